What follows belongs to an exercise in optimizing a design on an open flow for small area, a short achievable clock period and few clock cycles; a production flow would make more cautious choices. Where RTL was checked, it was by simulation tests only, not by an equivalence proof against the original. Order is by start time. A run may have started before the one above it ended, and the first run may already hold edits. Some runs may be left out. An edit can pass the tests and still lose a function that they never use. Only the layout flow was run in runs 2, 4 and 5; the RTL was not checked for function there. No activity file was given, so power comes from the tool's default toggle rates.

### flow/run.sh
#!/bin/bash
# synth_recipe.tcl (not shown) runs the flow's synth.tcl, then flattens the netlist and writes it again
# the make line also repeats each setting of config.mk as NAME=value (left out here)
make -C /OpenROAD-flow-scripts/flow DESIGN_CONFIG=/design/flow/config.mk WORK_HOME=/design/flow/orfs CLKGATE_MAP_FILE= SYNTH_SCRIPT=/design/flow/synth_recipe.tcl finish
### flow/design.v
module rgb2ac1c2_stream_ctrl #(
    parameter int unsigned WIDTH  = 640,
    parameter int unsigned HEIGHT = 480
) (
    input  logic        i_clk,
    input  logic        i_rst,
    input  logic        i_start,
    input  logic        i_coef_we,
    input  logic [3:0]  i_coef_addr,
    input  logic [15:0] i_coef_data,
    input  logic        i_valid,
    output logic        o_ready,
    input  logic [7:0]  i_R,
    input  logic [7:0]  i_G,
    input  logic [7:0]  i_B,
    output logic        o_valid,
    input  logic        i_ready,
    output logic [31:0] o_A,
    output logic [31:0] o_C1,
    output logic [31:0] o_C2,
    output logic        o_sof,
    output logic        o_eol,
    output logic        o_eof,
    output logic        o_busy,
    output logic        o_done
);
    localparam int unsigned COL_W = (WIDTH  > 1) ? $clog2(WIDTH)  : 1;
    localparam int unsigned ROW_W = (HEIGHT > 1) ? $clog2(HEIGHT) : 1;
    localparam logic [COL_W-1:0] COL_LAST = COL_W'(WIDTH - 1);
    localparam logic [ROW_W-1:0] ROW_LAST = ROW_W'(HEIGHT - 1);
    typedef enum logic [1:0] {
        IDLE  = 2'd0,
        RUN   = 2'd1,
        FLUSH = 2'd2
    } state_t;
    state_t              state;
    logic [COL_W-1:0]    col;
    logic [ROW_W-1:0]    row;
    logic signed [15:0]  coef [9];
    logic                s1_valid;
    logic                s1_sof;
    logic                s1_eol;
    logic                s1_eof;
    logic signed [24:0]  s1_p [9];
    logic                advance;
    logic                accept;
    logic                last_px;
    logic                drained;
    logic signed [8:0]   px [3];
    assign px[0] = $signed({1'b0, i_R});
    assign px[1] = $signed({1'b0, i_G});
    assign px[2] = $signed({1'b0, i_B});
    assign advance = !o_valid || i_ready;
    assign o_ready = (state == RUN) && advance;
    assign accept  = i_valid && o_ready;
    assign last_px = (col == COL_LAST) && (row == ROW_LAST);
    assign drained = !s1_valid && (!o_valid || i_ready);
    function automatic logic signed [24:0] sum3(
        input logic signed [24:0] a,
        input logic signed [24:0] b,
        input logic signed [24:0] c
    );
        sum3 = a + b + c;
    endfunction
    function automatic logic [31:0] fmt(input logic signed [24:0] s);
        logic [24:0] v;
        v = s;
        fmt = {4'b0, v, 3'b0};
    endfunction
    always_ff @(posedge i_clk) begin
        if (i_rst) begin
            state  <= IDLE;
            col    <= '0;
            row    <= '0;
            o_busy <= 1'b0;
            o_done <= 1'b0;
        end else begin
            o_done <= 1'b0;
            case (state)
                IDLE: begin
                    if (i_start) begin
                        state  <= RUN;
                        o_busy <= 1'b1;
                        col    <= '0;
                        row    <= '0;
                    end
                end
                RUN: begin
                    if (accept) begin
                        if (col == COL_LAST) begin
                            col <= '0;
                            row <= (row == ROW_LAST) ? '0 : row + 1'b1;
                        end else begin
                            col <= col + 1'b1;
                        end
                        if (last_px) begin
                            state <= FLUSH;
                        end
                    end
                end
                FLUSH: begin
                    if (drained) begin
                        state  <= IDLE;
                        o_busy <= 1'b0;
                        o_done <= 1'b1;
                    end
                end
                default: begin
                    state  <= IDLE;
                    o_busy <= 1'b0;
                end
            endcase
        end
    end
    always_ff @(posedge i_clk) begin
        if (i_rst) begin
            coef[0] <= 16'sd7865;
            coef[1] <= 16'sd15462;
            coef[2] <= 16'sd1638;
            coef[3] <= 16'sd1383;
            coef[4] <= -16'sd1636;
            coef[5] <= 16'sd254;
            coef[6] <= 16'sd477;
            coef[7] <= 16'sd942;
            coef[8] <= -16'sd1415;
        end else if ((state == IDLE) && i_coef_we) begin
            for (int k = 0; k < 9; k++) begin
                if (i_coef_addr == 4'(k)) begin
                    coef[k] <= $signed(i_coef_data);
                end
            end
        end
    end
    always_ff @(posedge i_clk) begin
        if (i_rst) begin
            s1_valid <= 1'b0;
            s1_sof   <= 1'b0;
            s1_eol   <= 1'b0;
            s1_eof   <= 1'b0;
            for (int k = 0; k < 9; k++) begin
                s1_p[k] <= '0;
            end
            o_valid  <= 1'b0;
            o_A      <= '0;
            o_C1     <= '0;
            o_C2     <= '0;
            o_sof    <= 1'b0;
            o_eol    <= 1'b0;
            o_eof    <= 1'b0;
        end else if (advance) begin
            s1_valid <= accept;
            s1_sof   <= (col == '0) && (row == '0);
            s1_eol   <= (col == COL_LAST);
            s1_eof   <= last_px;
            for (int k = 0; k < 9; k++) begin
                s1_p[k] <= 25'(coef[k]) * 25'(px[k % 3]);
            end
            o_valid  <= s1_valid;
            o_A      <= fmt(sum3(s1_p[0], s1_p[1], s1_p[2]));
            o_C1     <= fmt(sum3(s1_p[3], s1_p[4], s1_p[5]));
            o_C2     <= fmt(sum3(s1_p[6], s1_p[7], s1_p[8]));
            o_sof    <= s1_sof;
            o_eol    <= s1_eol;
            o_eof    <= s1_eof;
        end
    end
endmodule
### flow/config.mk
export PLATFORM = sky130hd
export DESIGN_NAME = rgb2ac1c2_stream_ctrl
export DESIGN_NICKNAME = rgb2ac1c2_stream_ctrl
export VERILOG_FILES = /design/flow/design.v
export SDC_FILE = /design/flow/constraint.sdc
export NUM_CORES = 4
export LEC_CHECK = 0
export CAP_MARGIN = 20
export CORE_MARGIN = 2
export CORE_UTILIZATION = 40
export SLEW_MARGIN = 20
### flow/constraint.sdc
create_clock -name core_clock -period 6.0 [get_ports {i_clk}]
set_input_delay 1.2000 -clock core_clock [delete_from_list [all_inputs] [get_ports {i_clk}]]
set_output_delay 1.2000 -clock core_clock [all_outputs]
set_load 0.01 [all_outputs]
==> metrics.yaml, run 1 <==
global_routing:
  track_usage_pct: 22.3
  grt_first_pass_wirelength_um: 279000
  grt_pass1_vias: 51300
  grt_max_degree: 148
  grt-ovfl-total: 0
  antenna_found_initial: 8
logic_synthesis:
  synth_area_leaders: "fa_1 32%, dfxtp_1 15%, ha_1 10%"
  synth_most_common_cell: "inv_1"
  async_flop_share_pct: 0
  avgSynthCellArea_um2: 8.42
  synth_common_cells: "1408 x inv_1, 1253 x nand2_1, 993 x fa_1"
  yosys.area.top_type: "fa_1"
  synth_top_area_share_pct: 31.8
  ys_warn_count: 4
  synth-seq-cells: 475
  synth_edf_count: 0
  ys.flop_type: "dfxtp_1"
  syn-cell-area_mm2: 0.0625
  ys_seq_area_share_pct: 15.2
  syn_inst: 7422
  synth.distinct_cells: 79
cells_and_area:
  instances_no_fill: 9919
  drive_above_1_share_pct: 9.03
  nets: 9374
  syn2layout_area_growth_pct: 14.7
outcome:
  status: "no timing/DRC/antenna violations"
worst_setup_path:
  cp.arrival_ns: 6.40
  critPathRequiredTime_ns: 6.59
  reg2reg_to: "s1_p[0][20]"
  ff2ff_path_depth: 18
  rrSetupSlack_ns: 0.76
  startpoint_type: "primary input"
  cp-end-kind: "register"
  r2r-start: "coef[0][4]"
  worstPathMaxFanout: 20
  critical_path_class: "primary input to register"
  setup.worst_path.end: "s1_p[5][23]"
  startpoint: "i_B[4]"
detailed_routing:
  firstDrtPassIters: 8
  drc: 0
  wl_um: 174000
  routedWlPerCell_um: 17.5
  vias_per_cell: 5.01
  antenna_left: 0
  num_vias: 49700
  drt_iter0_markers: 2685
floorplan:
  die-area_mm2: 0.159
  core_area_mm2: 0.156
  num_rows: 145
  start_util_pct: 40.1
  ioPinCount: 153
  dieWidth_um: 399
  die_h_um: 399
place:
  dp_hpwl_um: 137000
  gp_congestion: 0.903
  dpl.cell_count: 9804
  portBuffers: 131
hold_path:
  min_from: "o_C1[15]"
  hp-class: "register to register"
power:
  power_frac_comb_pct: 67.4
  powerDensity_mw_per_mm2: 368
  pwr-share-seq_pct: 17.0
  swShare_pct: 44.0
  power.total_mw: 26.4
  power.leakage_nw: 36.1
  peakVddDrop_mv: 0.306
  p_int_mw: 14.8
  clkPwrFrac_pct: 15.6
  p_switching_mw: 11.6
sta:
  period_share_pct: 96.8
  max_slew_margin_pct: 26.4
  final.min_clock_period_ns: 5.81
  final-setup-viol-count: 0
  tightest_slew_ns: 1.10
  hold_viol_final: 0
  slew_viol_final: 0
  skew_ns: 0.0567
  rsz0062_at_grt: "no"
  fmax_mhz: 172
flow_run:
  drv_cap: 0
clocking:
  cts_tree: "built"
  cts_htree_levels: 2
  cts_sinks: 475
  insertion_delay_ns: 0.72
  cts_buffer_depth: 3
  clk_pin_slew_ns: 0.06
  root_buffer: "clkbuf_16"
  cts_setup_buffers: 0
  cts_buffers: 60
[state kept, by name, summed over array words and instances (netlist names), 2 cells and up]
signal	count
row	9
col	10
coef	144
o_C1	25
s1_p	225
state	2
o_C2	25
o_A	25
[metrics by stage]
| stage | util, % | worst slack (ns) | TNS, ns | hold slack, ns | instance area [um2] |
|---|---|---|---|---|---|
| finish | 46.0 | 0.190 | 0 | 0.449 | 71600 |
| global placement | 44.5 | -0.583 | -22.20 | 0.437 | 69300 |
| CTS | 46.0 | 0.154 | 0 | 0.453 | 71600 |
| detailed placement | 44.5 | -0.625 | -26.39 | 0.446 | 69300 |
| floorplan | - | -0.0565 | -0.0565 | 0.432 | 62600 |
| global route | 46.0 | 0.00106 | 0 | 0.460 | 71600 |
[cell families (layout without fill, tap and decap cells)]
family | count (synthesis) | count (layout) | synth area share, %
flops | 475 | 475 | 15.2
mux | 38 | 38 | 0.613
simple gates | 2402 | 2402 | 18.0
xor+xnor | 255 | 255 | 3.58
compound gates | 971 | 971 | 9.58
other cells | 1 | 23 | 0.00600
fa+ha+maj | 1516 | 1516 | 42.3
buf+inv | 1764 | 2181 | 10.7
[layout by cell type, fill, tap and decap left out, types with 118 or more instances in the layout]
master	synthesis	layout
nor2_1	209	207
inv_1	1408	1408
and2_1	633	633
nand3_1	118	118
a21oi_1	413	411
o21ai_0	173	168
fa_1	993	993
nand2_1	1253	1252
dfxtp_1	475	475
xnor2_1	172	172
buf_4	23	496
ha_1	523	523
[power by group through the flow]
stage                     Sequential (mW)  Combinational (mW)  Clock [mW]
after floorplan                      4.32                11.4           0
after global placement               4.55                17.5           0
after detailed placement             4.56                17.8           0
after CTS                            4.49                17.9        4.19
after global routing                 4.54                20.1        4.30
final                                4.48                17.8        4.10
[what timing repair did]
item	CTS	global route
endpoints found under the setup margin	0	16
endpoints found under the hold margin	0	0
hold buffers	0	0
resized for setup	0	18
[how the worst min path moves through the flow]
stage / end / slack, ns / cells past startpoint
floorplan: s1_p[4][0] / 0.43 / 2
global placement: o_A[18] / 0.44 / 2
detailed placement: o_eof / 0.45 / 2
CTS: o_A[7] / 0.45 / 2
global route: o_C1[15] / 0.46 / 2
finish: o_C1[15] / 0.45 / 2
[metal layers]
metal / global-route usage, % / part of all wire [%] / vias up
li1: - / - / 23500
met2: 38.0 / 48 / 1117
met1: 28.3 / 42 / 24800
met3: 2.79 / 5.4 / 285
met4: 9.67 / 4.9 / 6
met5: 0 / 0.020 / -
[layout make-up]
type	count	area [um2]
Multi-Input combinational cell	5203	46400
Clock inverter	37	562
Clock buffer	76	1680
Inverter	1409	5290
Antenna cell	2	5.00
Sequential cell	475	9510
Tap cell	2058	2570
Timing Repair Buffer	659	5570
Fill cell	15300	84000
[worst max-delay path, cell delays in order]
cell and delay (ns):
clkdlybuf4s50_1 0.46, buf_4 0.18, buf_8 0.21, nand2_1 0.10
fa_1 0.50, fa_1 0.55, inv_1 0.05, fa_1 0.47
inv_1 0.05, fa_1 0.47, inv_1 0.05, ha_1 0.32
nand3_1 0.09, o22ai_1 0.32, o2111a_1 0.27, o21ai_0 0.15
a21oi_1 0.20, o221ai_1 0.15, nand3b_1 0.20, a21o_1 0.17
a32o_1 0.24
Testbench counts, summed over its fixed seeds: cycles 1,228,848.
--- run 2: outline of the changes from run 1 ---
flow/design.v: 167 -> 3497 lines; modules unchanged: 0
  rgb2ac1c2_stream_ctrl: edited, 167 -> 3478 lines, shown in part
  ac_fa: new, 10 lines
  ac_ha: new, 9 lines
==> module rgb2ac1c2_stream_ctrl, changes in run 2, first 49 of 3554 lines <==
@@ -28,88 +28,46 @@
     localparam int unsigned ROW_W = (HEIGHT > 1) ? $clog2(HEIGHT) : 1;
     localparam logic [COL_W-1:0] COL_LAST = COL_W'(WIDTH - 1);
     localparam logic [ROW_W-1:0] ROW_LAST = ROW_W'(HEIGHT - 1);
-    typedef enum logic [1:0] {
-        IDLE  = 2'd0,
-        RUN   = 2'd1,
-        FLUSH = 2'd2
-    } state_t;
-    state_t              state;
-    logic [COL_W-1:0]    col;
-    logic [ROW_W-1:0]    row;
-    logic signed [15:0]  coef [9];
-    logic                s1_valid;
-    logic                s1_sof;
-    logic                s1_eol;
-    logic                s1_eof;
-    logic signed [24:0]  s1_p [9];
-    logic                advance;
-    logic                accept;
-    logic                last_px;
-    logic                drained;
-    logic signed [8:0]   px [3];
-    assign px[0] = $signed({1'b0, i_R});
-    assign px[1] = $signed({1'b0, i_G});
-    assign px[2] = $signed({1'b0, i_B});
-    assign advance = !o_valid || i_ready;
-    assign o_ready = (state == RUN) && advance;
-    assign accept  = i_valid && o_ready;
-    assign last_px = (col == COL_LAST) && (row == ROW_LAST);
-    assign drained = !s1_valid && (!o_valid || i_ready);
-    function automatic logic signed [24:0] sum3(
-        input logic signed [24:0] a,
-        input logic signed [24:0] b,
-        input logic signed [24:0] c
-    );
-        sum3 = a + b + c;
-    endfunction
-    function automatic logic [31:0] fmt(input logic signed [24:0] s);
-        logic [24:0] v;
-        v = s;
-        fmt = {4'b0, v, 3'b0};
-    endfunction
+    logic [COL_W-1:0]   col;
+    logic [ROW_W-1:0]   row;
+    logic               all_in;
+    logic signed [15:0] coef [9];
+    logic               p_valid, p_sof, p_eol, p_eof;
+    logic [7:0]         p_R, p_G, p_B;
==> module ac_fa as of run 2 <==
module ac_fa (
    input  logic a,
    input  logic b,
    input  logic c,
    output logic s,
    output logic co
);
    assign s  = a ^ b ^ c;
    assign co = (a & b) | (a & c) | (b & c);
endmodule
==> module ac_ha as of run 2 <==
module ac_ha (
    input  logic a,
    input  logic b,
    output logic s,
    output logic co
);
    assign s  = a ^ b;
    assign co = a & b;
endmodule
--- a/flow/config.mk
+++ b/flow/config.mk
@@ -9,3 +9,4 @@
 export CORE_MARGIN = 2
 export CORE_UTILIZATION = 40
 export SLEW_MARGIN = 20
+export SYNTH_HIERARCHICAL = 1
==> metrics.yaml, run 2 <==
outcome:
  status: "failed layout checks"
  so_faults: "negative setup slack"
logic_synthesis:
  synth_area_leaders: "fa_1 50%, nand2_1 13%, dfxtp_1 8.3%"
  ys.flop_type: "dfxtp_1"
  synth_top_area_share_pct: 49.7
  ys_warn_count: 8
  syn-cell-area_mm2: 0.0405
  async_flop_share_pct: 0
  avgSynthCellArea_um2: 10.1
  syn_inst: 4022
  synth-seq-cells: 273
  synth_edf_count: 105
  yosys.area.top_type: "fa_1"
  synth_most_common_cell: "nand2_1"
  synth.distinct_cells: 82
  ys_seq_area_share_pct: 16.1
  synth_common_cells: "1412 x nand2_1, 1005 x fa_1, 252 x clkbuf_1"
clocking:
  cts_buffer_depth: 3
  insertion_delay_ns: 0.63
  root_buffer: "clkbuf_16"
  cts_tree: "built"
  cts_htree_levels: 2
  cts_buffers: 38
  clk_pin_slew_ns: 0.06
  cts_sinks: 273
sta:
  rsz0062_at_grt: "yes"
  period_share_pct: 104
  whs_ns: 0.417
  final-setup-viol-count: 23
  final.setup.worst_slack_ns: -0.244
  tightest_slew_ns: 1.11
  hold_viol_final: 0
  max_slew_margin_pct: 25.9
  slew_viol_final: 0
  fmax_mhz: 160
  skew_ns: 0.0261
  final.min_clock_period_ns: 6.24
detailed_routing:
  wl_um: 126000
  vias_per_cell: 5.37
  drc: 0
  antenna_left: 0
  routedWlPerCell_um: 22.0
  firstDrtPassIters: 5
  drt_iter0_markers: 2530
  num_vias: 30600
place:
  dp_hpwl_um: 100000
  portBuffers: 131
  gp_congestion: 0.938
floorplan:
  core_area_mm2: 0.100
  die-area_mm2: 0.104
  start_util_pct: 40.4
  num_rows: 116
  die_h_um: 322
  dieWidth_um: 322
  ioPinCount: 153
cells_and_area:
  largest_reg_flops: 144
  syn2layout_area_growth_pct: 22.4
  antennaDiodeCount: 0
  final_common_cell: "nand2_1"
  top_register: "coef"
  drive_above_1_share_pct: 19.3
  mostFrequentLayoutCells: "1377 x nand2_1, 876 x fa_1, 398 x buf_4"
  nets: 5593
worst_setup_path:
  ff2ff_path_depth: 19
  cpMostUsedCell: "fa_2"
  worstPathMaxFanout: 6
  cp.arrival_ns: 6.61
  path_cells: "buf_6 -> buf_12 -> buf_8 -> nand2_1 -> fa_2 -> fa_2 -> fa_1 -> fa_2 -> fa_2 -> fa_2 -> fa_1 -> ha_1 -> a21o_1 -> a21o_1 -> a21oi_4 -> a32o_2 -> a31oi_2 -> or4b_1 -> and3_1"
  cp-end-kind: "register"
  critical-path-max-stage-delay_ns: 0.61
  critPathRequiredTime_ns: 6.36
  startpoint_type: "register"
  crit_path_top_delay_cell: "fa_2"
  critical_path_class: "register to register"
global_routing:
  grt_max_degree: 92
  track_usage_pct: 24.8
  grt_pass1_vias: 33100
  grt-ovfl-total: 0
  grt_first_pass_wirelength_um: 196000
  antenna_found_initial: 4
hold_path:
  hold-path-cell-count: 0
  hp-class: "register to register"
flow_run:
  drv_cap: 0
[run 2: path summary, 6_finish.rpt]
check / startpoint / endpoint / slack [ns]
min: p_eof / o_eof / 0.42
max: p_G[0] / o_C1[27] / -0.24
max reg2reg: p_G[0] / o_C1[27] / -0.24
min reg2reg: p_eof / o_eof / 0.42
[run 2: worst max-delay path: cells and delay by family, from the launching register on]
kind / cells / cell delay [ns]
compound gates: 5 / 0.82
fa+ha+maj: 8 / 3.54
buf+inv: 3 / 0.46
flops: 1 / 0.39
simple gates: 3 / 0.76
[run 2: cell type report]
cell class | count | area (um2)
Clock buffer | 57 | 1230
Clock inverter | 13 | 174
Fill cell | 9080 | 50600
Inverter | 140 | 528
Multi-Input combinational cell | 3282 | 33300
Sequential cell | 273 | 6520
Tap cell | 1298 | 1620
Timing Repair Buffer | 637 | 6140
[run 2: repair_timing]
action / in CTS / in global routing
pin swaps: 103 / 156
setup buffers: 27 / 23
setup endpoints to repair: 34 / 39
hold buffers: 0 / 0
gates resized for setup: 180 / 169
cloned: 2 / 3
[run 2: kinds of logic after synthesis]
kind of cell | count (synthesis) | synth area share (%)
flip-flops | 273 | 16.1
buffers and inverters | 487 | 4.80
AO/OA/AOI/OAI | 280 | 4.46
XOR/XNOR | 81 | 1.75
other | 1 | 0.00926
adder cells (fa/ha/maj) | 1171 | 54.8
multiplexers | 5 | 0.127
AND/OR/NAND/NOR | 1724 | 17.9
[run 2: per-module statistics from Yosys (local to each module, per instance)]
module | cells | flip-flops and latches | cell area (um2)
rgb2ac1c2_stream_ctrl | 2960 | 273 | 19700
ac_ha | 1 | 0 | 12.5
ac_fa | 1 | 0 | 20.0
[run 2: layer usage]
layer | routed length (um) | vias to the layer above | GRT usage [%]
met5 | 30 | - | 0
met4 | 3910 | 6 | 6.87
met3 | 10700 | 218 | 5.34
met2 | 58900 | 1253 | 39.6
met1 | 52000 | 15900 | 34.3
li1 | - | 13200 | -
[run 2: through the flow]
stage | setup TNS, ns | util [%] | setup slack (ns) | instances | cell area, um2
floorplan | -0.0303 | - | -0.0303 | 4042 | 40800
global placement | -5.45 | 46.3 | -0.367 | 5583 | 46300
detailed placement | -6.35 | 46.3 | -0.437 | 5583 | 46300
CTS | -2.12 | 48.6 | -0.230 | 5679 | 48700
global route | -7.01 | 49.5 | -0.385 | 5700 | 49500
finish | -1.78 | 49.5 | -0.244 | 5700 | 49500
Power of run 2 is left out: the tool's default activity adds up to more than one toggle a clock period on the data nets, which glitch-free logic cannot reach.
==> run 3: changes to the inputs <==
--- a/flow/design.v
+++ b/flow/design.v
@@ -34,6 +34,8 @@
     logic signed [15:0] coef [9];
     logic               p_valid, p_sof, p_eol, p_eof;
     logic [7:0]         p_R, p_G, p_B;
+    logic               q_valid, q_sof, q_eol, q_eof;
+    logic [24:0]        q_sA_a, q_sA_b, q_sC1_a, q_sC1_b, q_sC2_a, q_sC2_b;
     logic [24:0]        sA, sC1, sC2;
     logic advance, accept, col_last, row_last;
     assign advance  = !o_valid || i_ready;
@@ -49,7 +51,7 @@
             o_done <= 1'b0;
             if (!o_busy) begin
                 if (i_start) o_busy <= 1'b1;
-            end else if (all_in && !p_valid && advance) begin
+            end else if (all_in && !p_valid && !q_valid && advance) begin
                 o_busy <= 1'b0;
                 o_done <= 1'b1;
             end
@@ -1227,7 +1229,6 @@
     wire fc1112 = fc1062 | hs1063;
     wire [24:0] sA_a = {fc1112, fc1110, fc1108, fc1106, fc1104, fc1102, fc1100, fc1098, fc1096, fc1094, fc1092, fc1090, fc1088, fc1086, fc1084, fc1082, fc1080, fc1078, fc1076, fc1074, fc1072, fc1070, fc1068, hc1066, hs1065};
     wire [24:0] sA_b = {hc1064, fs1111, fs1109, fs1107, fs1105, fs1103, fs1101, fs1099, fs1097, fs1095, fs1093, fs1091, fs1089, fs1087, fs1085, fs1083, fs1081, fs1079, fs1077, fs1075, fs1073, fs1071, fs1069, fs1067, pp257};
-    assign sA = ~(sA_a + sA_b);
     wire pp1113 = ~(p_R[0] & coef3[0]);
     wire pp1114 = ~(p_R[0] & coef3[1]);
     wire pp1115 = ~(p_R[0] & coef3[2]);
@@ -2342,7 +2343,6 @@
     wire fc2224 = fc2174 | hs2175;
     wire [24:0] sC1_a = {fc2224, fc2222, fc2220, fc2218, fc2216, fc2214, fc2212, fc2210, fc2208, fc2206, fc2204, fc2202, fc2200, fc2198, fc2196, fc2194, fc2192, fc2190, fc2188, fc2186, fc2184, fc2182, fc2180, hc2178, hs2177};
     wire [24:0] sC1_b = {hc2176, fs2223, fs2221, fs2219, fs2217, fs2215, fs2213, fs2211, fs2209, fs2207, fs2205, fs2203, fs2201, fs2199, fs2197, fs2195, fs2193, fs2191, fs2189, fs2187, fs2185, fs2183, fs2181, fs2179, pp1369};
-    assign sC1 = ~(sC1_a + sC1_b);
     wire pp2225 = ~(p_R[0] & coef6[0]);
     wire pp2226 = ~(p_R[0] & coef6[1]);
     wire pp2227 = ~(p_R[0] & coef6[2]);
@@ -3457,12 +3457,34 @@
     wire fc3336 = fc3286 | hs3287;
     wire [24:0] sC2_a = {fc3336, fc3334, fc3332, fc3330, fc3328, fc3326, fc3324, fc3322, fc3320, fc3318, fc3316, fc3314, fc3312, fc3310, fc3308, fc3306, fc3304, fc3302, fc3300, fc3298, fc3296, fc3294, fc3292, hc3290, hs3289};
     wire [24:0] sC2_b = {hc3288, fs3335, fs3333, fs3331, fs3329, fs3327, fs3325, fs3323, fs3321, fs3319, fs3317, fs3315, fs3313, fs3311, fs3309, fs3307, fs3305, fs3303, fs3301, fs3299, fs3297, fs3295, fs3293, fs3291, pp2481};
-    assign sC2 = ~(sC2_a + sC2_b);
+    always_ff @(posedge i_clk) begin
+        if (i_rst) begin
+            q_valid <= 1'b0;
+        end else if (advance) begin
+            q_valid <= p_valid;
+        end
+    end
+    always_ff @(posedge i_clk) begin
+        if (advance) begin
+            q_sA_a  <= sA_a;
+            q_sA_b  <= sA_b;
+            q_sC1_a <= sC1_a;
+            q_sC1_b <= sC1_b;
+            q_sC2_a <= sC2_a;
+            q_sC2_b <= sC2_b;
+            q_sof   <= p_sof;
+            q_eol   <= p_eol;
+            q_eof   <= p_eof;
+        end
+    end
+    assign sA = ~(q_sA_a + q_sA_b);
+    assign sC1 = ~(q_sC1_a + q_sC1_b);
+    assign sC2 = ~(q_sC2_a + q_sC2_b);
     always_ff @(posedge i_clk) begin
         if (i_rst) begin
             o_valid <= 1'b0;
         end else if (advance) begin
-            o_valid <= p_valid;
+            o_valid <= q_valid;
         end
     end
     always_ff @(posedge i_clk) begin
@@ -3470,9 +3492,9 @@
             o_A   <= {4'b0, sA,  3'b0};
             o_C1  <= {4'b0, sC1, 3'b0};
             o_C2  <= {4'b0, sC2, 3'b0};
-            o_sof <= p_sof;
-            o_eol <= p_eol;
-            o_eof <= p_eof;
+            o_sof <= q_sof;
+            o_eol <= q_eol;
+            o_eof <= q_eof;
         end
     end
 endmodule
==> metrics.yaml, run 3 <==
outcome:
  status: "no timing/DRC/antenna violations"
cells_and_area:
  nets: 5335
  drive_above_1_share_pct: 3.51
  syn2layout_area_growth_pct: 8.84
  mostFrequentLayoutCells: "1416 x nand2_1, 1005 x fa_1, 258 x edfxtp_1"
  finish.utilization_pct: 43.8
  top_register: "coef"
  final_common_cell: "nand2_1"
  largest_reg_flops: 144
  n_fill_cell: 10400
detailed_routing:
  wl_um: 122000
  drc: 0
  num_vias: 30500
  firstDrtPassIters: 5
  antenna_left: 0
  routedWlPerCell_um: 21.5
  drt_iter0_markers: 2383
  vias_per_cell: 5.39
worst_setup_path:
  worstPathMaxFanout: 21
  rrSetupSlack_ns: 0.92
  cp.arrival_ns: 5.46
  critical_path_class: "register to register"
  critPathRequiredTime_ns: 6.38
  startpoint_type: "register"
  cp-end-kind: "register"
power:
  p_int_mw: 12.2
  clkPwrFrac_pct: 15.3
  peakVddDrop_mv: 0.343
  power_frac_comb_pct: 58.5
  pwr-share-seq_pct: 26.2
  powerDensity_mw_per_mm2: 412
  swShare_pct: 39.6
  power.total_mw: 20.3
  p_switching_mw: 8.01
  power.leakage_nw: 18.4
global_routing:
  antenna_found_initial: 14
  grt-ovfl-total: 0
  grt_first_pass_wirelength_um: 193000
  grt_max_degree: 117
  track_usage_pct: 21.5
  grt_pass1_vias: 33500
floorplan:
  die_h_um: 340
  ioPinCount: 153
  core_area_mm2: 0.112
  dieWidth_um: 340
  start_util_pct: 40.3
  die-area_mm2: 0.116
  num_rows: 123
flow_run:
  drv_cap: 0
logic_synthesis:
  yosys.area.top_type: "fa_1"
  synth_top_area_share_pct: 44.5
  async_flop_share_pct: 0
  synth-seq-cells: 427
  synth_most_common_cell: "nand2_1"
  syn-cell-area_mm2: 0.0452
  syn_inst: 4221
  ys_seq_area_share_pct: 24.6
  avgSynthCellArea_um2: 10.7
  synth_area_leaders: "fa_1 45%, edfxtp_1 17%, nand2_1 12%"
  synth.distinct_cells: 64
  ys.flop_type: "edfxtp_1"
  synth_common_cells: "1416 x nand2_1, 1005 x fa_1, 261 x clkbuf_1"
  ys_warn_count: 8
  synth_edf_count: 258
clocking:
  cts_htree_levels: 2
  insertion_delay_ns: 0.67
  cts_buffers: 50
  root_buffer: "clkbuf_16"
  cts_sinks: 427
  clk_pin_slew_ns: 0.06
  cts_tree: "built"
  cts_buffer_depth: 3
  cts_setup_buffers: 0
  cts_resized: 0
  ctsHoldBuffers: 0
sta:
  rsz0062_at_grt: "no"
  final-setup-viol-count: 0
  final.min_clock_period_ns: 5.08
  final.setup.worst_slack_ns: 0.923
  fmax_mhz: 197
  tightest_slew_ns: 1.00
  skew_ns: 0.0311
  max_slew_margin_pct: 33.3
  hold_viol_final: 0
  tns_ns: 0
  slew_viol_final: 0
  period_share_pct: 84.6
  whs_ns: 0.419
place:
  dp_hpwl_um: 89500
  portBuffers: 131
  gp_congestion: 0.834
  pre_cts_slack_ns: 0.970
hold_path:
  hp-class: "register to register"
run 3: cell families (layout without fill, tap and decap cells):
| group | Yosys count | after routing | synth area share [%] |
|---|---|---|---|
| and+or+nand+nor | 1756 | 1756 | 16.4 |
| xor gates and xnor gates | 73 | 73 | 1.42 |
| muxes | 2 | 2 | 0.0443 |
| other | 1 | 26 | 0.00830 |
| AOI/OAI and AO/OA | 287 | 287 | 3.91 |
| adders and majority gates | 1171 | 1171 | 49.1 |
| DFF | 427 | 427 | 24.6 |
| buffers and inverters | 504 | 418 | 4.51 |
run 3: cell type report:
| cell class | count | area, um2 | area share [%] |
|---|---|---|---|
| Sequential cell | 427 | 11100 | 22.6 |
| Inverter | 148 | 559 | 1.14 |
| Timing Repair Buffer | 177 | 1850 | 3.77 |
| Antenna cell | 5 | 12.5 | 0.0254 |
| Clock inverter | 17 | 140 | 0.285 |
| Tap cell | 1500 | 1880 | 3.82 |
| Multi-Input combinational cell | 3310 | 32100 | 65.3 |
| Clock buffer | 76 | 1510 | 3.07 |
run 3: stage by stage:
step	std cells	instance area, um2
6_report	5660	49200
5_1_grt	5658	49200
3_3_place_gp	5562	47500
4_1_cts	5655	49200
3_5_place_dp	5562	47500
2_1_floorplan	4241	45300
run 3: worst paths after layout:
kind	from	end	cells after the start
max	p_G[1]	q_sC1_b[16]	9
max reg2reg	p_G[1]	q_sC1_b[16]	9
min reg2reg	q_eol	o_eol	0
min	q_eol	o_eol	0
run 3: critical path, stage by stage, from the launching register on:
cell      delay (ns)
edfxtp_1        0.95
buf_12          0.27
nand2_1         0.10
fa_1            0.52
fa_1            0.53
fa_1            0.46
fa_1            0.51
fa_1            0.43
fa_1            0.56
fa_1            0.43
run 3: Yosys stat by module (local to each module, per instance):
module                 flip-flops and latches  times used
rgb2ac1c2_stream_ctrl                     427           1
ac_fa                                       0        1002
ac_ha                                       0          60
run 3: power groups by stage:
stage          combinational [mW]  sequential [mW]  clock [mW]
3_3_place_gp                 11.7             5.39           0
6_report                     11.9             5.31        3.09
2_1_floorplan                8.60             5.39           0
4_1_cts                      12.1             5.33        3.19
3_5_place_dp                 12.1             5.39           0
5_1_grt                      13.7             5.40        3.29
run 3: metal layers:
metal  wire length [um]  vias to the layer above  track usage [%]
met4               4370                       18             7.74
met3               9900                      246             4.02
met1              48500                    16000             28.4
met2              58600                     1279             35.5
li1                   -                    13000                -
met5                129                        -                0
Testbench counts for the RTL of run 3, summed over its fixed seeds: cycles 1,228,852.
==> run 4: too many edits to list; what changed since run 3 <==
flow/design.v: 3519 -> 1959 lines; modules unchanged: 2
  rgb2ac1c2_stream_ctrl: edited, 3500 -> 1940 lines, shown in part
==> module rgb2ac1c2_stream_ctrl, changes in run 4, first 50 of 4913 lines <==
@@ -33,10 +33,21 @@
     logic               all_in;
     logic signed [15:0] coef [9];
     logic               p_valid, p_sof, p_eol, p_eof;
-    logic [7:0]         p_R, p_G, p_B;
     logic               q_valid, q_sof, q_eol, q_eof;
-    logic [24:0]        q_sA_a, q_sA_b, q_sC1_a, q_sC1_b, q_sC2_a, q_sC2_b;
     logic [24:0]        sA, sC1, sC2;
+    logic [7:0] sel_rg1_d, sel_rg2_d, sel_rg3_d, sel_rg1, sel_rg2, sel_rg3;
+    logic [3:0] sel_b1_d, sel_b2_d, sel_b3_d, sel_b1, sel_b2, sel_b3;
+    logic [16:0] t01_0;
+    logic [17:0] t3_0;
+    logic [16:0] t01_1;
+    logic [17:0] t3_1;
+    logic [16:0] t01_2;
+    logic [17:0] t3_2;
+    logic [7:0] p_sel_rg1, p_sel_rg2, p_sel_rg3;
+    logic [3:0] p_sel_b1, p_sel_b2, p_sel_b3;
+    logic [48:0] q_cs0;
+    logic [48:0] q_cs1;
+    logic [48:0] q_cs2;
     logic advance, accept, col_last, row_last;
     assign advance  = !o_valid || i_ready;
     assign o_ready  = o_busy && !all_in && advance;
@@ -90,22 +101,49 @@
         end
     end
     always_ff @(posedge i_clk) begin
+        t01_0 <= 17'(coef[0]) + 17'(coef[1]);
+        t3_0  <= 18'(coef[2]) + (18'(coef[2]) << 1);
+        t01_1 <= 17'(coef[3]) + 17'(coef[4]);
+        t3_1  <= 18'(coef[5]) + (18'(coef[5]) << 1);
+        t01_2 <= 17'(coef[6]) + 17'(coef[7]);
+        t3_2  <= 18'(coef[8]) + (18'(coef[8]) << 1);
+    end
+    always_ff @(posedge i_clk) begin
         if (i_rst) begin
             p_valid <= 1'b0;
+            q_valid <= 1'b0;
+            o_valid <= 1'b0;
         end else if (advance) begin
             p_valid <= accept;
+            q_valid <= p_valid;
+            o_valid <= q_valid;
         end
     end
     always_ff @(posedge i_clk) begin
         if (advance) begin
-            p_R   <= i_R;
-            p_G   <= i_G;
==> metrics.yaml, run 4 <==
cells_and_area:
  finish.utilization_pct: 44.0
  drive_above_1_share_pct: 5.21
  top_register: "coef"
  syn2layout_area_growth_pct: 9.32
  final_common_cell: "a222oi_1"
  n_fill_cell: 9926
  nets: 4512
  largest_reg_flops: 144
  mostFrequentLayoutCells: "588 x a222oi_1, 492 x fa_1, 365 x nand2_1"
floorplan:
  ioPinCount: 153
  dieWidth_um: 332
  num_rows: 120
  die-area_mm2: 0.110
  die_h_um: 332
  start_util_pct: 40.3
  core_area_mm2: 0.107
clocking:
  cts_sinks: 541
  cts_tree: "built"
  cts_buffer_depth: 3
  ctsHoldBuffers: 0
  insertion_delay_ns: 0.65
  cts_htree_levels: 3
  cts_setup_buffers: 0
  clk_pin_slew_ns: 0.06
  cts_buffers: 67
  root_buffer: "clkbuf_16"
  cts_resized: 0
worst_setup_path:
  critical_path_class: "register to register"
  startpoint_type: "register"
  worstPathMaxFanout: 33
  crit_path_top_delay_cell: "nor2_1"
  path_cells: "buf_4 -> nor2_1 -> nor2b_1 -> a21oi_1 -> ha_1 -> fa_1 -> fa_1 -> fa_1 -> fa_1"
  critPathRequiredTime_ns: 6.37
  cp.arrival_ns: 5.04
  cpMostUsedCell: "fa_1"
  critical-path-max-stage-delay_ns: 0.76
  cp-end-kind: "register"
logic_synthesis:
  ys_warn_count: 8
  synth-seq-cells: 541
  yosys.area.top_type: "fa_1"
  avgSynthCellArea_um2: 10.9
  synth_edf_count: 267
  synth_top_area_share_pct: 22.9
  syn_inst: 3950
  async_flop_share_pct: 0
  synth_most_common_cell: "a222oi_1"
  synth_area_leaders: "fa_1 23%, edfxtp_1 19%, a222oi_1 14%"
  ys.flop_type: "dfxtp_1"
  ys_seq_area_share_pct: 31.4
  syn-cell-area_mm2: 0.0430
  synth_common_cells: "588 x a222oi_1, 492 x fa_1, 365 x nand2_1"
  synth.distinct_cells: 72
detailed_routing:
  dr_wl_met3_um: 17300
  firstDrtPassIters: 22
  top_layer_used: "met5"
  vias_per_cell: 6.65
  wl_met2_um: 62000
  antenna_left: 0
  num_vias: 34500
  drt_iter0_markers: 7554
  wl_um: 140000
  routedWlPerCell_um: 26.9
  drc: 0
  met1_length_um: 54000
sta:
  whs_ns: 0.417
  hold_viol_final: 0
  final.min_clock_period_ns: 4.67
  tightest_slew_ns: 1.16
  skew_ns: 0.0297
  max_slew_margin_pct: 22.7
  rsz0062_at_grt: "no"
  tns_ns: 0
  period_share_pct: 77.8
  final-setup-viol-count: 0
  slew_viol_final: 0
  fmax_mhz: 214
power:
  powerDensity_mw_per_mm2: 433
  peakVddDrop_mv: 0.221
  power.total_mw: 20.4
  power.leakage_nw: 17.5
place:
  gp_congestion: 0.905
  portBuffers: 131
  dp_hpwl_um: 95200
flow_run:
  drv_cap: 0
global_routing:
  grt_first_pass_wirelength_um: 213000
  grt-ovfl-total: 0
  antenna_found_initial: 6
  grt_max_degree: 140
  grt_pass1_vias: 34400
  track_usage_pct: 24.7
outcome:
  status: "no timing/DRC/antenna violations"
hold_path:
  hp-class: "register to register"
run 4: cell types whose count changed after synthesis, moves of 75 or more:
cell      previous run  this run
nand2_1           1416       365
fa_1              1005       492
a222oi_1             0       588
a21oi_1            132       213
dfxtp_1            169       274
ha_1               166       241
buf_1               56       160
run 4: logic make-up (layout without fill, tap and decap cells):
family	after synthesis	in the layout	synth area share, %
AO/OA/AOI/OAI	1067	1067	20.5
XOR/XNOR	156	156	3.17
adder cells (fa/ha/maj)	733	733	29.9
buffers and inverters	678	491	6.11
flip-flops	541	541	31.4
multiplexers	4	4	0.0930
other	1	24	0.00871
AND/OR/NAND/NOR	770	770	8.80
run 4: power by group:
group	leakage (nW)	switching [mW]	internal (mW)	total (mW)
clock	1.12	1.74	2.45	4.18
sequential	5.07	0.458	5.59	6.05
combinational	11.3	5.58	4.54	10.1
total	17.5	7.78	12.6	20.4
run 4: critical path, delay by kind of cell, from the launching register on:
kind,cells,cell delay (ns)
adders and majority gates,5,2.18
and+or+nand+nor,2,0.90
DFF,1,0.67
buffers and inverters,1,0.40
AOI/OAI and AO/OA,1,0.22
run 4: layout make-up:
type                            count  area (um2)  area share [%]
Clock buffer                       98        2060            4.39
Inverter                          172         649            1.38
Sequential cell                   541       13500            28.7
Tap cell                         1403        1760            3.73
Multi-Input combinational cell   2751       27000            57.4
Antenna cell                        3        7.51          0.0160
Clock inverter                     25         198           0.420
Timing Repair Buffer              196        1880            4.01
run 4: worst paths after layout:
check / cells after the start / slack [ns] / from / to
setup reg to reg: 9 / 1.33 / p_sel_b1[1] / q_cs0[36]
hold reg to reg: 0 / 0.42 / p_sof / q_sof
setup / recovery: 9 / 1.33 / p_sel_b1[1] / q_cs0[36]
hold / removal: 0 / 0.42 / p_sof / q_sof
run 4: layer usage:
layer	up-vias	track usage, %
met3	480	6.82
met4	10	10.2
met5	-	0
li1	14600	-
met1	16900	33.0
met2	2534	37.9
run 4: stage by stage:
step / instances / area (um2) / setup WS, ns
after floorplan: 3970 / 43100 / 0.130
after global placement: 5063 / 44800 / 1.48
after detailed placement: 5063 / 44800 / 1.45
after CTS: 5186 / 47000 / 1.39
after global routing: 5186 / 47000 / 1.27
final: 5189 / 47000 / 1.33
run 4: Yosys stat by module, one instance, submodules excluded:
| module | area (um2) | cells inside | copies in the design |
|---|---|---|---|
| ac_fa | 20.0 | 1 | 483 |
| rgb2ac1c2_stream_ctrl | 32700 | 3413 | 1 |
| ac_ha | 12.5 | 1 | 54 |
==> run 5: changes to the inputs <==
--- a/flow/design.v
+++ b/flow/design.v
@@ -83,20 +83,12 @@
             end
         end
     end
+    localparam logic [143:0] COEF_RST = {16'hFA79, 16'd942, 16'd477, 16'd254, 16'hF99C,
+        16'd1383, 16'd1638, 16'd15462, 16'd7865};
     always_ff @(posedge i_clk) begin
-        if (i_rst) begin
-            coef[0] <= 16'sd7865;
-            coef[1] <= 16'sd15462;
-            coef[2] <= 16'sd1638;
-            coef[3] <= 16'sd1383;
-            coef[4] <= -16'sd1636;
-            coef[5] <= 16'sd254;
-            coef[6] <= 16'sd477;
-            coef[7] <= 16'sd942;
-            coef[8] <= -16'sd1415;
-        end else if (!o_busy && i_coef_we) begin
-            for (int k = 0; k < 9; k++) begin
-                if (i_coef_addr == 4'(k)) coef[k] <= $signed(i_coef_data);
+        for (int k = 0; k < 9; k++) begin
+            if (i_rst || (!o_busy && i_coef_we && i_coef_addr == 4'(k))) begin
+                coef[k] <= i_rst ? COEF_RST[16*k +: 16] : i_coef_data;
             end
         end
     end
==> metrics.yaml, run 5 <==
sta:
  final-setup-viol-count: 0
  hold_viol_final: 0
  final.min_clock_period_ns: 4.59
  period_share_pct: 76.6
  tightest_slew_ns: 1.22
  fmax_mhz: 218
  slew_viol_final: 0
  skew_ns: 0.0440
  tns_ns: 0
  max_slew_margin_pct: 18.9
  rsz0062_at_grt: "no"
worst_setup_path:
  critical_path_class: "register to register"
  cp.arrival_ns: 4.96
  critPathRequiredTime_ns: 6.37
  worstPathMaxFanout: 28
  cp-end-kind: "register"
  startpoint_type: "register"
clocking:
  root_buffer: "clkbuf_16"
  clk_pin_slew_ns: 0.06
  cts_htree_levels: 3
  cts_resized: 0
  ctsHoldBuffers: 0
  cts_setup_buffers: 0
  cts_buffers: 69
  insertion_delay_ns: 0.65
  cts_sinks: 541
  cts_buffer_depth: 3
  cts_tree: "built"
power:
  power.total_mw: 24.8
  power.leakage_nw: 17.1
  powerDensity_mw_per_mm2: 531
  pwr-share-seq_pct: 29.0
  power_frac_comb_pct: 53.6
  peakVddDrop_mv: 0.384
  p_switching_mw: 9.77
  swShare_pct: 39.4
  p_int_mw: 15.0
  clkPwrFrac_pct: 17.5
detailed_routing:
  drc: 0
  firstDrtPassIters: 23
  routedWlPerCell_um: 27.7
  wl_um: 132000
  drt_iter0_markers: 7515
  vias_per_cell: 6.73
  num_vias: 32000
  antenna_left: 0
logic_synthesis:
  ys_warn_count: 8
  synth_top_area_share_pct: 29.2
  synth_common_cells: "588 x a222oi_1, 492 x fa_1, 411 x edfxtp_1"
  avgSynthCellArea_um2: 12.3
  syn_inst: 3454
  synth_edf_count: 411
  ys.flop_type: "edfxtp_1"
  async_flop_share_pct: 0
  yosys.area.top_type: "edfxtp_1"
  ys_seq_area_share_pct: 35.3
  syn-cell-area_mm2: 0.0423
  synth-seq-cells: 541
  synth_area_leaders: "edfxtp_1 29%, fa_1 23%, a222oi_1 14%"
  synth.distinct_cells: 78
  synth_most_common_cell: "a222oi_1"
hold_path:
  hp-class: "register to register"
place:
  portBuffers: 131
  dp_hpwl_um: 94300
  gp_congestion: 0.916
floorplan:
  dieWidth_um: 329
  die_h_um: 329
  core_area_mm2: 0.105
  start_util_pct: 40.3
  num_rows: 119
  ioPinCount: 153
  die-area_mm2: 0.108
global_routing:
  grt-ovfl-total: 0
  grt_pass1_vias: 31800
  grt_max_degree: 142
  track_usage_pct: 23.9
  antenna_found_initial: 5
  grt_first_pass_wirelength_um: 200000
cells_and_area:
  n_fill_cell: 9633
  top_register: "coef"
  drive_above_1_share_pct: 6.31
  syn2layout_area_growth_pct: 10.3
  nets: 4086
  final_common_cell: "a222oi_1"
  largest_reg_flops: 144
  mostFrequentLayoutCells: "588 x a222oi_1, 492 x fa_1, 411 x edfxtp_1"
outcome:
  status: "no timing/DRC/antenna violations"
flow_run:
  drv_cap: 0
-- run 5: cell types whose count changed after synthesis, sizes merged, moves of 21 or more --
| cell | previous run | this run |
|---|---|---|
| a21oi | 213 | 132 |
| buf | 187 | 208 |
| clkbuf | 319 | 231 |
| dfxtp | 274 | 130 |
| edfxtp | 267 | 411 |
| nand2 | 365 | 73 |
| nand3b | 73 | 2 |
-- run 5: cells by family after synthesis --
family                   Yosys count  share of synthesized area [%]
AO/OA/AOI/OAI                   1021                           20.7
XOR/XNOR                         150                           3.10
adder cells (fa/ha/maj)          733                           30.4
buffers and inverters            619                           5.68
flip-flops                       541                           35.3
multiplexers                       4                         0.0946
other                              1                        0.00886
AND/OR/NAND/NOR                  385                           4.73
-- run 5: routing by layer --
metal	vias up	part of all wire, %	GRT usage [%]
met5	-	0.056	0
met1	15700	40	33.1
met2	2516	43	35.9
met3	454	13	6.44
li1	13300	-	-
met4	10	4.4	9.35
-- run 5: per-module statistics from Yosys (local to each module, per instance) --
module	times used	cells	cell area, um2	flip-flops and latches
ac_fa	483	1	20.0	0
ac_ha	54	1	12.5	0
rgb2ac1c2_stream_ctrl	1	2917	32000	541
-- run 5: path summary, 6_finish.rpt --
check / from / endpoint / slack (ns) / depth (start not counted)
setup / recovery: p_sel_rg1[0] / q_cs0[24] / 1.41 / 7
setup reg to reg: p_sel_rg1[0] / q_cs0[24] / 1.41 / 7
hold reg to reg: p_eof / q_eof / 0.42 / 0
hold / removal: p_eof / q_eof / 0.42 / 0
-- run 5: power groups by stage --
| stage | combinational (mW) | sequential (mW) | clock [mW] |
|---|---|---|---|
| floorplan | 9.31 | 6.78 | 0 |
| global placement | 13.0 | 7.21 | 0 |
| detailed placement | 13.4 | 7.22 | 0 |
| CTS | 13.4 | 7.15 | 4.42 |
| global route | 15.0 | 7.26 | 4.56 |
| finish | 13.3 | 7.18 | 4.33 |
-- run 5: through the flow --
stage | worst slack, ns | utilization (%) | std cells | hold slack, ns | cell area (um2)
floorplan | 0.102 | - | 3474 | 0.375 | 42400
global placement | 1.31 | 42.2 | 4623 | 0.407 | 44300
detailed placement | 1.29 | 42.2 | 4623 | 0.413 | 44300
CTS | 1.28 | 44.4 | 4750 | 0.424 | 46700
global route | 1.37 | 44.4 | 4750 | 0.426 | 46700
finish | 1.41 | 44.4 | 4751 | 0.421 | 46700
-- run 5: critical path, stage by stage (launching register included) --
cell	delay (ns)
edfxtp_1	1.16
buf_4	0.49
a222oi_1	0.22
fa_1	0.57
fa_1	0.47
fa_1	0.46
fa_1	0.52
fa_1	0.42
-- run 5: area by class of cell --
| class | count | area (um2) | area share [%] |
|---|---|---|---|
| Multi-Input combinational cell | 2314 | 25000 | 53.7 |
| Sequential cell | 541 | 14900 | 32.0 |
| Timing Repair Buffer | 197 | 1930 | 4.14 |
| Tap cell | 1391 | 1740 | 3.73 |
| Clock inverter | 33 | 409 | 0.876 |
| Clock buffer | 94 | 1920 | 4.12 |
| Inverter | 180 | 679 | 1.46 |
| Antenna cell | 1 | 2.50 | 0.00536 |
==> run 6: too many edits to list; what changed since run 5 <==
flow/design.v: 1951 -> 3045 lines; modules unchanged: 2
  rgb2ac1c2_stream_ctrl: edited, 1932 -> 2996 lines, shown in part
  ac_pg: new, 11 lines
  ac_g: new, 8 lines
  ac_sel3: new, 11 lines
==> module rgb2ac1c2_stream_ctrl, changes in run 6, first 54 of 4000 lines <==
@@ -35,19 +35,33 @@
     logic               p_valid, p_sof, p_eol, p_eof;
     logic               q_valid, q_sof, q_eol, q_eof;
     logic [24:0]        sA, sC1, sC2;
-    logic [7:0] sel_rg1_d, sel_rg2_d, sel_rg3_d, sel_rg1, sel_rg2, sel_rg3;
-    logic [3:0] sel_b1_d, sel_b2_d, sel_b3_d, sel_b1, sel_b2, sel_b3;
+    logic [7:0] sel0_p1;
+    logic [7:0] sel0_p2;
+    logic [7:0] sel0_p3;
+    logic [3:0] sel0_u1;
+    logic [3:0] sel0_u2;
+    logic [3:0] sel0_u3;
+    logic [7:0] sel1_p1;
+    logic [7:0] sel1_p2;
+    logic [7:0] sel1_p3;
+    logic [3:0] sel1_u1;
+    logic [3:0] sel1_u2;
+    logic [3:0] sel1_u3;
+    logic [7:0] sel2_p1;
+    logic [7:0] sel2_p2;
+    logic [7:0] sel2_p3;
+    logic [3:0] sel2_u1;
+    logic [3:0] sel2_u2;
+    logic [3:0] sel2_u3;
     logic [16:0] t01_0;
     logic [17:0] t3_0;
     logic [16:0] t01_1;
     logic [17:0] t3_1;
     logic [16:0] t01_2;
     logic [17:0] t3_2;
-    logic [7:0] p_sel_rg1, p_sel_rg2, p_sel_rg3;
-    logic [3:0] p_sel_b1, p_sel_b2, p_sel_b3;
-    logic [48:0] q_cs0;
-    logic [48:0] q_cs1;
-    logic [48:0] q_cs2;
+    logic [92:0] q_cs0;
+    logic [92:0] q_cs1;
+    logic [92:0] q_cs2;
     logic advance, accept, col_last, row_last;
     assign advance  = !o_valid || i_ready;
     assign o_ready  = o_busy && !all_in && advance;
@@ -113,29 +127,29 @@
     end
     always_ff @(posedge i_clk) begin
         if (advance) begin
-            p_sel_rg1 <= sel_rg1_d;
-            p_sel_rg2 <= sel_rg2_d;
-            p_sel_rg3 <= sel_rg3_d;
-            p_sel_b1 <= sel_b1_d;
-            p_sel_b2 <= sel_b2_d;
-            p_sel_b3 <= sel_b3_d;
+            sel0_p1 <= i_R & ~i_G;
+            sel0_p2 <= ~i_R & i_G;
+            sel0_p3 <= i_R & i_G;
==> module ac_pg as of run 6 <==
module ac_pg (
    input  logic g1,
    input  logic p1,
    input  logic g0,
    input  logic p0,
    output logic g,
    output logic p
);
    assign g = g1 | (p1 & g0);
    assign p = p1 & p0;
endmodule
==> module ac_g as of run 6 <==
module ac_g (
    input  logic g1,
    input  logic p1,
    input  logic g0,
    output logic g
);
    assign g = g1 | (p1 & g0);
endmodule
==> module ac_sel3 as of run 6 <==
module ac_sel3 (
    input  logic s1,
    input  logic a,
    input  logic s2,
    input  logic b,
    input  logic s3,
    input  logic c,
    output logic y
);
    assign y = ~((s1 & a) | (s2 & b) | (s3 & c));
endmodule
--- a/flow/config.mk
+++ b/flow/config.mk
@@ -8,5 +8,9 @@
 export CAP_MARGIN = 20
 export CORE_MARGIN = 2
 export CORE_UTILIZATION = 40
+export CTS_BUF_LIST = sky130_fd_sc_hd__clkbuf_16
+export CTS_CLUSTER_DIAMETER = 80
+export CTS_CLUSTER_SIZE = 25
+export SETUP_SLACK_MARGIN = 2.8
 export SLEW_MARGIN = 20
 export SYNTH_HIERARCHICAL = 1
==> metrics.yaml, run 6 <==
detailed_routing:
  drc: 0
  wl_um: 140000
  num_vias: 33200
  firstDrtPassIters: 20
  routedWlPerCell_um: 28.4
  drt_iter0_markers: 8337
  antenna_left: 0
  vias_per_cell: 6.75
logic_synthesis:
  synth_edf_count: 543
  ys.flop_type: "edfxtp_1"
  synth_most_common_cell: "a222oi_1"
  syn-cell-area_mm2: 0.0449
  synth_area_leaders: "edfxtp_1 36%, fa_1 22%, a222oi_1 13%"
  synth.distinct_cells: 68
  synth-seq-cells: 673
  synth_common_cells: "600 x a222oi_1, 543 x edfxtp_1, 489 x fa_1"
  avgSynthCellArea_um2: 14.3
  ys_seq_area_share_pct: 42.1
  ys_warn_count: 8
  synth_top_area_share_pct: 36.3
  syn_inst: 3150
  async_flop_share_pct: 0
  yosys.area.top_type: "edfxtp_1"
worst_setup_path:
  cp-end-kind: "register"
  path_cells: "buf_6 -> a222oi_1 -> fa_1 -> fa_1 -> fa_1"
  crit_path_top_delay_cell: "a222oi_1"
  startpoint_type: "register"
  worstPathMaxFanout: 51
  critPathRequiredTime_ns: 6.39
  cpMostUsedCell: "fa_1"
  critical-path-max-stage-delay_ns: 0.76
  critical_path_class: "register to register"
  cp.arrival_ns: 3.61
sta:
  rsz0062_at_grt: "yes"
  whs_ns: 0.422
  final-setup-viol-count: 0
  max_slew_margin_pct: 34.1
  skew_ns: 0.0320
  tightest_slew_ns: 0.986
  period_share_pct: 53.6
  hold_viol_final: 0
  fmax_mhz: 311
  final.min_clock_period_ns: 3.22
  slew_viol_final: 0
place:
  gp_congestion: 0.879
  portBuffers: 131
  dp_hpwl_um: 89500
cells_and_area:
  drive_above_1_share_pct: 7.70
  antennaDiodeCount: 0
  syn2layout_area_growth_pct: 13.4
  top_register: "coef"
  final_common_cell: "a222oi_1"
  nets: 4182
  mostFrequentLayoutCells: "600 x a222oi_1, 543 x edfxtp_1, 488 x fa_1"
  largest_reg_flops: 144
clocking:
  cts_htree_levels: 2
  cts_buffers: 43
  insertion_delay_ns: 0.67
  cts_tree: "built"
  cts_sinks: 673
  cts_buffer_depth: 3
  root_buffer: "clkbuf_16"
  clk_pin_slew_ns: 0.10
  ctsHoldBuffers: 0
global_routing:
  grt_first_pass_wirelength_um: 207000
  grt-ovfl-total: 0
  grt_max_degree: 148
  grt_pass1_vias: 34100
  antenna_found_initial: 1
  track_usage_pct: 23.4
floorplan:
  ioPinCount: 153
  die-area_mm2: 0.115
  start_util_pct: 40.5
  dieWidth_um: 339
  die_h_um: 339
  core_area_mm2: 0.111
  num_rows: 122
flow_run:
  drv_cap: 0
hold_path:
  hp-class: "register to register"
outcome:
  status: "no timing/DRC/antenna violations"
-- run 6: repair_timing --
item / CTS / global route
gates resized for setup: 40 / 63
pin swaps: 7 / 30
setup buffers: 17 / 18
setup endpoints to repair: 138 / 80
cloned: 2 / 5
-- run 6: critical path, delay by kind of cell, from the launching register on --
kind | cells | cell delay, ns
buffers and inverters | 1 | 0.28
flip-flops | 1 | 0.39
adder cells (fa/ha/maj) | 3 | 1.47
AO/OA/AOI/OAI | 1 | 0.76
-- run 6: area by class of cell --
type	count	area, um2
clock buffer	45	1130
inverter	146	552
multi-input combinational	2315	25900
sequential	673	18900
fill	9993	60000
timing repair buffer	217	2230
tap	1488	1860
clock inverter	34	370
-- run 6: per-layer routing --
metal	GRT usage (%)	part of all wire [%]	up-vias	wire length [um]
met1	29.9	37	16500	51200
met5	0	0	-	0
met3	5.50	12	574	16700
met2	38.2	47	2496	65100
met4	9.63	4.8	0	6760
li1	-	-	13700	-
-- run 6: final timing paths --
| path | slack, ns | startpoint | cells past startpoint | to |
|---|---|---|---|---|
| worst max-delay path | 2.78 | sel0_p3[7] | 5 | q_cs0[48] |
| worst min-delay path | 0.42 | p_eof | 0 | q_eof |
| worst max register to register | 2.78 | sel0_p3[7] | 5 | q_cs0[48] |
| worst min register to register | 0.42 | p_eof | 0 | q_eof |
-- run 6: logic make-up (layout without fill, tap and decap cells) --
kind of cell,count (synthesis),count (layout),share of synthesized area (%)
simple gates,390,390,4.81
fa+ha+maj,736,736,28.7
mux,2,2,0.0446
compound gates,1008,1011,19.7
flops,673,673,42.1
other cells,2,24,0.0167
xor+xnor,152,152,2.96
buf+inv,187,442,1.74
-- run 6: Yosys stat by module, one instance, submodules excluded --
module / cells / flip-flops and latches / cell area (um2) / copies in the design
ac_sel3: 1 / 0 / 10.0 / 576
ac_fa: 1 / 0 / 20.0 / 483
rgb2ac1c2_stream_ctrl: 1719 / 673 / 26200 / 1
ac_g: 1 / 0 / 7.51 / 69
ac_ha: 1 / 0 / 12.5 / 129
ac_pg: 2 / 0 / 13.8 / 87
-- run 6: per-stage QoR --
| stage | util (%) | std cells | instance area [um2] | TNS, ns | setup slack (ns) |
|---|---|---|---|---|---|
| 6_report | 45.9 | 4918 | 50900 | 0 | 2.78 |
| 4_1_cts | 45.3 | 4895 | 50300 | 0 | 2.69 |
| 5_1_grt | 45.9 | 4918 | 50900 | 0 | 2.75 |
| 3_3_place_gp | 43.7 | 4797 | 48400 | 0 | 2.20 |
| 2_1_floorplan | - | 3172 | 45000 | -754.39 | -2.46 |
| 3_5_place_dp | 43.7 | 4797 | 48400 | 0 | 2.18 |
Testbench counts for the RTL of run 6, summed over its fixed seeds: cycles 1,228,852.
Power of run 6 is not shown: the default activity estimate is doubtful for this run.
==> run 7: changes to the inputs <==
--- a/flow/config.mk
+++ b/flow/config.mk
@@ -7,10 +7,10 @@
 export LEC_CHECK = 0
 export CAP_MARGIN = 20
 export CORE_MARGIN = 2
-export CORE_UTILIZATION = 40
+export CORE_UTILIZATION = 55
 export CTS_BUF_LIST = sky130_fd_sc_hd__clkbuf_16
-export CTS_CLUSTER_DIAMETER = 80
-export CTS_CLUSTER_SIZE = 25
+export CTS_CLUSTER_DIAMETER = 60
+export CTS_CLUSTER_SIZE = 20
 export SETUP_SLACK_MARGIN = 2.8
 export SLEW_MARGIN = 20
 export SYNTH_HIERARCHICAL = 1
==> metrics.yaml, run 7 <==
outcome:
  status: "no timing/DRC/antenna violations"
clocking:
  cts_sinks: 673
  cts_buffers: 67
  clk_pin_slew_ns: 0.07
  root_buffer: "clkbuf_16"
  cts_htree_levels: 3
  insertion_delay_ns: 0.64
  cts_buffer_depth: 3
  cts_tree: "built"
global_routing:
  track_usage_pct: 34.0
  antenna_found_initial: 1
  grt_pass1_vias: 35700
  met1_usage_pct: 43.3
  grt-ovfl-total: 0
  grtUsageMet3_pct: 7.13
  grt.busiest_layer: "met2"
  grt_max_degree: 144
  grt_first_pass_wirelength_um: 215000
  globalRouteMet2Util_pct: 56.4
detailed_routing:
  firstDrtPassIters: 19
  antenna_left: 0
  num_vias: 34100
  vias_per_cell: 7.49
  drc: 0
  wl_um: 143000
  drt_iter0_markers: 8335
  routedWlPerCell_um: 31.5
hold_path:
  hp-class: "register to register"
  hold-path-cell-count: 0
  hold_end: "q_eol"
  min_from: "p_eol"
logic_synthesis:
  synth_edf_count: 543
  ys_warn_count: 8
  synth_area_leaders: "edfxtp_1 36%, fa_1 22%, a222oi_1 13%"
  yosys.area.top_type: "edfxtp_1"
  synth_top_area_share_pct: 36.3
  async_flop_share_pct: 0
  syn-cell-area_mm2: 0.0449
  synth.distinct_cells: 68
  synth_common_cells: "600 x a222oi_1, 543 x edfxtp_1, 489 x fa_1"
  synth_most_common_cell: "a222oi_1"
  ys.flop_type: "edfxtp_1"
  synth-seq-cells: 673
  ys_seq_area_share_pct: 42.1
  syn_inst: 3150
  avgSynthCellArea_um2: 14.3
worst_setup_path:
  critPathRequiredTime_ns: 6.36
  rrSetupSlack_ns: 2.73
  r2r-start: "q_cs0[7]"
  critical_path_class: "register to register"
  crit_buf_inv: 1
  cp.arrival_ns: 3.64
  worstPathMaxFanout: 5
  reg2reg_to: "o_A[26]"
  crit_family: "adder cells"
  startpoint_type: "register"
  cp-end-kind: "register"
  ff2ff_path_depth: 10
  crit_path_top_delay_cell: "fa_2"
  critical-path-max-stage-delay_ns: 0.62
  path_cells: "fa_2 -> fa_1 -> ha_4 -> and2_1 -> a21o_1 -> a21o_4 -> a21o_4 -> buf_12 -> a21o_1 -> xnor2_1"
place:
  gp_congestion: 0.919
  dpl.cell_count: 4366
  dp_hpwl_um: 92000
  portBuffers: 131
floorplan:
  die-area_mm2: 0.0840
  start_util_pct: 55.7
  die_h_um: 290
  dieWidth_um: 290
  ioPinCount: 153
  num_rows: 104
  core_area_mm2: 0.0807
sta:
  hold_viol_final: 0
  max_slew_margin_pct: 33.4
  final-setup-viol-count: 0
  rsz0062_at_grt: "yes"
  final.min_clock_period_ns: 3.27
  slew_viol_final: 0
  skew_ns: 0.0329
  fmax_mhz: 306
  period_share_pct: 54.5
  tightest_slew_ns: 0.999
  tns_ns: 0
cells_and_area:
  instances_no_fill: 4552
  top_register: "coef"
  syn2layout_area_growth_pct: 14.3
  drive_above_1_share_pct: 8.88
  finish.utilization_pct: 63.6
  final_common_cell: "a222oi_1"
  largest_reg_flops: 144
  mostFrequentLayoutCells: "600 x a222oi_1, 543 x edfxtp_1, 487 x fa_1"
  nets: 4223
flow_run:
  drv_cap: 0
run 7: cell counts after synthesis:
No cell type changed its count.
run 7: logic make-up (layout without fill, tap and decap cells):
| group | Yosys count | after routing | synth area share, % |
|---|---|---|---|
| buffers and inverters | 187 | 506 | 1.74 |
| other | 2 | 25 | 0.0167 |
| xor gates and xnor gates | 152 | 152 | 2.96 |
| adders and majority gates | 736 | 736 | 28.7 |
| and+or+nand+nor | 390 | 390 | 4.81 |
| muxes | 2 | 2 | 0.0446 |
| AOI/OAI and AO/OA | 1008 | 1008 | 19.7 |
| DFF | 673 | 673 | 42.1 |
run 7: final cells by class:
type / count / area, um2
diodes: 1 / 2.50
clock buffers: 68 / 1700
clock inverters: 55 / 701
fillers: 6045 / 29300
inverters: 146 / 552
multi-input cells: 2312 / 25700
flip-flops and latches: 673 / 18900
well taps: 1060 / 1330
repair buffers: 237 / 2430
run 7: metal layers:
metal  part of all wire [%]  wire [um]
met3                     12      17100
met5                      0          0
met4                    5.4       7670
met1                     35      50100
met2                     48      68300
run 7: worst max path at each step:
stage | from | endpoint | slack (ns) | depth (start not counted)
2_1_floorplan | i_ready | col[1] | -2.46 | 7
5_1_grt | q_cs0[57] | o_A[26] | 2.66 | 10
3_3_place_gp | i_ready | o_ready | 2.18 | 6
6_report | q_cs0[7] | o_A[26] | 2.73 | 10
4_1_cts | i_ready | o_ready | 2.67 | 6
3_5_place_dp | i_ready | row[7] | 2.08 | 9
run 7: per-stage QoR:
step                instance area, um2  hold WS [ns]  worst slack, ns
detailed placement               47800         0.408             2.08
CTS                              50800         0.428             2.67
floorplan                        45000         0.400            -2.46
global placement                 47800         0.403             2.18
finish                           51300         0.425             2.73
global route                     51300         0.440             2.66
run 7: modules after synthesis, one instance, submodules excluded:
module,area (um2),flip-flops and latches,times used,cells
ac_sel3,10.0,0,576,1
ac_ha,12.5,0,129,1
ac_pg,13.8,0,87,2
rgb2ac1c2_stream_ctrl,26200,673,1,1719
ac_fa,20.0,0,483,1
ac_g,7.51,0,69,1
run 7: repair_timing:
action                                  CTS  global route
pin swaps                                20            29
hold buffers                              0             0
resized for setup                        36            51
endpoints found under the setup margin  166            89
setup buffers                            41            19
cloned                                    0             2
Power of run 7 is not shown: the default activity estimate is doubtful for this run.
==> run 8: changes to the inputs <==
--- a/flow/design.v
+++ b/flow/design.v
@@ -59,12 +59,25 @@
     logic [17:0] t3_1;
     logic [16:0] t01_2;
     logic [17:0] t3_2;
+    logic t01_0_c0;
+    logic t01_0_c1;
+    logic t3_0_c0;
+    logic t3_0_c1;
+    logic t01_1_c0;
+    logic t01_1_c1;
+    logic t3_1_c0;
+    logic t3_1_c1;
+    logic t01_2_c0;
+    logic t01_2_c1;
+    logic t3_2_c0;
+    logic t3_2_c1;
     logic [92:0] q_cs0;
     logic [92:0] q_cs1;
     logic [92:0] q_cs2;
     logic advance, accept, col_last, row_last;
+    logic [1:0] settle;
     assign advance  = !o_valid || i_ready;
-    assign o_ready  = o_busy && !all_in && advance;
+    assign o_ready  = o_busy && !all_in && (settle == 2'd0) && advance;
     assign accept   = i_valid && o_ready;
     assign col_last = (col == COL_LAST);
     assign row_last = (row == ROW_LAST);
@@ -84,6 +97,13 @@
     end
     always_ff @(posedge i_clk) begin
         if (!o_busy) begin
+            settle <= 2'd2;
+        end else if (settle != 2'd0) begin
+            settle <= settle - 2'd1;
+        end
+    end
+    always_ff @(posedge i_clk) begin
+        if (!o_busy) begin
             col    <= '0;
             row    <= '0;
             all_in <= 1'b0;
@@ -106,13 +126,235 @@
             end
         end
     end
+    wire ts2155, tc2156;
+    ac_ha u_ts2155 (.a(coef[0][0]), .b(coef[1][0]), .s(ts2155), .co(tc2156));
+    wire ts2157, tc2158;
+    ac_fa u_ts2157 (.a(coef[0][1]), .b(coef[1][1]), .c(tc2156), .s(ts2157), .co(tc2158));
+    wire ts2159, tc2160;
+    ac_fa u_ts2159 (.a(coef[0][2]), .b(coef[1][2]), .c(tc2158), .s(ts2159), .co(tc2160));
+    wire ts2161, tc2162;
+    ac_fa u_ts2161 (.a(coef[0][3]), .b(coef[1][3]), .c(tc2160), .s(ts2161), .co(tc2162));
+    wire ts2163, tc2164;
+    ac_fa u_ts2163 (.a(coef[0][4]), .b(coef[1][4]), .c(tc2162), .s(ts2163), .co(tc2164));
+    wire ts2165, tc2166;
+    ac_fa u_ts2165 (.a(coef[0][5]), .b(coef[1][5]), .c(tc2164), .s(ts2165), .co(tc2166));
+    wire ts2167, tc2168;
+    ac_fa u_ts2167 (.a(coef[0][6]), .b(coef[1][6]), .c(t01_0_c0), .s(ts2167), .co(tc2168));
+    wire ts2169, tc2170;
+    ac_fa u_ts2169 (.a(coef[0][7]), .b(coef[1][7]), .c(tc2168), .s(ts2169), .co(tc2170));
+    wire ts2171, tc2172;
+    ac_fa u_ts2171 (.a(coef[0][8]), .b(coef[1][8]), .c(tc2170), .s(ts2171), .co(tc2172));
+    wire ts2173, tc2174;
+    ac_fa u_ts2173 (.a(coef[0][9]), .b(coef[1][9]), .c(tc2172), .s(ts2173), .co(tc2174));
+    wire ts2175, tc2176;
+    ac_fa u_ts2175 (.a(coef[0][10]), .b(coef[1][10]), .c(tc2174), .s(ts2175), .co(tc2176));
+    wire ts2177, tc2178;
+    ac_fa u_ts2177 (.a(coef[0][11]), .b(coef[1][11]), .c(tc2176), .s(ts2177), .co(tc2178));
+    wire ts2179, tc2180;
+    ac_fa u_ts2179 (.a(coef[0][12]), .b(coef[1][12]), .c(t01_0_c1), .s(ts2179), .co(tc2180));
+    wire ts2181, tc2182;
+    ac_fa u_ts2181 (.a(coef[0][13]), .b(coef[1][13]), .c(tc2180), .s(ts2181), .co(tc2182));
+    wire ts2183, tc2184;
+    ac_fa u_ts2183 (.a(coef[0][14]), .b(coef[1][14]), .c(tc2182), .s(ts2183), .co(tc2184));
+    wire ts2185, tc2186;
+    ac_fa u_ts2185 (.a(coef[0][15]), .b(coef[1][15]), .c(tc2184), .s(ts2185), .co(tc2186));
+    wire ts2187, tc2188;
+    ac_fa u_ts2187 (.a(coef[0][15]), .b(coef[1][15]), .c(tc2186), .s(ts2187), .co(tc2188));
+    wire [16:0] t01_0_d = {ts2187, ts2185, ts2183, ts2181, ts2179, ts2177, ts2175, ts2173, ts2171, ts2169, ts2167, ts2165, ts2163, ts2161, ts2159, ts2157, ts2155};
+    wire ts2189, tc2190;
+    ac_ha u_ts2189 (.a(coef[2][1]), .b(coef[2][0]), .s(ts2189), .co(tc2190));
+    wire ts2191, tc2192;
+    ac_fa u_ts2191 (.a(coef[2][2]), .b(coef[2][1]), .c(tc2190), .s(ts2191), .co(tc2192));
+    wire ts2193, tc2194;
+    ac_fa u_ts2193 (.a(coef[2][3]), .b(coef[2][2]), .c(tc2192), .s(ts2193), .co(tc2194));
+    wire ts2195, tc2196;
+    ac_fa u_ts2195 (.a(coef[2][4]), .b(coef[2][3]), .c(tc2194), .s(ts2195), .co(tc2196));
+    wire ts2197, tc2198;
+    ac_fa u_ts2197 (.a(coef[2][5]), .b(coef[2][4]), .c(tc2196), .s(ts2197), .co(tc2198));
+    wire ts2199, tc2200;
+    ac_fa u_ts2199 (.a(coef[2][6]), .b(coef[2][5]), .c(tc2198), .s(ts2199), .co(tc2200));
+    wire ts2201, tc2202;
+    ac_fa u_ts2201 (.a(coef[2][7]), .b(coef[2][6]), .c(t3_0_c0), .s(ts2201), .co(tc2202));
+    wire ts2203, tc2204;
+    ac_fa u_ts2203 (.a(coef[2][8]), .b(coef[2][7]), .c(tc2202), .s(ts2203), .co(tc2204));
+    wire ts2205, tc2206;
+    ac_fa u_ts2205 (.a(coef[2][9]), .b(coef[2][8]), .c(tc2204), .s(ts2205), .co(tc2206));
+    wire ts2207, tc2208;
+    ac_fa u_ts2207 (.a(coef[2][10]), .b(coef[2][9]), .c(tc2206), .s(ts2207), .co(tc2208));
+    wire ts2209, tc2210;
+    ac_fa u_ts2209 (.a(coef[2][11]), .b(coef[2][10]), .c(tc2208), .s(ts2209), .co(tc2210));
+    wire ts2211, tc2212;
+    ac_fa u_ts2211 (.a(coef[2][12]), .b(coef[2][11]), .c(tc2210), .s(ts2211), .co(tc2212));
+    wire ts2213, tc2214;
+    ac_fa u_ts2213 (.a(coef[2][13]), .b(coef[2][12]), .c(t3_0_c1), .s(ts2213), .co(tc2214));
+    wire ts2215, tc2216;
+    ac_fa u_ts2215 (.a(coef[2][14]), .b(coef[2][13]), .c(tc2214), .s(ts2215), .co(tc2216));
+    wire ts2217, tc2218;
+    ac_fa u_ts2217 (.a(coef[2][15]), .b(coef[2][14]), .c(tc2216), .s(ts2217), .co(tc2218));
+    wire ts2219, tc2220;
+    ac_fa u_ts2219 (.a(coef[2][15]), .b(coef[2][15]), .c(tc2218), .s(ts2219), .co(tc2220));
+    wire ts2221, tc2222;
+    ac_fa u_ts2221 (.a(coef[2][15]), .b(coef[2][15]), .c(tc2220), .s(ts2221), .co(tc2222));
+    wire [17:0] t3_0_d = {ts2221, ts2219, ts2217, ts2215, ts2213, ts2211, ts2209, ts2207, ts2205, ts2203, ts2201, ts2199, ts2197, ts2195, ts2193, ts2191, ts2189, coef[2][0]};
+    wire ts2223, tc2224;
+    ac_ha u_ts2223 (.a(coef[3][0]), .b(coef[4][0]), .s(ts2223), .co(tc2224));
+    wire ts2225, tc2226;
+    ac_fa u_ts2225 (.a(coef[3][1]), .b(coef[4][1]), .c(tc2224), .s(ts2225), .co(tc2226));
+    wire ts2227, tc2228;
+    ac_fa u_ts2227 (.a(coef[3][2]), .b(coef[4][2]), .c(tc2226), .s(ts2227), .co(tc2228));
+    wire ts2229, tc2230;
+    ac_fa u_ts2229 (.a(coef[3][3]), .b(coef[4][3]), .c(tc2228), .s(ts2229), .co(tc2230));
+    wire ts2231, tc2232;
+    ac_fa u_ts2231 (.a(coef[3][4]), .b(coef[4][4]), .c(tc2230), .s(ts2231), .co(tc2232));
+    wire ts2233, tc2234;
+    ac_fa u_ts2233 (.a(coef[3][5]), .b(coef[4][5]), .c(tc2232), .s(ts2233), .co(tc2234));
+    wire ts2235, tc2236;
+    ac_fa u_ts2235 (.a(coef[3][6]), .b(coef[4][6]), .c(t01_1_c0), .s(ts2235), .co(tc2236));
+    wire ts2237, tc2238;
+    ac_fa u_ts2237 (.a(coef[3][7]), .b(coef[4][7]), .c(tc2236), .s(ts2237), .co(tc2238));
+    wire ts2239, tc2240;
+    ac_fa u_ts2239 (.a(coef[3][8]), .b(coef[4][8]), .c(tc2238), .s(ts2239), .co(tc2240));
+    wire ts2241, tc2242;
+    ac_fa u_ts2241 (.a(coef[3][9]), .b(coef[4][9]), .c(tc2240), .s(ts2241), .co(tc2242));
+    wire ts2243, tc2244;
+    ac_fa u_ts2243 (.a(coef[3][10]), .b(coef[4][10]), .c(tc2242), .s(ts2243), .co(tc2244));
+    wire ts2245, tc2246;
+    ac_fa u_ts2245 (.a(coef[3][11]), .b(coef[4][11]), .c(tc2244), .s(ts2245), .co(tc2246));
+    wire ts2247, tc2248;
+    ac_fa u_ts2247 (.a(coef[3][12]), .b(coef[4][12]), .c(t01_1_c1), .s(ts2247), .co(tc2248));
+    wire ts2249, tc2250;
+    ac_fa u_ts2249 (.a(coef[3][13]), .b(coef[4][13]), .c(tc2248), .s(ts2249), .co(tc2250));
+    wire ts2251, tc2252;
+    ac_fa u_ts2251 (.a(coef[3][14]), .b(coef[4][14]), .c(tc2250), .s(ts2251), .co(tc2252));
+    wire ts2253, tc2254;
+    ac_fa u_ts2253 (.a(coef[3][15]), .b(coef[4][15]), .c(tc2252), .s(ts2253), .co(tc2254));
+    wire ts2255, tc2256;
+    ac_fa u_ts2255 (.a(coef[3][15]), .b(coef[4][15]), .c(tc2254), .s(ts2255), .co(tc2256));
+    wire [16:0] t01_1_d = {ts2255, ts2253, ts2251, ts2249, ts2247, ts2245, ts2243, ts2241, ts2239, ts2237, ts2235, ts2233, ts2231, ts2229, ts2227, ts2225, ts2223};
+    wire ts2257, tc2258;
+    ac_ha u_ts2257 (.a(coef[5][1]), .b(coef[5][0]), .s(ts2257), .co(tc2258));
+    wire ts2259, tc2260;
+    ac_fa u_ts2259 (.a(coef[5][2]), .b(coef[5][1]), .c(tc2258), .s(ts2259), .co(tc2260));
+    wire ts2261, tc2262;
+    ac_fa u_ts2261 (.a(coef[5][3]), .b(coef[5][2]), .c(tc2260), .s(ts2261), .co(tc2262));
+    wire ts2263, tc2264;
+    ac_fa u_ts2263 (.a(coef[5][4]), .b(coef[5][3]), .c(tc2262), .s(ts2263), .co(tc2264));
+    wire ts2265, tc2266;
+    ac_fa u_ts2265 (.a(coef[5][5]), .b(coef[5][4]), .c(tc2264), .s(ts2265), .co(tc2266));
+    wire ts2267, tc2268;
+    ac_fa u_ts2267 (.a(coef[5][6]), .b(coef[5][5]), .c(tc2266), .s(ts2267), .co(tc2268));
+    wire ts2269, tc2270;
+    ac_fa u_ts2269 (.a(coef[5][7]), .b(coef[5][6]), .c(t3_1_c0), .s(ts2269), .co(tc2270));
+    wire ts2271, tc2272;
+    ac_fa u_ts2271 (.a(coef[5][8]), .b(coef[5][7]), .c(tc2270), .s(ts2271), .co(tc2272));
+    wire ts2273, tc2274;
+    ac_fa u_ts2273 (.a(coef[5][9]), .b(coef[5][8]), .c(tc2272), .s(ts2273), .co(tc2274));
+    wire ts2275, tc2276;
+    ac_fa u_ts2275 (.a(coef[5][10]), .b(coef[5][9]), .c(tc2274), .s(ts2275), .co(tc2276));
+    wire ts2277, tc2278;
+    ac_fa u_ts2277 (.a(coef[5][11]), .b(coef[5][10]), .c(tc2276), .s(ts2277), .co(tc2278));
+    wire ts2279, tc2280;
+    ac_fa u_ts2279 (.a(coef[5][12]), .b(coef[5][11]), .c(tc2278), .s(ts2279), .co(tc2280));
+    wire ts2281, tc2282;
+    ac_fa u_ts2281 (.a(coef[5][13]), .b(coef[5][12]), .c(t3_1_c1), .s(ts2281), .co(tc2282));
+    wire ts2283, tc2284;
+    ac_fa u_ts2283 (.a(coef[5][14]), .b(coef[5][13]), .c(tc2282), .s(ts2283), .co(tc2284));
+    wire ts2285, tc2286;
+    ac_fa u_ts2285 (.a(coef[5][15]), .b(coef[5][14]), .c(tc2284), .s(ts2285), .co(tc2286));
+    wire ts2287, tc2288;
+    ac_fa u_ts2287 (.a(coef[5][15]), .b(coef[5][15]), .c(tc2286), .s(ts2287), .co(tc2288));
+    wire ts2289, tc2290;
+    ac_fa u_ts2289 (.a(coef[5][15]), .b(coef[5][15]), .c(tc2288), .s(ts2289), .co(tc2290));
+    wire [17:0] t3_1_d = {ts2289, ts2287, ts2285, ts2283, ts2281, ts2279, ts2277, ts2275, ts2273, ts2271, ts2269, ts2267, ts2265, ts2263, ts2261, ts2259, ts2257, coef[5][0]};
+    wire ts2291, tc2292;
+    ac_ha u_ts2291 (.a(coef[6][0]), .b(coef[7][0]), .s(ts2291), .co(tc2292));
+    wire ts2293, tc2294;
+    ac_fa u_ts2293 (.a(coef[6][1]), .b(coef[7][1]), .c(tc2292), .s(ts2293), .co(tc2294));
+    wire ts2295, tc2296;
+    ac_fa u_ts2295 (.a(coef[6][2]), .b(coef[7][2]), .c(tc2294), .s(ts2295), .co(tc2296));
+    wire ts2297, tc2298;
+    ac_fa u_ts2297 (.a(coef[6][3]), .b(coef[7][3]), .c(tc2296), .s(ts2297), .co(tc2298));
+    wire ts2299, tc2300;
+    ac_fa u_ts2299 (.a(coef[6][4]), .b(coef[7][4]), .c(tc2298), .s(ts2299), .co(tc2300));
+    wire ts2301, tc2302;
+    ac_fa u_ts2301 (.a(coef[6][5]), .b(coef[7][5]), .c(tc2300), .s(ts2301), .co(tc2302));
+    wire ts2303, tc2304;
+    ac_fa u_ts2303 (.a(coef[6][6]), .b(coef[7][6]), .c(t01_2_c0), .s(ts2303), .co(tc2304));
+    wire ts2305, tc2306;
+    ac_fa u_ts2305 (.a(coef[6][7]), .b(coef[7][7]), .c(tc2304), .s(ts2305), .co(tc2306));
+    wire ts2307, tc2308;
+    ac_fa u_ts2307 (.a(coef[6][8]), .b(coef[7][8]), .c(tc2306), .s(ts2307), .co(tc2308));
+    wire ts2309, tc2310;
+    ac_fa u_ts2309 (.a(coef[6][9]), .b(coef[7][9]), .c(tc2308), .s(ts2309), .co(tc2310));
+    wire ts2311, tc2312;
+    ac_fa u_ts2311 (.a(coef[6][10]), .b(coef[7][10]), .c(tc2310), .s(ts2311), .co(tc2312));
+    wire ts2313, tc2314;
+    ac_fa u_ts2313 (.a(coef[6][11]), .b(coef[7][11]), .c(tc2312), .s(ts2313), .co(tc2314));
+    wire ts2315, tc2316;
+    ac_fa u_ts2315 (.a(coef[6][12]), .b(coef[7][12]), .c(t01_2_c1), .s(ts2315), .co(tc2316));
+    wire ts2317, tc2318;
+    ac_fa u_ts2317 (.a(coef[6][13]), .b(coef[7][13]), .c(tc2316), .s(ts2317), .co(tc2318));
+    wire ts2319, tc2320;
+    ac_fa u_ts2319 (.a(coef[6][14]), .b(coef[7][14]), .c(tc2318), .s(ts2319), .co(tc2320));
+    wire ts2321, tc2322;
+    ac_fa u_ts2321 (.a(coef[6][15]), .b(coef[7][15]), .c(tc2320), .s(ts2321), .co(tc2322));
+    wire ts2323, tc2324;
+    ac_fa u_ts2323 (.a(coef[6][15]), .b(coef[7][15]), .c(tc2322), .s(ts2323), .co(tc2324));
+    wire [16:0] t01_2_d = {ts2323, ts2321, ts2319, ts2317, ts2315, ts2313, ts2311, ts2309, ts2307, ts2305, ts2303, ts2301, ts2299, ts2297, ts2295, ts2293, ts2291};
+    wire ts2325, tc2326;
+    ac_ha u_ts2325 (.a(coef[8][1]), .b(coef[8][0]), .s(ts2325), .co(tc2326));
+    wire ts2327, tc2328;
+    ac_fa u_ts2327 (.a(coef[8][2]), .b(coef[8][1]), .c(tc2326), .s(ts2327), .co(tc2328));
+    wire ts2329, tc2330;
+    ac_fa u_ts2329 (.a(coef[8][3]), .b(coef[8][2]), .c(tc2328), .s(ts2329), .co(tc2330));
+    wire ts2331, tc2332;
+    ac_fa u_ts2331 (.a(coef[8][4]), .b(coef[8][3]), .c(tc2330), .s(ts2331), .co(tc2332));
+    wire ts2333, tc2334;
+    ac_fa u_ts2333 (.a(coef[8][5]), .b(coef[8][4]), .c(tc2332), .s(ts2333), .co(tc2334));
+    wire ts2335, tc2336;
+    ac_fa u_ts2335 (.a(coef[8][6]), .b(coef[8][5]), .c(tc2334), .s(ts2335), .co(tc2336));
+    wire ts2337, tc2338;
+    ac_fa u_ts2337 (.a(coef[8][7]), .b(coef[8][6]), .c(t3_2_c0), .s(ts2337), .co(tc2338));
+    wire ts2339, tc2340;
+    ac_fa u_ts2339 (.a(coef[8][8]), .b(coef[8][7]), .c(tc2338), .s(ts2339), .co(tc2340));
+    wire ts2341, tc2342;
+    ac_fa u_ts2341 (.a(coef[8][9]), .b(coef[8][8]), .c(tc2340), .s(ts2341), .co(tc2342));
+    wire ts2343, tc2344;
+    ac_fa u_ts2343 (.a(coef[8][10]), .b(coef[8][9]), .c(tc2342), .s(ts2343), .co(tc2344));
+    wire ts2345, tc2346;
+    ac_fa u_ts2345 (.a(coef[8][11]), .b(coef[8][10]), .c(tc2344), .s(ts2345), .co(tc2346));
+    wire ts2347, tc2348;
+    ac_fa u_ts2347 (.a(coef[8][12]), .b(coef[8][11]), .c(tc2346), .s(ts2347), .co(tc2348));
+    wire ts2349, tc2350;
+    ac_fa u_ts2349 (.a(coef[8][13]), .b(coef[8][12]), .c(t3_2_c1), .s(ts2349), .co(tc2350));
+    wire ts2351, tc2352;
+    ac_fa u_ts2351 (.a(coef[8][14]), .b(coef[8][13]), .c(tc2350), .s(ts2351), .co(tc2352));
+    wire ts2353, tc2354;
+    ac_fa u_ts2353 (.a(coef[8][15]), .b(coef[8][14]), .c(tc2352), .s(ts2353), .co(tc2354));
+    wire ts2355, tc2356;
+    ac_fa u_ts2355 (.a(coef[8][15]), .b(coef[8][15]), .c(tc2354), .s(ts2355), .co(tc2356));
+    wire ts2357, tc2358;
+    ac_fa u_ts2357 (.a(coef[8][15]), .b(coef[8][15]), .c(tc2356), .s(ts2357), .co(tc2358));
+    wire [17:0] t3_2_d = {ts2357, ts2355, ts2353, ts2351, ts2349, ts2347, ts2345, ts2343, ts2341, ts2339, ts2337, ts2335, ts2333, ts2331, ts2329, ts2327, ts2325, coef[8][0]};
     always_ff @(posedge i_clk) begin
-        t01_0 <= 17'(coef[0]) + 17'(coef[1]);
-        t3_0  <= 18'(coef[2]) + (18'(coef[2]) << 1);
-        t01_1 <= 17'(coef[3]) + 17'(coef[4]);
-        t3_1  <= 18'(coef[5]) + (18'(coef[5]) << 1);
-        t01_2 <= 17'(coef[6]) + 17'(coef[7]);
-        t3_2  <= 18'(coef[8]) + (18'(coef[8]) << 1);
+        t01_0_c0 <= tc2166;
+        t01_0_c1 <= tc2178;
+        t01_0 <= t01_0_d;
+        t3_0_c0 <= tc2200;
+        t3_0_c1 <= tc2212;
+        t3_0 <= t3_0_d;
+        t01_1_c0 <= tc2234;
+        t01_1_c1 <= tc2246;
+        t01_1 <= t01_1_d;
+        t3_1_c0 <= tc2268;
+        t3_1_c1 <= tc2280;
+        t3_1 <= t3_1_d;
+        t01_2_c0 <= tc2302;
+        t01_2_c1 <= tc2314;
+        t01_2 <= t01_2_d;
+        t3_2_c0 <= tc2336;
+        t3_2_c1 <= tc2348;
+        t3_2 <= t3_2_d;
     end
     always_ff @(posedge i_clk) begin
         if (i_rst) begin
--- a/flow/config.mk
+++ b/flow/config.mk
@@ -7,10 +7,10 @@
 export LEC_CHECK = 0
 export CAP_MARGIN = 20
 export CORE_MARGIN = 2
-export CORE_UTILIZATION = 55
+export CORE_UTILIZATION = 40
 export CTS_BUF_LIST = sky130_fd_sc_hd__clkbuf_16
-export CTS_CLUSTER_DIAMETER = 60
-export CTS_CLUSTER_SIZE = 20
+export CTS_CLUSTER_DIAMETER = 80
+export CTS_CLUSTER_SIZE = 25
 export SETUP_SLACK_MARGIN = 2.8
 export SLEW_MARGIN = 20
 export SYNTH_HIERARCHICAL = 1
==> metrics.yaml, run 8 <==
detailed_routing:
  antenna_left: 0
  wl_um: 127000
  firstDrtPassIters: 23
  num_vias: 30500
  drt_iter0_markers: 9867
  routedWlPerCell_um: 28.7
  vias_per_cell: 6.87
  drc: 0
sta:
  period_share_pct: 54.3
  final-setup-viol-count: 0
  tns_ns: 0
  max_slew_margin_pct: 38.3
  final.min_clock_period_ns: 3.26
  rsz0062_at_grt: "yes"
  slew_viol_final: 0
  tightest_slew_ns: 0.926
  hold_viol_final: 0
  skew_ns: 0.0347
  fmax_mhz: 307
worst_setup_path:
  r2r-start: "q_cs0[9]"
  critPathRequiredTime_ns: 6.38
  critical-path-max-stage-delay_ns: 0.57
  startpoint_type: "register"
  cp-end-kind: "register"
  cp.arrival_ns: 3.64
  critical_path_class: "register to register"
  ff2ff_path_depth: 10
  crit_path_top_delay_cell: "fa_1"
  path_cells: "fa_1 -> fa_1 -> ha_4 -> and2_4 -> a21o_1 -> a21o_4 -> a21o_4 -> buf_12 -> a21o_1 -> xnor2_2"
  rrSetupSlack_ns: 2.74
  crit_family: "adder cells"
  worstPathMaxFanout: 5
  crit_buf_inv: 1
  reg2reg_to: "o_A[26]"
  startpoint: "q_cs0[9]"
logic_synthesis:
  syn_inst: 2736
  avgSynthCellArea_um2: 15.8
  ys_seq_area_share_pct: 44.3
  async_flop_share_pct: 0
  synth_area_leaders: "edfxtp_1 38%, fa_1 27%, a222oi_1 14%"
  yosys.area.top_type: "edfxtp_1"
  synth_fa_ha_area_share_pct: 31.4
  synthMuxAreaShare_pct: 0.0462
  synth-xor-area-share_pct: 1.60
  synth_comb_area_leader: "adder cells"
  synth_top_area_share_pct: 37.6
  ys_warn_count: 9
  synthSimpleGateAreaFrac_pct: 3.41
  synth_common_cells: "600 x a222oi_1, 579 x fa_1, 543 x edfxtp_1"
  ys.flop_type: "edfxtp_1"
  synth_most_common_cell: "a222oi_1"
  synth_edf_count: 543
  synth.distinct_cells: 54
  syn-cell-area_mm2: 0.0434
  synth_compound_area_share_pct: 17.6
  synth-seq-cells: 687
cells_and_area:
  multi_input_area_mm2: 0.0240
  syn2layout_area_growth_pct: 13.6
  antennaDiodeCount: 0
  top_register: "coef"
  mostFrequentLayoutCells: "600 x a222oi_1, 576 x fa_1, 543 x edfxtp_1"
  seq_area_mm2: 0.0192
  nets: 3788
  drive_above_1_share_pct: 8.73
  n_fill_cell: 9298
  final_common_cell: "a222oi_1"
  largest_reg_flops: 144
outcome:
  status: "no timing/DRC/antenna violations"
global_routing:
  grt_first_pass_wirelength_um: 193000
  grt-ovfl-total: 0
  grt_pass1_vias: 31800
  track_usage_pct: 22.5
  antenna_found_initial: 7
  grt_max_degree: 147
flow_run:
  drv_cap: 0
hold_path:
  min_from: "p_eol"
  hold-path-cell-count: 0
  hold_end: "q_eol"
  hp-class: "register to register"
clocking:
  insertion_delay_ns: 0.65
  cts_buffers: 45
  cts_buffer_depth: 3
  cts_htree_levels: 2
  root_buffer: "clkbuf_16"
  cts_tree: "built"
  cts_sinks: 687
  clk_pin_slew_ns: 0.10
floorplan:
  core_area_mm2: 0.107
  dieWidth_um: 333
  num_rows: 120
  ioPinCount: 153
  die_h_um: 333
  start_util_pct: 40.4
  die-area_mm2: 0.111
place:
  gp_congestion: 0.888
  portBuffers: 131
  dp_hpwl_um: 82800
-- run 8: cell type report --
type | instances | share of cell area (%)
Multi-Input combinational cell | 1904 | 48.7
Sequential cell | 687 | 39.0
Timing Repair Buffer | 232 | 4.53
Tap cell | 1403 | 3.56
Clock buffer | 47 | 2.39
Inverter | 128 | 0.991
Clock inverter | 37 | 0.864
-- run 8: cells by family after synthesis --
group	Yosys count
AO/OA/AOI/OAI	817
adder cells (fa/ha/maj)	740
flip-flops	687
AND/OR/NAND/NOR	240
buffers and inverters	169
XOR/XNOR	79
other	2
multiplexers	2
-- run 8: worst max path at each step --
| stage | to | slack [ns] | cells past startpoint |
|---|---|---|---|
| floorplan | col[8] | 2.81 | 6 |
| global placement | o_ready | 2.04 | 4 |
| detailed placement | o_ready | 2.03 | 4 |
| CTS | o_ready | 2.70 | 4 |
| global route | o_A[27] | 2.66 | 10 |
| finish | o_A[26] | 2.74 | 10 |
-- run 8: Yosys stat by module (local to each module, per instance) --
module                 cells  area [um2]
ac_sel3                    1        10.0
ac_fa                      1        20.0
ac_ha                      1        12.5
ac_g                       1        7.51
ac_pg                      2        13.8
rgb2ac1c2_stream_ctrl   1203       22600
-- run 8: per-stage QoR --
step,std cells,area (um2),utilization [%],setup slack [ns],hold WS [ns]
global route,4438,49300,45.9,2.66,0.438
global placement,4296,46600,43.5,2.04,0.407
detailed placement,4296,46600,43.5,2.03,0.405
CTS,4416,48800,45.4,2.70,0.430
floorplan,2758,43500,-,2.81,0.400
finish,4438,49300,45.9,2.74,0.427
-- run 8: repair_timing --
item / in CTS / in global routing
endpoints found under the setup margin: 162 / 71
setup buffers: 36 / 20
resized for setup: 33 / 43
cloned: 0 / 2
pin swaps: 10 / 21
hold buffers: 0 / 0
-- run 8: routing by layer --
| metal | part of all wire, % | GRT usage [%] |
|---|---|---|
| met1 | 38 | 30.5 |
| met4 | 5.1 | 9.45 |
| met2 | 43 | 33.2 |
| met3 | 13 | 7.09 |
| met5 | 0.081 | 0.912 |
Testbench counts for the RTL of run 8, summed over its fixed seeds: cycles 1,228,860.
Power of run 8 is not shown: the default activity estimate is doubtful for this run.

[port drivers added, routing unchanged]
The results above use ideal ports. As a check the final layouts listed here were re-extracted and re-timed, cells and wires unchanged. Step 1 sets driving cells, clkbuf_16 on the clock port and buf_2 on the other inputs (assumed; they add their load-dependent delay and slew). Step 2 times the ports against the registers' clock, not the clock port: input delays grow and output delays shrink by t, the midpoint of the rising clock arrivals with the driver on. Three values: ideal, step 1, step 2; two values: the first two.
run	shift t [ns]	setup slack, ns	hold slack, ns
run 1	0.766	0.190 / 0.232 / -0.533	0.449 / 0.449 / 0.449
run 2	0.681	-0.244 / -0.244 / -0.244	0.417 / 0.417 / 0.417
run 3	0.723	0.923 / 0.923 / 0.923	0.419 / 0.419 / 0.419
run 4	0.704	1.330 / 1.330 / 1.330	0.417 / 0.417 / 0.417
run 5	0.705	1.406 / 1.406 / 1.406	0.421 / 0.421 / 0.421
run 6	0.722	2.783 / 2.783 / 2.390	0.422 / 0.422 / 0.422
run 7	0.691	2.727 / 2.727 / 2.449	0.425 / 0.425 / 0.425
run 8	0.703	2.741 / 2.741 / 2.496	0.427 / 0.427 / 0.427
With both steps, setup timing fails in run 1, where it was met with ideal ports. The setup slack of run 1, which loses most, moves by +0.042 ns with the drivers and by -0.723 ns with both steps.
